This is an optimization exercise on Yosys and OpenROAD, whose aim is small area, not a production implementation.
Function was checked by simulation only, so behaviour that the tests miss may differ from the original.
Runs are listed by start time; runs that overlapped did not see each other's results, and the first one shown may already differ from the original design.
The series may have gaps, and a smaller design here may also do less where the tests do not look.

`flow/config.mk`:
```
export PLATFORM = sky130hd
export DESIGN_NAME = dma_ctrl_top
export DESIGN_NICKNAME = dma_ctrl_top
export VERILOG_FILES = /design/flow/design.v
export SDC_FILE = /design/flow/constraint.sdc
export NUM_CORES = 4
export LEC_CHECK = 0
export CAP_MARGIN = 20
export CORE_MARGIN = 2
export CORE_UTILIZATION = 40
export SLEW_MARGIN = 20
```
`flow/constraint.sdc`:
```
create_clock -name core_clock -period 6.0 [get_ports {clk}]
set_input_delay 1.2000 -clock core_clock [delete_from_list [all_inputs] [get_ports {clk}]]
set_output_delay 1.2000 -clock core_clock [all_outputs]
set_load 0.01 [all_outputs]
```
`flow/design.v`:
```
`timescale 1ns/1ps
package dma_pkg;
  typedef logic [31:0] reg_addr_t;
  typedef logic [31:0] reg_data_t;
  localparam int PAGE_W = 12;
  localparam int NUM_PAGES = 3;
  typedef logic [1:0] page_t;
  typedef logic [PAGE_W-1:0] reg_off_t;
  localparam page_t PAGE_H2S    = 2'd0;
  localparam page_t PAGE_S2H    = 2'd1;
  localparam page_t PAGE_GLOBAL = 2'd2;
  localparam reg_off_t REG_ADDR   = 12'h000;
  localparam reg_off_t REG_LEN    = 12'h004;
  localparam reg_off_t REG_GO     = 12'h008;
  localparam reg_off_t REG_STATUS = 12'h00c;
  localparam reg_off_t REG_CACHE    = 12'h000;
  localparam reg_off_t REG_SOFT_RST = 12'h004;
  localparam reg_off_t REG_ID       = 12'h008;
  localparam int TAG_W  = 4;
  localparam int BTT_W  = 23;
  localparam int DATA_W = 64;
  localparam int GO_EOF_BIT = 0;
  localparam int GO_TAG_LSB = 4;
  typedef struct packed {
    logic [3:0]       rsvd_hi;
    logic [TAG_W-1:0] tag;
    logic [31:0]      addr;
    logic             rsvd_drr;
    logic             eof;
    logic [6:0]       rsvd_lo;
    logic [BTT_W-1:0] btt;
  } cmd_t;
  typedef logic [7:0] sts_t;
  typedef struct packed {
    logic              last;
    logic [DATA_W-1:0] data;
  } beat_t;
  localparam reg_data_t UNMAPPED_DATA = 32'hdeadbeef;
  localparam reg_data_t ID_VALUE      = 32'h0d3a_0100;
  localparam int DEF_CMD_DEPTH  = 4;
  localparam int DEF_STS_DEPTH  = 4;
  localparam int DEF_LOOP_DEPTH = 16;
endpackage
`timescale 1ns/1ps
module page_decode (
  input  logic                 clk,
  input  logic                 rst,
  input  logic                 set_stb,
  input  dma_pkg::reg_addr_t            set_addr,
  input  logic                 get_stb,
  input  dma_pkg::reg_addr_t            get_addr,
  output logic [dma_pkg::NUM_PAGES-1:0] set_stb_page,
  output logic [dma_pkg::NUM_PAGES-1:0] get_stb_page,
  output dma_pkg::page_t                get_page_q
);
  dma_pkg::page_t set_page;
  dma_pkg::page_t get_page;
  assign set_page = set_addr[dma_pkg::PAGE_W+1:dma_pkg::PAGE_W];
  assign get_page = get_addr[dma_pkg::PAGE_W+1:dma_pkg::PAGE_W];
  always_comb begin
    for (int i = 0; i < dma_pkg::NUM_PAGES; i++) begin
      set_stb_page[i] = set_stb && (set_page == dma_pkg::page_t'(i));
      get_stb_page[i] = get_stb && (get_page == dma_pkg::page_t'(i));
    end
  end
  always_ff @(posedge clk) begin
    if (rst) begin
      get_page_q <= dma_pkg::PAGE_H2S;
    end else if (get_stb) begin
      get_page_q <= get_page;
    end
  end
endmodule
`timescale 1ns/1ps
module sync_fifo #(
  parameter int  WIDTH     = 8,
  parameter int  DEPTH     = 4
) (
  input  logic                       clk,
  input  logic                       rst,
  input  logic                       push,
  input  logic [WIDTH-1:0]           push_data,
  output logic                       full,
  input  logic                       pop,
  output logic [WIDTH-1:0]           pop_data,
  output logic                       empty,
  output logic [$clog2(DEPTH+1)-1:0] count
);
  localparam int PTR_W = (DEPTH > 1) ? $clog2(DEPTH) : 1;
  localparam int CNT_W = $clog2(DEPTH+1);
  logic [WIDTH-1:0] mem [DEPTH];
  logic [PTR_W-1:0] wr_ptr;
  logic [PTR_W-1:0] rd_ptr;
  function automatic logic [PTR_W-1:0] next_ptr(input logic [PTR_W-1:0] ptr);
    next_ptr = (ptr == PTR_W'(DEPTH - 1)) ? PTR_W'(0) : ptr + 1'b1;
  endfunction
  always_ff @(posedge clk) begin
    if (rst) begin
      wr_ptr <= '0;
      rd_ptr <= '0;
      count  <= '0;
    end else begin
      if (push) wr_ptr <= next_ptr(wr_ptr);
      if (pop) rd_ptr <= next_ptr(rd_ptr);
      case ({push, pop})
        2'b10:   count <= count + 1'b1;
        2'b01:   count <= count - 1'b1;
        default: count <= count;
      endcase
    end
  end
  always_ff @(posedge clk) begin
    if (push) mem[wr_ptr] <= push_data;
  end
  assign pop_data = mem[rd_ptr];
  assign full     = (count == CNT_W'(DEPTH));
  assign empty    = (count == '0);
endmodule
`timescale 1ns/1ps
module stream_channel #(
  parameter int DEPTH_CMD = 4,
  parameter int DEPTH_STS = 4
) (
  input  logic      clk,
  input  logic      rst,
  input  logic      set_stb,
  input  dma_pkg::reg_addr_t set_addr,
  input  dma_pkg::reg_data_t set_data,
  input  logic      get_stb,
  input  dma_pkg::reg_addr_t get_addr,
  output dma_pkg::reg_data_t get_data,
  output logic      cmd_valid,
  output dma_pkg::cmd_t      cmd_data,
  input  logic      cmd_ready,
  input  logic      sts_valid,
  input  dma_pkg::sts_t      sts_data,
  output logic      sts_ready,
  output logic      sts_pending
);
  localparam int CMD_CNT_W = $clog2(DEPTH_CMD+1);
  localparam int STS_CNT_W = $clog2(DEPTH_STS+1);
  logic [31:0]          addr_q;
  logic [dma_pkg::BTT_W-1:0]     len_q;
  logic [dma_pkg::TAG_W-1:0]     tag_q;
  logic                 overflow_q;
  logic                 go_wr;
  logic                 cmd_push;
  logic                 cmd_full;
  logic                 cmd_empty;
  logic [CMD_CNT_W-1:0] cmd_count;
  dma_pkg::cmd_t                 go_cmd;
  logic                 sts_push;
  logic                 sts_pop;
  logic                 sts_full;
  logic                 sts_empty;
  logic [STS_CNT_W-1:0] sts_count;
  dma_pkg::sts_t                 sts_head;
  assign go_wr    = set_stb && (set_addr[dma_pkg::PAGE_W-1:0] == dma_pkg::REG_GO);
  assign cmd_push = go_wr && !cmd_full;
  always_comb begin
    go_cmd      = '0;
    go_cmd.addr = addr_q;
    go_cmd.btt  = len_q;
    go_cmd.tag  = set_data[dma_pkg::GO_TAG_LSB +: dma_pkg::TAG_W] + tag_q;
    go_cmd.eof  = set_data[dma_pkg::GO_EOF_BIT];
  end
  always_ff @(posedge clk) begin
    if (rst) begin
      addr_q     <= '0;
      len_q      <= '0;
      tag_q      <= '0;
      overflow_q <= 1'b0;
    end else begin
      if (set_stb && (set_addr[dma_pkg::PAGE_W-1:0] == dma_pkg::REG_ADDR)) addr_q <= set_data;
      if (set_stb && (set_addr[dma_pkg::PAGE_W-1:0] == dma_pkg::REG_LEN)) len_q <= set_data[dma_pkg::BTT_W-1:0];
      if (cmd_push) tag_q <= tag_q + 1'b1;
      if (go_wr && cmd_full) overflow_q <= 1'b1;
    end
  end
  sync_fifo #(.WIDTH($bits(go_cmd)), .DEPTH(DEPTH_CMD)) u_cmd_fifo (
    .clk       (clk),
    .rst       (rst),
    .push      (cmd_push),
    .push_data (go_cmd),
    .full      (cmd_full),
    .pop       (cmd_valid && cmd_ready),
    .pop_data  (cmd_data),
    .empty     (cmd_empty),
    .count     (cmd_count)
  );
  assign cmd_valid = !cmd_empty;
  assign sts_ready = !sts_full;
  assign sts_push  = sts_valid && sts_ready;
  assign sts_pop   = get_stb && (get_addr[dma_pkg::PAGE_W-1:0] == dma_pkg::REG_STATUS) && !sts_empty;
  sync_fifo #(.WIDTH($bits(sts_data)), .DEPTH(DEPTH_STS)) u_sts_fifo (
    .clk       (clk),
    .rst       (rst),
    .push      (sts_push),
    .push_data (sts_data),
    .full      (sts_full),
    .pop       (sts_pop),
    .pop_data  (sts_head),
    .empty     (sts_empty),
    .count     (sts_count)
  );
  assign sts_pending = !sts_empty;
  always_comb begin
    case (get_addr[dma_pkg::PAGE_W-1:0])
      dma_pkg::REG_ADDR:   get_data = addr_q;
      dma_pkg::REG_LEN:    get_data = {{(32-dma_pkg::BTT_W){1'b0}}, len_q};
      dma_pkg::REG_GO:     get_data = {{(32-dma_pkg::TAG_W){1'b0}}, tag_q};
      dma_pkg::REG_STATUS: get_data = {15'b0, overflow_q, 4'(cmd_count), 4'(sts_count),
                              sts_empty ? 8'h00 : sts_head};
      default:    get_data = dma_pkg::UNMAPPED_DATA;
    endcase
  end
endmodule
`timescale 1ns/1ps
module global_settings (
  input  logic       clk,
  input  logic       rst,
  input  logic       set_stb,
  input  dma_pkg::reg_addr_t  set_addr,
  input  dma_pkg::reg_data_t  set_data,
  input  dma_pkg::reg_addr_t  get_addr,
  output dma_pkg::reg_data_t  get_data,
  output logic [3:0] arcache,
  output logic [3:0] awcache,
  output logic       soft_reset
);
  logic [7:0] cache_q;
  dma_pkg::reg_off_t   set_off;
  dma_pkg::reg_off_t   get_off;
  assign set_off = set_addr[dma_pkg::PAGE_W-1:0];
  assign get_off = get_addr[dma_pkg::PAGE_W-1:0];
  always_ff @(posedge clk) begin
    if (rst) begin
      cache_q <= 8'h33;
    end else if (set_stb && (set_off == dma_pkg::REG_CACHE)) begin
      cache_q <= set_data[7:0];
    end
  end
  assign arcache = cache_q[3:0];
  assign awcache = cache_q[7:4];
  always_ff @(posedge clk) begin
    if (rst) begin
      soft_reset <= 1'b0;
    end else begin
      soft_reset <= set_stb && (set_off == dma_pkg::REG_SOFT_RST);
    end
  end
  always_comb begin
    case (get_off)
      dma_pkg::REG_CACHE:    get_data = {24'b0, cache_q};
      dma_pkg::REG_SOFT_RST: get_data = '0;
      dma_pkg::REG_ID:       get_data = dma_pkg::ID_VALUE;
      default:      get_data = dma_pkg::UNMAPPED_DATA;
    endcase
  end
endmodule
`timescale 1ns/1ps
module loopback_path #(
  parameter int DEPTH = 16
) (
  input  logic              clk,
  input  logic              rst,
  input  logic              in_valid,
  input  logic [dma_pkg::DATA_W-1:0] in_data,
  input  logic              in_last,
  output logic              in_ready,
  output logic              out_valid,
  output logic [dma_pkg::DATA_W-1:0] out_data,
  output logic              out_last,
  input  logic              out_ready,
  input  logic              cmd_accept
);
  logic                       active_q;
  logic                       full;
  logic                       empty;
  logic                       pop;
  dma_pkg::beat_t                      in_beat;
  dma_pkg::beat_t                      head;
  assign in_beat.data = in_data;
  assign in_beat.last = in_last;
  assign in_ready     = !full;
  assign out_valid = !empty && active_q;
  assign pop       = out_valid && out_ready;
  assign out_data  = head.data;
  assign out_last  = head.last;
  always_ff @(posedge clk) begin
    if (rst) begin
      active_q <= 1'b0;
    end else if (cmd_accept) begin
      active_q <= 1'b1;
    end else if (pop && head.last) begin
      active_q <= 1'b0;
    end
  end
  sync_fifo #(.WIDTH($bits(in_beat)), .DEPTH(DEPTH)) u_beat_fifo (
    .clk       (clk),
    .rst       (rst),
    .push      (in_valid && in_ready),
    .push_data (in_beat),
    .full      (full),
    .pop       (pop),
    .pop_data  (head),
    .empty     (empty),
    .count     ()
  );
endmodule
`timescale 1ns/1ps
module read_return (
  input  logic      clk,
  input  logic      rst,
  input  logic      get_stb,
  input  dma_pkg::page_t     get_page_q,
  input  dma_pkg::reg_data_t h2s_data,
  input  dma_pkg::reg_data_t s2h_data,
  input  dma_pkg::reg_data_t global_data,
  input  logic      h2s_pending,
  input  logic      s2h_pending,
  output dma_pkg::reg_data_t get_data,
  output logic      get_valid,
  output logic      irq
);
  dma_pkg::reg_data_t h2s_q;
  dma_pkg::reg_data_t s2h_q;
  dma_pkg::reg_data_t global_q;
  always_ff @(posedge clk) begin
    if (get_stb) begin
      h2s_q    <= h2s_data;
      s2h_q    <= s2h_data;
      global_q <= global_data;
    end
  end
  always_ff @(posedge clk) begin
    if (rst) get_valid <= 1'b0;
    else get_valid <= get_stb;
  end
  always_comb begin
    case (get_page_q)
      dma_pkg::PAGE_H2S:    get_data = h2s_q;
      dma_pkg::PAGE_S2H:    get_data = s2h_q;
      dma_pkg::PAGE_GLOBAL: get_data = global_q;
      default:     get_data = dma_pkg::UNMAPPED_DATA;
    endcase
  end
  assign irq = h2s_pending | s2h_pending;
endmodule
`timescale 1ns/1ps
module dma_ctrl_top #(
  parameter int CMD_DEPTH  = dma_pkg::DEF_CMD_DEPTH,
  parameter int STS_DEPTH  = dma_pkg::DEF_STS_DEPTH,
  parameter int LOOP_DEPTH = dma_pkg::DEF_LOOP_DEPTH
) (
  input  logic              clk,
  input  logic              rst,
  input  logic              set_stb,
  input  dma_pkg::reg_addr_t         set_addr,
  input  dma_pkg::reg_data_t         set_data,
  input  logic              get_stb,
  input  dma_pkg::reg_addr_t         get_addr,
  output dma_pkg::reg_data_t         get_data,
  output logic              get_valid,
  output logic              h2s_cmd_valid,
  output dma_pkg::cmd_t              h2s_cmd_data,
  input  logic              h2s_cmd_ready,
  output logic              s2h_cmd_valid,
  output dma_pkg::cmd_t              s2h_cmd_data,
  input  logic              s2h_cmd_ready,
  input  logic              h2s_sts_valid,
  input  dma_pkg::sts_t              h2s_sts_data,
  output logic              h2s_sts_ready,
  input  logic              s2h_sts_valid,
  input  dma_pkg::sts_t              s2h_sts_data,
  output logic              s2h_sts_ready,
  input  logic              in_valid,
  input  logic [dma_pkg::DATA_W-1:0] in_data,
  input  logic              in_last,
  output logic              in_ready,
  output logic              out_valid,
  output logic [dma_pkg::DATA_W-1:0] out_data,
  output logic              out_last,
  input  logic              out_ready,
  output logic              irq,
  output logic [3:0]        arcache,
  output logic [3:0]        awcache
);
  logic [dma_pkg::NUM_PAGES-1:0] set_stb_page;
  logic [dma_pkg::NUM_PAGES-1:0] get_stb_page;
  dma_pkg::page_t                get_page_q;
  dma_pkg::reg_data_t            h2s_get_data;
  dma_pkg::reg_data_t            s2h_get_data;
  dma_pkg::reg_data_t            global_get_data;
  logic                 h2s_pending;
  logic                 s2h_pending;
  logic                 soft_reset;
  logic                 rst_chan;
  assign rst_chan = rst || soft_reset;
  page_decode u_decode (
    .clk(clk), .rst(rst),
    .set_stb(set_stb), .set_addr(set_addr),
    .get_stb(get_stb), .get_addr(get_addr),
    .set_stb_page(set_stb_page), .get_stb_page(get_stb_page),
    .get_page_q(get_page_q)
  );
  stream_channel #(.DEPTH_CMD(CMD_DEPTH), .DEPTH_STS(STS_DEPTH)) u_h2s (
    .clk(clk), .rst(rst_chan),
    .set_stb(set_stb_page[dma_pkg::PAGE_H2S]), .set_addr(set_addr), .set_data(set_data),
    .get_stb(get_stb_page[dma_pkg::PAGE_H2S]), .get_addr(get_addr), .get_data(h2s_get_data),
    .cmd_valid(h2s_cmd_valid), .cmd_data(h2s_cmd_data), .cmd_ready(h2s_cmd_ready),
    .sts_valid(h2s_sts_valid), .sts_data(h2s_sts_data), .sts_ready(h2s_sts_ready),
    .sts_pending(h2s_pending)
  );
  stream_channel #(.DEPTH_CMD(CMD_DEPTH), .DEPTH_STS(STS_DEPTH)) u_s2h (
    .clk(clk), .rst(rst_chan),
    .set_stb(set_stb_page[dma_pkg::PAGE_S2H]), .set_addr(set_addr), .set_data(set_data),
    .get_stb(get_stb_page[dma_pkg::PAGE_S2H]), .get_addr(get_addr), .get_data(s2h_get_data),
    .cmd_valid(s2h_cmd_valid), .cmd_data(s2h_cmd_data), .cmd_ready(s2h_cmd_ready),
    .sts_valid(s2h_sts_valid), .sts_data(s2h_sts_data), .sts_ready(s2h_sts_ready),
    .sts_pending(s2h_pending)
  );
  global_settings u_global (
    .clk(clk), .rst(rst),
    .set_stb(set_stb_page[dma_pkg::PAGE_GLOBAL]), .set_addr(set_addr), .set_data(set_data),
    .get_addr(get_addr), .get_data(global_get_data),
    .arcache(arcache), .awcache(awcache), .soft_reset(soft_reset)
  );
  loopback_path #(.DEPTH(LOOP_DEPTH)) u_loop (
    .clk(clk), .rst(rst_chan),
    .in_valid(in_valid), .in_data(in_data), .in_last(in_last), .in_ready(in_ready),
    .out_valid(out_valid), .out_data(out_data), .out_last(out_last),
    .out_ready(out_ready),
    .cmd_accept(s2h_cmd_valid && s2h_cmd_ready)
  );
  read_return u_read (
    .clk(clk), .rst(rst),
    .get_stb(get_stb), .get_page_q(get_page_q),
    .h2s_data(h2s_get_data), .s2h_data(s2h_get_data), .global_data(global_get_data),
    .h2s_pending(h2s_pending), .s2h_pending(s2h_pending),
    .get_data(get_data), .get_valid(get_valid), .irq(irq)
  );
endmodule
```
`flow/run.sh`:
```
#!/bin/bash
# synth_recipe.tcl (not shown) runs the flow's synth.tcl, then flattens the netlist and writes it again
# the make line also repeats each setting of config.mk as NAME=value (left out here)
make -C /OpenROAD-flow-scripts/flow DESIGN_CONFIG=/design/flow/config.mk WORK_HOME=/design/flow/orfs CLKGATE_MAP_FILE= SYNTH_SCRIPT=/design/flow/synth_recipe.tcl finish
```
==> results of run 1 <==
-- worst reg2reg max path, delay by kind of cell, from the launching register on --
kind	cells	cell delay [ps]
AO/OA/AOI/OAI	5	1110
AND/OR/NAND/NOR	2	720
adder cells (fa/ha/maj)	2	530
flip-flops	1	370
XOR/XNOR	1	170
-- flip-flops by register name, indices dropped and copies added (netlist names), 4 cells and up, named ones only --
register,count
u_s2h.tag_q,4
u_h2s.tag_q,4
u_loop.u_beat_fifo.wr_ptr,4
u_s2h.u_cmd_fifo.mem,240
u_s2h.u_sts_fifo.mem,32
u_loop.u_beat_fifo.count,5
u_h2s.len_q,23
u_h2s.u_sts_fifo.mem,32
u_s2h.len_q,23
u_loop.u_beat_fifo.rd_ptr,4
u_loop.u_beat_fifo.mem,1040
u_read.h2s_q,32
u_h2s.addr_q,32
u_read.s2h_q,32
u_h2s.u_cmd_fifo.mem,240
u_read.global_q,11
u_s2h.addr_q,32
u_global.cache_q,8
-- stage by stage --
| step | hold slack, ps | cells |
|---|---|---|
| floorplan | 431 | 3491 |
| global placement | 446 | 6079 |
| detailed placement | 456 | 6079 |
| CTS | 469 | 6432 |
| global route | 506 | 6435 |
| finish | 474 | 6438 |
-- cells in the final DEF (no fill, tap or decap), types with 26 or more instances in the layout --
cell type	count
a21oi_1	138
buf_12	28
buf_4	56
clkbuf_1	59
clkbuf_16	190
clkdlybuf4s50_1	380
clkinv_1	46
dfxtp_1	177
edfxtp_1	1659
ha_1	40
inv_1	38
mux2i_1	39
mux4_2	460
nand2_1	296
nor2_1	80
nor2b_1	26
-- logic make-up after synthesis --
logic type,count (synthesis),synth area share
xor+xnor,26,0.00322
mux,522,0.156
flops,1845,0.758
compound gates,253,0.0228
fa+ha+maj,46,0.00878
other cells,1,0.0000531
simple gates,519,0.0337
buf+inv,256,0.0178
-- worst max path at each step --
stage                     start                             to  slack (ps)  cells after the start
floorplan              in_valid  u_loop.u_beat_fifo.mem[12][0]         910                      4
global placement    set_addr[2]    u_s2h.u_cmd_fifo.mem[0][55]        1640                      6
detailed placement  set_addr[2]    u_s2h.u_cmd_fifo.mem[0][55]        1620                      6
CTS                    register                    out_data[2]         900                      4
global route           register                   out_data[54]         880                      4
finish                 register                   out_data[47]        1070                      4
-- final cells by class --
| cell class | instances | area [sq um] | area share |
|---|---|---|---|
| inverter | 38 | 143 | 0.00171 |
| antenna | 6 | 15.0 | 0.000180 |
| clock inverter | 99 | 921 | 0.0110 |
| tap | 2340 | 2930 | 0.0351 |
| clock buffer | 254 | 5040 | 0.0604 |
| multi-input combinational | 1390 | 16100 | 0.193 |
| timing repair buffer | 466 | 4790 | 0.0574 |
| sequential | 1845 | 53600 | 0.641 |
-- metal layers --
layer / GRT usage / part of all wire / vias to the layer above
met5: 0 / 0.0011 / -
met4: 0.0566 / 0.026 / 30
met1: 0.232 / 0.39 / 18300
li1: - / - / 14900
met3: 0.0379 / 0.054 / 269
met2: 0.335 / 0.53 / 976
==> run notes, run 1 <==
- For this run, the register share of the synthesized area comes to 0.758.
- The number of setup buffers added after CTS is 0.
- After clock tree synthesis, the clock-pin slew on the worst setup and hold paths is 60 ps.
- CTS saw 1845 sinks.
- The final non-filler cell area is 83500 sq um.
- The run finished with no timing, DRC or antenna violations.
- The signal on the critical path passes through buf_12 -> mux4_2 -> mux4_2 -> clkdlybuf4s50_1.
- Among all flip-flop cells after synthesis, the most frequent one is edfxtp_1.
- For this run, the share of the core covered by cells in the final layout is 0.475.
- At the placement stage, the worst setup path has a slack of 1620 ps.
- The flip-flop and latch count after synthesis is 1845.
- The worst hold path terminates at u_s2h.overflow_q.
- Along the worst path, the maximum fanout reaches 51.
- Synthesis produced 3468 cells.
- At the worst endpoint, the required time is 4800 ps.
- In this design, the stage delay of the slowest critical-path cell is 710 ps.
- From bottom edge to top edge, the die measures 424 microns.
- Static timing analysis puts the maximum clock frequency at 0.203 GHz.
- The total half-perimeter wirelength after legalization and detailed placement is 99900 microns.
- edfxtp_1 is the most common cell in the netlist.
- The number of input and output port buffers inserted is 383.
- After floorplanning, the core was sized to cover 176000 sq um.
- After synthesis the cells add up to 70700 sq um.
- The iteration count of the initial detailed-routing pass is 5.
- Ranked by instance count, the synthesized netlist is headed by edfxtp_1, mux4_2, nand2_1.
- The number of clock buffers added by TritonCTS is 189.
- The count of final hold-check violations is 0.
- The TritonCTS clock tree is built.
- By area the synthesized netlist is led by edfxtp_1, mux4_2, dfxtp_1, nand2_1, a21oi_1.
- On the final layout, the worst clock skew is 42.9 ps.
- The global-route wire length before repair is 246000 microns.
- The synthesized design spends more area on one cell type than any other, namely edfxtp_1.
- The critical path contains buffers and inverters numbering 2 combined.
- The final net count is 4163.
- Dividing the final minimum period by the clock period gives 0.822.
- The detailed-route vias per instance is 5.36.
- The post-synthesis cell type count is 62.
- The count of instances resized after the clock tree is built is 0.
- STA classifies the critical path startpoint as a register.
- The tightest min-delay check is of the register to register type.
- The hold path startpoint is u_s2h.overflow_q.
- The global-route total usage across every layer is 0.188.
- Setup repair after global routing left no endpoint under its margin.
- The layout filler cell count is 14700.
- The total wire length after detailed routing is 171000 microns.
- Entering global routing, the biggest net connects 80 pins.
- The number of buffers between clock root and the deepest sink is 3.
- The total number of yosys warnings is 8.
- The transition time of the tightest slew-check pin is 1110 ps.
- Dividing the detail-routed wire length by the instance count gives 26.6 microns.
- The residual antenna-violating net count after detailed routing is 0.
- The worst register-to-register path begins at u_loop.u_beat_fifo.count[1].
- The start-to-end type of the worst setup path is register to output pin.
- The number of primary I/O pins is 444.
- The reg-to-reg setup timing slack is 2950 ps.
- The routability congestion estimate is 0.788.
- The most prevalent standard cell on the critical path is mux4_2.
- The arrival time reported for the critical path endpoint is 3730 ps.
- The die covers 180000 sq um.
- The latest clock arrival within the worst-skew pair is 850 ps.
- Once routing completed, OpenROAD measured the worst setup slack at 1070 ps.
- The number of hold buffers added after CTS is 0.
- The effective utilization at floorplan is 0.402.
- The via count of the first global-routing pass came to 34800.
- Summing all placed instances gives a cell area of 77600 sq um.
- The max-slew violation total from the final report came to 0.
- The end of the worst register-to-register path is u_loop.u_beat_fifo.count[4].
- The violation count after the first detailed-routing iteration is 3207.
- The slowest cell on the critical path is dfxtp_4.
- The number of endpoints failing setup at the final stage is 0.
- The synthesis-to-finish area growth is 18.2%.
- The die is 424 microns wide.
- The number of cells on the worst reg-to-reg path is 10.
- The sum of negative setup slack is 0 ps.
- The initial antenna violation count is 29.
- The worst path needs 4930 ps of the cycle, external delays included.
- The total number of H-tree levels is 4.
- The total of max-cap violations is 0.
- After synthesis, the share of flip-flops with an asynchronous set or reset is 0.
- The relative slew slack is 0.260.
- The cell family contributing the most delay on the critical path is multiplexers.
- Clock tree synthesis selected as its root buffer the cell clkbuf_16.
- The share of the synthesized area in the top cell type is 0.705.
- In the final layout, the share of cells above drive strength 1 is 0.214.
- The final routed DRC violation total is 0.
- STA classifies the critical path endpoint as an output pin.
- Yosys mapped a number of flops with a built-in enable equal to 1659.
- The detailed router placed 34500 vias in this run.
- The mean cell area of the mapped netlist is 20.4 sq um.
- The aggregate global routing overflow is 0.
- The site row count is 154.
- The cell depth of the worst min-delay path is 2.
Power of run 1 is not shown: the default activity estimate is doubtful for this run.
==> inputs of run 2 (changes only) <==
==> flow/design.v (replaced) <==
`timescale 1ns/1ps
package dma_pkg;
  typedef logic [31:0] reg_addr_t;
  typedef logic [31:0] reg_data_t;
  localparam int PAGE_W = 12;
  localparam int NUM_PAGES = 3;
  typedef logic [1:0] page_t;
  typedef logic [PAGE_W-1:0] reg_off_t;
  localparam page_t PAGE_H2S    = 2'd0;
  localparam page_t PAGE_S2H    = 2'd1;
  localparam page_t PAGE_GLOBAL = 2'd2;
  localparam reg_off_t REG_ADDR   = 12'h000;
  localparam reg_off_t REG_LEN    = 12'h004;
  localparam reg_off_t REG_GO     = 12'h008;
  localparam reg_off_t REG_STATUS = 12'h00c;
  localparam reg_off_t REG_CACHE    = 12'h000;
  localparam reg_off_t REG_SOFT_RST = 12'h004;
  localparam reg_off_t REG_ID       = 12'h008;
  localparam int TAG_W  = 4;
  localparam int BTT_W  = 23;
  localparam int DATA_W = 64;
  localparam int GO_EOF_BIT = 0;
  localparam int GO_TAG_LSB = 4;
  typedef struct packed {
    logic [3:0]       rsvd_hi;
    logic [TAG_W-1:0] tag;
    logic [31:0]      addr;
    logic             rsvd_drr;
    logic             eof;
    logic [6:0]       rsvd_lo;
    logic [BTT_W-1:0] btt;
  } cmd_t;
  typedef logic [7:0] sts_t;
  typedef struct packed {
    logic              last;
    logic [DATA_W-1:0] data;
  } beat_t;
  localparam reg_data_t UNMAPPED_DATA = 32'hdeadbeef;
  localparam reg_data_t ID_VALUE      = 32'h0d3a_0100;
  localparam int DEF_CMD_DEPTH  = 4;
  localparam int DEF_STS_DEPTH  = 4;
  localparam int DEF_LOOP_DEPTH = 16;
endpackage
`timescale 1ns/1ps
`timescale 1ns/1ps
`timescale 1ns/1ps
`timescale 1ns/1ps
`timescale 1ns/1ps
`timescale 1ns/1ps
`timescale 1ns/1ps
module dma_ctrl_top (
  input  logic        clk,
  input  logic        rst,
  input  logic        set_stb,
  input  logic [31:0] set_addr,
  input  logic [31:0] set_data,
  input  logic        get_stb,
  input  logic [31:0] get_addr,
  output logic [31:0] get_data,
  output logic        get_valid,
  output logic        h2s_cmd_valid,
  output logic [71:0] h2s_cmd_data,
  input  logic        h2s_cmd_ready,
  output logic        s2h_cmd_valid,
  output logic [71:0] s2h_cmd_data,
  input  logic        s2h_cmd_ready,
  input  logic        h2s_sts_valid,
  input  logic [7:0]  h2s_sts_data,
  output logic        h2s_sts_ready,
  input  logic        s2h_sts_valid,
  input  logic [7:0]  s2h_sts_data,
  output logic        s2h_sts_ready,
  input  logic        in_valid,
  input  logic [63:0] in_data,
  input  logic        in_last,
  output logic        in_ready,
  output logic        out_valid,
  output logic [63:0] out_data,
  output logic        out_last,
  input  logic        out_ready,
  output logic        irq,
  output logic [3:0]  arcache,
  output logic [3:0]  awcache
);
  logic [1:0] set_page, get_page;
  logic       set_hi0, get_hi0;           
  logic [3:0] set_reg, get_reg;           
  logic       soft_reset;
  logic       rst_chan;
  assign set_page = set_addr[13:12];
  assign get_page = get_addr[13:12];
  assign set_hi0  = (set_addr[11:4] == 8'd0) && (set_addr[1:0] == 2'd0);
  assign get_hi0  = (get_addr[11:4] == 8'd0) && (get_addr[1:0] == 2'd0);
  always_comb begin
    for (int i = 0; i < 4; i++) begin
      set_reg[i] = set_hi0 && (set_addr[3:2] == 2'(i));
      get_reg[i] = get_hi0 && (get_addr[3:2] == 2'(i));
    end
  end
  assign rst_chan = rst || soft_reset;
  logic [7:0] cache_q;
  logic       set_glb;
  assign set_glb = set_stb && (set_page == 2'd2);
  always_ff @(posedge clk) begin
    if (rst) cache_q <= 8'h33;
    else if (set_glb && set_reg[0]) cache_q <= set_data[7:0];
  end
  always_ff @(posedge clk) begin
    if (rst) soft_reset <= 1'b0;
    else soft_reset <= set_glb && set_reg[1];
  end
  assign arcache = cache_q[3:0];
  assign awcache = cache_q[7:4];
  logic [31:0] addr_q   [2];
  logic [22:0] len_q    [2];
  logic [3:0]  tag_q    [2];
  logic        ovf_q    [2];
  logic [2:0]  ccnt_q   [2];
  logic [59:0] cmem     [2][4];    
  logic [2:0]  scnt_q   [2];
  logic [7:0]  smem     [2][4];
  logic [59:0] chead    [2];
  logic [7:0]  shead    [2];
  logic        cmd_rdy  [2];
  logic        sts_vld  [2];
  logic [7:0]  sts_din  [2];
  logic        cvalid   [2];
  logic        sready   [2];
  logic [31:0] chan_rd  [2];
  assign cmd_rdy[0] = h2s_cmd_ready;
  assign cmd_rdy[1] = s2h_cmd_ready;
  assign sts_vld[0] = h2s_sts_valid;
  assign sts_vld[1] = s2h_sts_valid;
  assign sts_din[0] = h2s_sts_data;
  assign sts_din[1] = s2h_sts_data;
  for (genvar c = 0; c < 2; c++) begin : g_chan
    logic set_ch, get_ch, go_wr, cfull, cpush, cpop, sfull, spush, spop;
    logic [59:0] go_cmd;
    assign set_ch = set_stb && (set_page == 2'(c));
    assign get_ch = get_stb && (get_page == 2'(c));
    assign go_wr  = set_ch && set_reg[2];
    assign cfull  = ccnt_q[c][2];
    assign cpush  = go_wr && !cfull;
    assign cvalid[c] = ccnt_q[c] != 3'd0;
    assign cpop   = cvalid[c] && cmd_rdy[c];
    assign go_cmd = {set_data[7:4] + tag_q[c], addr_q[c], set_data[0], len_q[c]};
    always_ff @(posedge clk) begin
      if (rst_chan) begin
        addr_q[c] <= '0;
        len_q[c]  <= '0;
        tag_q[c]  <= '0;
        ovf_q[c]  <= 1'b0;
        ccnt_q[c] <= '0;
      end else begin
        if (set_ch && set_reg[0]) addr_q[c] <= set_data;
        if (set_ch && set_reg[1]) len_q[c] <= set_data[22:0];
        if (cpush) tag_q[c] <= tag_q[c] + 4'd1;
        if (go_wr && cfull) ovf_q[c] <= 1'b1;
        if (cpush && !cpop) ccnt_q[c] <= ccnt_q[c] + 3'd1;
        else if (!cpush && cpop) ccnt_q[c] <= ccnt_q[c] - 3'd1;
      end
    end
    always_ff @(posedge clk) begin
      if (cpush) begin
        cmem[c][0] <= go_cmd;
        for (int i = 1; i < 4; i++) cmem[c][i] <= cmem[c][i-1];
      end
    end
    always_comb begin
      chead[c] = '0;
      for (int i = 0; i < 4; i++)
        chead[c] = chead[c] | ({60{ccnt_q[c] == 3'(i+1)}} & cmem[c][i]);
    end
    assign sfull  = scnt_q[c][2];
    assign sready[c] = !sfull;
    assign spush  = sts_vld[c] && !sfull;
    assign spop   = get_ch && get_reg[3] && (scnt_q[c] != 3'd0);
    always_ff @(posedge clk) begin
      if (rst_chan) scnt_q[c] <= '0;
      else if (spush && !spop) scnt_q[c] <= scnt_q[c] + 3'd1;
      else if (!spush && spop) scnt_q[c] <= scnt_q[c] - 3'd1;
    end
    always_ff @(posedge clk) begin
      if (spush) begin
        smem[c][0] <= sts_din[c];
        for (int i = 1; i < 4; i++) smem[c][i] <= smem[c][i-1];
      end
    end
    always_comb begin
      shead[c] = '0;
      for (int i = 0; i < 4; i++)
        shead[c] = shead[c] | ({8{scnt_q[c] == 3'(i+1)}} & smem[c][i]);
    end
    always_comb begin
      chan_rd[c] = 32'hdeadbeef;
      if (get_reg[0]) chan_rd[c] = addr_q[c];
      if (get_reg[1]) chan_rd[c] = {9'b0, len_q[c]};
      if (get_reg[2]) chan_rd[c] = {28'b0, tag_q[c]};
      if (get_reg[3]) chan_rd[c] = {15'b0, ovf_q[c], 1'b0, ccnt_q[c], 1'b0, scnt_q[c], shead[c]};
    end
  end
  assign h2s_cmd_valid = cvalid[0];
  assign s2h_cmd_valid = cvalid[1];
  assign h2s_sts_ready = sready[0];
  assign s2h_sts_ready = sready[1];
  assign h2s_cmd_data  = {4'b0, chead[0][59:24], 1'b0, chead[0][23], 7'b0, chead[0][22:0]} ;
  assign s2h_cmd_data  = {4'b0, chead[1][59:24], 1'b0, chead[1][23], 7'b0, chead[1][22:0]} ;
  assign irq = (scnt_q[0] != 3'd0) || (scnt_q[1] != 3'd0);
  logic [31:0] rd_next;
  always_comb begin
    case (get_page)
      2'd0: rd_next = chan_rd[0];
      2'd1: rd_next = chan_rd[1];
      2'd2: begin
        rd_next = 32'hdeadbeef;
        if (get_reg[0]) rd_next = {24'b0, cache_q};
        if (get_reg[1]) rd_next = 32'h0;
        if (get_reg[2]) rd_next = 32'h0d3a0100;
      end
      default: rd_next = 32'hdeadbeef;
    endcase
  end
  always_ff @(posedge clk) get_data <= rd_next;
  always_ff @(posedge clk) begin
    if (rst) get_valid <= 1'b0;
    else get_valid <= get_stb;
  end
  logic [4:0]  lcnt_q;
  logic [64:0] lmem [16];
  logic [64:0] lhead;
  logic        active_q, lpush, lpop;
  assign in_ready  = !lcnt_q[4];
  assign lpush     = in_valid && !lcnt_q[4];
  assign out_valid = (lcnt_q != 5'd0) && active_q;
  assign lpop      = out_valid && out_ready;
  always_ff @(posedge clk) begin
    if (rst_chan) begin
      lcnt_q   <= '0;
      active_q <= 1'b0;
    end else begin
      if (lpush && !lpop) lcnt_q <= lcnt_q + 5'd1;
      else if (!lpush && lpop) lcnt_q <= lcnt_q - 5'd1;
      if (s2h_cmd_valid && s2h_cmd_ready) active_q <= 1'b1;
      else if (lpop && lhead[64]) active_q <= 1'b0;
    end
  end
  always_ff @(posedge clk) begin
    if (lpush) begin
      lmem[0] <= {in_last, in_data};
      for (int i = 1; i < 16; i++) lmem[i] <= lmem[i-1];
    end
  end
  always_comb begin
    lhead = '0;
    for (int i = 0; i < 16; i++)
      lhead = lhead | ({65{lcnt_q == 5'(i+1)}} & lmem[i]);
  end
  assign out_data = lhead[63:0];
  assign out_last = lhead[64];
endmodule
==> run 2 against run 1 <==
Against the previous run: still clean on timing, DRC and antenna; register-to-register slack got worse by 1000 ps; clock skew increased by 22 ps; sequential share of layout area increased by 1.5 points; first-iteration DRC count up 51%; non-clock buffer count down 2; via count up 12%; critical endpoint is now out_data[30]; largest cell class unchanged.
==> run notes, run 2 <==
- The flow ran to the end and the layout has no timing, DRC or antenna violations.
- The global-route wire length before repair was 254000 microns (+3.4%).
- By count the netlist is led by edfxtp_1, nand2_1, a22oi_1.
- The worst hold path begins at cmem[2][2].
- The total clock sinks came to 1764 (-4.4%).
- Yosys attributes the largest share of cell area to edfxtp_1, dfxtp_1, a22oi_1, nand2_1, a221oi_1.
- The total of max-cap violations is 0 (unchanged).
- The total number of H-tree levels came to 4 (unchanged).
- The cell depth of the worst min-delay path came to 0 (-2).
- The total wire length after detailed routing is 176000 microns (+2.9%).
- The reg-to-reg setup timing slack is 1950 ps (-1000 ps).
- The layout filler cell count is 13900 (-5.6%).
- The largest registers in the layout are lmem: 1040 flops, cmem: 480 flops.
- The largest net degree at the start of global routing came to 170 (+110%).
- The number of hold buffers added after CTS is 0 (unchanged).
- The number of input and output port buffers inserted came to 383 (unchanged).
- The global-route total usage across every layer is 0.204 (+0.0154).
- The final routed DRC violation total is 0 (unchanged).
- The minimum clock period after layout was 5550 ps (+621 ps).
- The netlist area before placement is 65700 sq um (-7.0%).
- The via count of the first global-routing pass is 37100 (+6.6%).
- The TritonCTS clock tree is built.
- The site row count is 148 (-3.9%).
- The die outline area was 168000 sq um (-6.9%).
- The detailed-route vias per instance came to 5.71 (+6.5%).
- The root buffer cell is clkbuf_16.
- The launching element type of the critical path is a register.
- The sort of element at the end of the critical path is an output pin.
- The required time of the worst setup path is 4800 ps (about the same).
- The library cells used most frequently in the layout, excluding fill and tap cells, are edfxtp_1, nand2_1, clkdlybuf4s50_1, a22oi_1, clkbuf_16.
- The start-to-end type of the worst setup path is register to output pin.
- The total via count after detailed routing was 38700 (+12%).
- The post-CTS setup buffer count came to 0 (unchanged).
- The end point of the worst hold path is cmem[3][2].
- The number of primary I/O pins is 444 (unchanged).
- The synthesis-to-finish area growth is 18.7%.
- The number of instances in the synthesized netlist is 4057 (+17%).
- The final net count came to 4671 (+12%).
- The routed wirelength normalized by instance count is 26.1 microns (-2.2%).
- The initial antenna violation count is 3 (-90%).
- The predominant post-synthesis flop cell is edfxtp_1.
- The aggregate global routing overflow is 0 (unchanged).
- The post-synthesis cell type with the largest combined area is edfxtp_1.
- The number of flip-flops in the largest register is 1040 (unchanged).
- The flip-flop and latch count after synthesis is 1764 (-4.4%).
- The iteration count of the initial detailed-routing pass is 7 (+2).
- The async set or reset register ratio after synthesis is 0 (unchanged).
- The worst clock skew on the final layout came to 65.0 ps (+22.1 ps).
- The number of endpoints failing setup at the final stage is 0 (unchanged).
- The number of enable-type register cells in the synthesized netlist is 1584 (-4.5%).
- The arrival time reported for the critical path endpoint is 4350 ps (+620 ps).
- The final worst-path cycle share was 0.926 (+0.103).
- The fraction of layout cells with a size suffix above 1 is 0.0925 (-0.121).
- The kind of path behind the tightest hold check is register to register.
- The number of buffers between clock root and the deepest sink was 3 (unchanged).
- The highest net fanout along the worst path was 39 (-24%).
- The total clock buffers created by CTS came to 179 (-5.3%).
- The worst-case reg-to-reg path depth is 9 (-1).
- The register with the most flip-flops is lmem.
- The sum of negative setup slack came to 0 ps (unchanged).
- The count of instances resized after the clock tree is built is 0 (unchanged).
- The most common library cell in the layout ignoring fill and taps is edfxtp_1.
- The mean cell area of the mapped netlist is 16.2 sq um (-20%).
- The transition time of the tightest slew-check pin is 1170 ps (+64.4 ps).
- The highest achievable clock rate is 0.180 GHz (-11%).
- The effective utilization at floorplan is 0.403 (+0.00137).
- The fraction of the yosys area taken by sequential cells is 0.778 (+0.0205).
- Setup repair after global routing left no endpoint under its margin.
- The total number of yosys warnings is 18 (+10).
- The share of the synthesized area in the top cell type was 0.724 (+0.0184).
- In this run the critical register-to-register path is launched from lcnt_q[2].
- The die width was 409 microns (-3.5%).
- The area of the placeable core is 163000 sq um (-7.3%).
- The max-slew violation total from the final report is 0 (unchanged).
- By instance count, the leading cell after synthesis is edfxtp_1.
- The residual antenna-violating net count after detailed routing came to 0 (unchanged).
- The routability congestion estimate came to 0.849 (+7.8%).
- The post-synthesis cell type count is 72 (+16%).
- The total half-perimeter wirelength after legalization and detailed placement came to 107000 microns (+6.9%).
- The latest clock arrival within the worst-skew pair is 800 ps (-50 ps).
- The clock slew seen by the registers of the worst setup and hold paths came to 70 ps (about the same).
- The end of the worst register-to-register path is lcnt_q[3].
- The relative slew slack is 0.217 (-0.0430).
- The violation count after the first detailed-routing iteration came to 4837 (+51%).
- The area used by multi-input combinational logic is 13400 sq um (-17%).
- The storage element area came to 51200 sq um (-4.5%).
- The chip height is 409 microns (-3.5%).
- The count of final hold-check violations came to 0 (unchanged).
==> run 2: final cells by class <==
cell class / count / area share
clock inverters: 114 / 0.0146
repair buffers: 464 / 0.0599
well taps: 2175 / 0.0349
flip-flops and latches: 1764 / 0.656
diodes: 2 / 0.0000642
inverters: 25 / 0.00120
clock buffers: 222 / 0.0612
multi-input cells: 2005 / 0.172
==> run 2: cell families after synthesis <==
logic type	synth area share
DFF	0.778
AOI/OAI and AO/OA	0.111
and+or+nand+nor	0.0548
buffers and inverters	0.0219
muxes	0.0225
adders and majority gates	0.00879
xor gates and xnor gates	0.00306
other	0.0000570
==> run 2: worst max-delay path: stages (launching register included) <==
cell and delay (ps):
dfxtp_4 850, buf_4 700, nor2b_4 330, a22o_1 280
a222oi_1 290, and3_1 210, nand3_1 270, clkdlybuf4s50_1 590
==> run 2: worst max path at each step <==
| stage | from | endpoint | slack (ps) | cells after the start |
|---|---|---|---|---|
| after CTS | lcnt_q[2] | out_data[30] | 420 | 7 |
| final | lcnt_q[2] | out_data[30] | 450 | 7 |
| after global placement | lcnt_q[2] | out_data[60] | 1310 | 7 |
| after detailed placement | lcnt_q[2] | out_data[30] | 1280 | 7 |
| after floorplan | in_valid | lcnt_q[2] | -12690 | 5 |
| after global routing | lcnt_q[2] | out_data[30] | 290 | 7 |
==> run 2: through the flow <==
stage               hold WS [ps]  std cells  setup WS, ps   util  cell area [sq um]
floorplan                    418       4080        -12690      -              65800
global placement             424       6433          1310  0.442              72100
detailed placement           431       6433          1280  0.442              72100
CTS                          386       6769           423  0.479              78000
global route                 396       6769           290  0.479              78000
finish                       394       6771           446  0.479              78000
==> run 2: metal layers <==
layer | GRT usage | routed length, microns | vias to the layer above
li1 | - | - | 16900
met5 | 0 | 39 | -
met4 | 0.0678 | 5330 | 6
met3 | 0.0421 | 15600 | 288
met2 | 0.321 | 82700 | 1892
met1 | 0.283 | 72700 | 19600
Power of run 2 is not shown: the default activity estimate is doubtful for this run.
==> inputs of run 3 (changes only) <==
==> flow/flow/run.sh (new file) <==
#!/bin/bash
# Standard ORFS layout with smaller port buffers and a leaner clock tree:
# buf_1 as the port buffer, clkbuf_4 for CTS, no CTS dummy loads.
set -euo pipefail
bash standard.sh \
  BUFFER_PORTS_ARGS="-buffer_cell sky130_fd_sc_hd__buf_1" \
  CTS_ARGS="-sink_clustering_enable -repair_clock_nets -dont_use_dummy_load -buf_list sky130_fd_sc_hd__clkbuf_8 -sink_clustering_size 20 -sink_clustering_max_diameter 50" \
  finish > make.log 2>&1
==> flow/standard.sh (new file) <==
#!/bin/bash
# synth_recipe.tcl (not shown) runs the flow's synth.tcl, then flattens the netlist and writes it again
# the make line also repeats each setting of config.mk as NAME=value (left out here)
make -C /OpenROAD-flow-scripts/flow DESIGN_CONFIG=/design/flow/config.mk WORK_HOME=/design/flow/orfs CLKGATE_MAP_FILE= SYNTH_SCRIPT=/design/flow/synth_recipe.tcl "${@:-finish}"
--- a/flow/config.mk
+++ b/flow/config.mk
@@ -7,5 +7,6 @@
 export LEC_CHECK = 0
 export CAP_MARGIN = 20
 export CORE_MARGIN = 2
-export CORE_UTILIZATION = 40
+export CORE_UTILIZATION = 65
+export PLACE_DENSITY = 0.75
 export SLEW_MARGIN = 20
removed: flow/run.sh
==> run 3 against run 2 <==
Against the previous run: still clean; clock skew up 29 ps; die area is 38% lower; non-clock buffer count down 5; sequential cell count is the same; largest cell class unchanged; highest routed layer unchanged.
==> run notes, run 3 <==
- The reg-to-reg setup timing slack was 2710 ps (+760 ps).
- The global-route total usage across every layer came to 0.304 (+0.0999).
- The number of endpoints failing setup at the final stage was 0 (unchanged).
- The worst path buffer plus inverter count came to 2 (unchanged).
- The max-slew violation total from the final report is 0 (unchanged).
- In this run the critical register-to-register path is captured at lcnt_q[3].
- The number of input and output port buffers inserted is 383 (unchanged).
- The launching element type of the critical path is a register.
- The die width is 322 microns (-21%).
- The chip height is 322 microns (-21%).
- The total half-perimeter wirelength after legalization and detailed placement is 98400 microns (-7.9%).
- The fraction of layout cells with a size suffix above 1 came to 0.0662 (-0.0263).
- The register with the most flip-flops is lmem.
- The number of flip-flops in the largest register came to 1040 (unchanged).
- The initial antenna violation count is 8 (+5).
- The violation count after the first detailed-routing iteration is 5271 (+9.0%).
- The end point of the worst hold path is lmem[11][7].
- The slowest cell on the critical path is dfxtp_4.
- The critical register-to-register path startpoint is lcnt_q[2].
- The predominant post-synthesis flop cell is edfxtp_1.
- The final non-filler cell area was 70500 sq um (-9.7%).
- The final net count is 4629 (-0.90%).
- The area of the placeable core is 100000 sq um (-39%).
- The final worst-path cycle share is 0.880 (-0.0459).
- The clock slew seen by the registers of the worst setup and hold paths is 120 ps (+50 ps).
- The layout filler cell count is 6467 (-53%).
- The residual antenna-violating net count after detailed routing is 0 (unchanged).
- The delay of the slowest cell on the worst path is 1030 ps (+180 ps).
- The global-route wire length before repair came to 231000 microns (-9.0%).
- Ranked by instance count, the synthesized netlist is headed by edfxtp_1, nand2_1, a22oi_1.
- Broken down by cell family, the worst path's largest delay share belongs to simple AND/OR/NAND/NOR gates.
- The highest achievable clock rate was 0.189 GHz (+5.2%).
- The final routed DRC violation total is 0 (unchanged).
- The async set or reset register ratio after synthesis is 0 (unchanged).
- The relative slew slack was 0.184 (-0.0328).
- The sort of element at the end of the critical path is an output pin.
- Setup repair after global routing left no endpoint under its margin.
- The total of max-cap violations came to 0 (unchanged).
- The number of instances in the synthesized netlist came to 4057 (unchanged).
- From synthesis to final layout, the design area changed by 7.22%.
- The aggregate global routing overflow is 0 (unchanged).
- The largest registers in the layout are lmem: 1040 flops, cmem: 480 flops.
- TritonCTS built the clock tree.
- The die outline area is 104000 sq um (-38%).
- The total number of yosys warnings is 18 (unchanged).
- The total via count after detailed routing is 38200 (-1.2%).
- Ranked by total cell area, the synthesized netlist is headed by edfxtp_1, dfxtp_1, a22oi_1, nand2_1, a221oi_1.
- The total clock buffers created by CTS is 142 (-21%).
- The mean cell area of the mapped netlist is 16.2 sq um (unchanged).
- The share of the synthesized area in the top cell type is 0.724 (unchanged).
- The routability congestion estimate is 0.893 (+5.2%).
- The worst clock skew on the final layout was 94.1 ps (+29.0 ps).
- The run finished with no timing, DRC or antenna violations.
- The fraction of the yosys area taken by sequential cells came to 0.778 (unchanged).
- The count of final hold-check violations is 0 (unchanged).
- The root buffer cell is clkbuf_8.
- The post-synthesis cell type count came to 72 (unchanged).
- The number of enable-type register cells in the synthesized netlist came to 1584 (unchanged).
- The required time of the worst setup path was 4800 ps (about the same).
- The via count of the first global-routing pass was 36800 (-0.91%).
- The signal on the critical path passes through and4bb_2 -> buf_4 -> a221oi_1 -> and3_1 -> nand3_1 -> buf_1.
- Of all cell types, the one taking the most synthesized area is edfxtp_1.
- The hold path startpoint is lmem[10][7].
- The final cell count without fillers came to 5699 (-16%).
- The standard cell area after detailed placement was 68500 sq um (-5.0%).
- The number of primary I/O pins came to 444 (unchanged).
- The worst-case reg-to-reg path depth came to 8 (-1).
- The post-CTS setup buffer count is 0 (unchanged).
- The total clock sinks came to 1764 (unchanged).
- The total wire length after detailed routing is 160000 microns (-9.5%).
- The latest clock arrival within the worst-skew pair came to 860 ps (+60 ps).
- In the post-synthesis netlist, the cell with the most instances is edfxtp_1.
- The flip-flop and latch count after synthesis came to 1764 (unchanged).
- The number of buffers between clock root and the deepest sink came to 3 (unchanged).
- The sum of negative setup slack came to 0 ps (unchanged).
- The highest net fanout along the worst path is 51 (+31%).
- The arrival time reported for the critical path endpoint is 4080 ps (-270 ps).
- The count of instances resized after the clock tree is built was 0 (unchanged).
- The number of cells in the design after placement is 5549 (-14%).
- In the layout the commonest cells are edfxtp_1, nand2_1, buf_1, a22oi_1, dfxtp_1.
- The tightest min-delay check is of the register to register type.
- The start-to-end type of the worst setup path is register to output pin.
- The transition time of the tightest slew-check pin is 1220 ps (+49.1 ps).
- The routed wirelength normalized by instance count is 28.0 microns (+7.6%).
- The minimum clock period after layout is 5280 ps (-275 ps).
- The netlist area before placement is 65700 sq um (unchanged).
- The iteration count of the initial detailed-routing pass is 9 (+2).
- The site row count was 116 (-22%).
- The effective utilization at floorplan is 0.656 (+0.253).
- The number of hold buffers added after CTS was 0 (unchanged).
- The total number of H-tree levels came to 4 (unchanged).
- The library cell used most frequently in the layout, excluding fill and tap cells, is edfxtp_1.
- The largest net degree at the start of global routing was 212 (+25%).
- The cell depth of the worst min-delay path is 0 (unchanged).
- The detailed-route vias per instance is 6.71 (+17%).
==> run 3: layout make-up <==
type / instances / area (sq um) / area share
antenna: 6 / 15.0 / 0.000213
clock buffer: 142 / 1950 / 0.0277
inverter: 25 / 93.8 / 0.00133
multi-input combinational: 2005 / 13400 / 0.191
sequential: 1764 / 51200 / 0.726
tap: 1298 / 1620 / 0.0230
timing repair buffer: 459 / 2190 / 0.0310
==> run 3: cell families after synthesis <==
logic type | Yosys count | share of synthesized area
flops | 1764 | 0.778
compound gates | 981 | 0.111
simple gates | 792 | 0.0548
buf+inv | 311 | 0.0219
mux | 140 | 0.0225
fa+ha+maj | 45 | 0.00879
xor+xnor | 23 | 0.00306
other cells | 1 | 0.0000570
==> run 3: routing by layer <==
metal | global-route usage | vias up | routed length, microns | part of all wire
met5 | 0 | - | 46 | 0.00029
met4 | 0.149 | 8 | 8060 | 0.050
met3 | 0.0626 | 426 | 16300 | 0.10
met2 | 0.477 | 2258 | 75800 | 0.47
met1 | 0.410 | 19000 | 59500 | 0.37
li1 | - | 16600 | - | -
==> run 3: worst max-delay path by stage <==
stage	start	cells after the start	to
after global routing	lcnt_q[2]	6	out_data[63]
after detailed placement	lcnt_q[2]	6	out_data[19]
after global placement	lcnt_q[2]	6	out_data[19]
final	lcnt_q[2]	6	out_data[51]
after CTS	lcnt_q[2]	6	out_data[51]
after floorplan	in_valid	5	lcnt_q[2]
==> run 3: stage by stage <==
| step | utilization | setup WS, ps | hold WS, ps |
|---|---|---|---|
| 4_1_cts | 0.703 | 723 | 402 |
| 5_1_grt | 0.704 | 615 | 412 |
| 3_5_place_dp | 0.684 | 1680 | 431 |
| 6_report | 0.704 | 721 | 392 |
| 3_3_place_gp | 0.684 | 1670 | 422 |
| 2_1_floorplan | - | -12690 | 418 |
==> run 3: worst reg2reg max path: cells and delay by family (launching register included) <==
kind / cells / cell delay [ps]
flops: 1 / 1030
compound gates: 2 / 680
xor+xnor: 1 / 130
fa+ha+maj: 1 / 290
simple gates: 4 / 1040
Power of run 3 is not shown: the default activity estimate is doubtful for this run.
==> inputs of run 4 (changes only) <==
==> flow/flow/run.sh (replaced) <==
#!/bin/bash
# Standard ORFS layout with three changes aimed at cell area:
#  - synthesis maps the logic with an area-oriented ABC script (flow/abc_area.script);
#    everything else in synthesis is the standard flow's own synth_recipe.tcl, unchanged
#  - buf_1 as the port buffer
#  - a clock tree of small buffers and no dummy loads
set -euo pipefail
W=$PWD
cat flow/abc_proc.tcl synth_recipe.tcl > my_synth.tcl
export MY_ABC_SCRIPT=$W/flow/abc_area.script
bash standard.sh \
  SYNTH_SCRIPT=$W/my_synth.tcl \
  BUFFER_PORTS_ARGS="-buffer_cell sky130_fd_sc_hd__buf_1" \
  CTS_ARGS="-sink_clustering_enable -repair_clock_nets -dont_use_dummy_load -buf_list sky130_fd_sc_hd__clkbuf_4 -sink_clustering_size 10 -sink_clustering_max_diameter 35" \
  finish > make.log 2>&1
==> flow/flow/abc_area.script (new file) <==
strash
dch
amap
&get -n
&st
&dch
&nf -R 1000
&put
topo
==> flow/flow/abc_proc.tcl (new file) <==
proc abc {args} {
  set i [lsearch -exact $args -script]
  if {$i >= 0 && [info exists ::env(MY_ABC_SCRIPT)]} { lset args [expr {$i + 1}] $::env(MY_ABC_SCRIPT) }
  yosys abc {*}$args
}
==> run 4 against run 3 <==
Against the previous run: non-clock buffer count rose by 12; first-iteration DRC count rose by 25%; synthesized cell count fell by 11%; critical path depth rose by 5; clock skew rose by 9.9 ps; utilization rose by 1.4 points; routed wire length fell by 5.0%; via count fell by 0.67%; die area fell by 4.6%; hold slack got worse by 220 ps; worst setup slack got worse by 290 ps; final cell count fell by 2.4%; critical path type unchanged.
==> run notes, run 4 <==
- The flow ran to the end and the layout has no timing, DRC or antenna violations.
- The routability congestion estimate came to 0.864 (-3.3%).
- The minimum clock period after layout is 5570 ps (+294 ps).
- The library cell used most frequently in the layout, excluding fill and tap cells, is edfxtp_1.
- The synthesized design spends more area on one cell type than any other, namely edfxtp_1.
- The site row count is 113 (-2.6%).
- After synthesis, the most frequently instantiated cells are edfxtp_1, nand2_1, a222oi_1.
- The final routed DRC violation total is 0 (unchanged).
- The most numerous cell in the Yosys netlist is edfxtp_1.
- The post-CTS setup buffer count came to 0 (unchanged).
- The number of enable-type register cells in the synthesized netlist is 1584 (unchanged).
- The effective utilization at floorplan is 0.658 (+0.00109).
- Setup repair after global routing left no endpoint under its margin.
- Yosys attributes the largest share of cell area to edfxtp_1, dfxtp_1, a222oi_1, nand2_1, a22oi_1.
- The critical path goes through clkinv_1 -> nand2_1 -> nor3_2 -> buf_4 -> a222oi_1 -> nand4_1 -> a221oi_1 -> nand3_1 -> a221o_1 -> a221o_1 -> buf_1.
- The arrival time reported for the critical path endpoint came to 4370 ps (+290 ps).
- The count of instances resized after the clock tree is built is 0 (unchanged).
- The latest clock arrival within the worst-skew pair is 1210 ps (+350 ps).
- The top cell types in the final layout, fill and taps aside, are edfxtp_1, buf_1, nand2_1, a222oi_1, nor2_1.
- The chip height came to 314 microns (-2.3%).
- The sum of negative setup slack is 0 ps (unchanged).
- The synthesis-to-finish area growth is 9.20%.
- The netlist area before placement is 62700 sq um (-4.7%).
- In this design, the largest share of critical-path delay is due to compound AO/OA/AOI/OAI gates.
- The iteration count of the initial detailed-routing pass is 10 (+1).
- The final net count came to 4529 (-2.2%).
- The TritonCTS clock tree is built.
- The fraction of the yosys area taken by sequential cells came to 0.817 (+0.0383).
- The required time of the worst setup path is 4800 ps (about the same).
- The total via count after detailed routing was 38000 (-0.67%).
- The flip-flop and latch count after synthesis was 1764 (unchanged).
- The worst clock skew on the final layout is 104 ps (+9.91 ps).
- The violation count after the first detailed-routing iteration is 6602 (+25%).
- The relative slew slack is 0.243 (+0.0593).
- The reg-to-reg setup timing slack is 2750 ps (+40 ps).
- The number of buffers between clock root and the deepest sink came to 3 (unchanged).
- The min-delay analysis places its worst path in the category primary input to register.
- The worst setup path is launched from a register.
- The number of input and output port buffers inserted is 383 (unchanged).
- The highest net fanout along the worst path was 40 (-22%).
- The number of primary I/O pins is 444 (unchanged).
- The residual antenna-violating net count after detailed routing came to 0 (unchanged).
- The count of final hold-check violations was 0 (unchanged).
- The global-route wire length before repair is 224000 microns (-3.2%).
- The number of hold buffers added after CTS is 0 (unchanged).
- The async set or reset register ratio after synthesis is 0 (unchanged).
- The total number of H-tree levels was 4 (unchanged).
- The number of flip-flops in the largest register came to 1040 (unchanged).
- The clock slew seen by the registers of the worst setup and hold paths is 110 ps (about the same).
- The delay of the slowest cell on the worst path is 400 ps (-630 ps).
- The cell depth of the worst setup path is 11 (+5).
- The transition time of the tightest slew-check pin came to 1130 ps (-89.0 ps).
- In the final layout, the registers with the most flip-flops are lmem: 1040 flops, cmem: 480 flops.
- The worst path buffer plus inverter count is 3 (+1).
- The post-synthesis cell type count was 45 (-38%).
- The total clock sinks was 1764 (unchanged).
- The die outline area came to 98900 sq um (-4.6%).
- The cell depth of the worst min-delay path was 1 (+1).
- The worst setup path is captured at an output pin.
- The global-route total usage across every layer is 0.303 (-0.000472).
- The area of the placeable core was 95300 sq um (-4.8%).
- The total clock buffers created by CTS was 222 (+56%).
- The total number of yosys warnings came to 18 (unchanged).
- The share of the synthesized area in the top cell type is 0.759 (+0.0356).
- The aggregate global routing overflow was 0 (unchanged).
- The routed wirelength normalized by instance count is 27.3 microns (-2.7%).
- The total wire length after detailed routing is 152000 microns (-5.0%).
- The detailed-route vias per instance came to 6.82 (+1.7%).
- The fraction of layout cells with a size suffix above 1 came to 0.0815 (+0.0153).
- The largest net degree at the start of global routing is 218 (+2.8%).
- The number of endpoints failing setup at the final stage came to 0 (unchanged).
- The final worst-path cycle share is 0.929 (+0.0491).
- The via count of the first global-routing pass is 36400 (-0.97%).
- The worst setup path is of the register to output pin kind.
- The slowest stage of the critical path belongs to the cell dfxtp_1.
- The highest achievable clock rate is 0.179 GHz (-5.3%).
- The final worst-path setup slack was 426 ps (-294 ps).
- The number of instances in the synthesized netlist is 3603 (-11%).
- The worst-case reg-to-reg path depth is 11 (+3).
- The max-slew violation total from the final report is 0 (unchanged).
- The setup slack after placement is 1600 ps (-89.1 ps).
- The mean cell area of the mapped netlist is 17.4 sq um (+7.3%).
- The total half-perimeter wirelength after legalization and detailed placement is 89600 microns (-8.9%).
- The die width was 314 microns (-2.3%).
- In the synthesized netlist the dominant register cell turns out to be edfxtp_1.
- The total of max-cap violations is 0 (unchanged).
- The cell that appears most often on the critical path is a221o_1.
- lmem holds more flip-flops than any other register.
- The initial antenna violation count is 2 (-6).
- The root buffer cell is clkbuf_4.
-- run 4: cell types whose count changed after synthesis, moves of 36 or more --
cell,change
a21oi_1,-71
clkbuf_1,-152
and3_1,-52
a22oi_1,-169
o21ai_0,+105
nand2_1,-125
nor2_1,+190
buf_2,-81
nand4_1,+66
mux2i_1,-110
a221oi_1,-126
o22ai_1,-36
a222oi_1,+288
a22o_1,-129
-- run 4: worst paths after layout --
check	start	end
max	lcnt_q[4]	out_data[61]
min	in_data[45]	lmem[0][45]
max reg2reg	lcnt_q[0]	active_q
min reg2reg	len_q[0][11]	cmem[0][11]
-- run 4: metrics by stage --
| stage | instances | cell area [sq um] | hold slack, ps | utilization |
|---|---|---|---|---|
| final | 5565 | 68400 | 177 | 0.718 |
| after global routing | 5565 | 68400 | 84.9 | 0.718 |
| after CTS | 5559 | 68400 | 58.7 | 0.718 |
| after detailed placement | 5337 | 66700 | 432 | 0.700 |
| after global placement | 5336 | 66700 | 426 | 0.700 |
| after floorplan | 3626 | 62800 | 418 | - |
-- run 4: logic make-up after synthesis --
group	count (synthesis)	synth area share
DFF	1764	0.817
AOI/OAI and AO/OA	852	0.106
buffers and inverters	52	0.00455
other	1	0.0000598
and+or+nand+nor	865	0.0596
adders and majority gates	45	0.00923
muxes	7	0.00116
xor gates and xnor gates	17	0.00238
-- run 4: area by class of cell --
type,count,area (sq um)
well taps,1265,1580
clock buffers,222,1670
inverters,28,106
fillers,6088,26900
flip-flops and latches,1764,51200
diodes,5,12.5
repair buffers,471,2350
multi-input cells,1810,11500
-- run 4: worst reg2reg max path, delay by kind of cell, from the launching register on --
kind                       cells  cell delay [ps]
DFF                            1              340
and+or+nand+nor                4             1630
AOI/OAI and AO/OA              4              470
adders and majority gates      1              210
buffers and inverters          2              500
-- run 4: routing by layer --
layer	vias to the layer above	wire, microns	global-route usage
met5	-	0	0
met4	0	5180	0.114
met3	329	18600	0.0662
met2	2588	69300	0.449
met1	18700	58700	0.451
li1	16300	-	-
Power of run 4 is not shown: the default activity estimate is doubtful for this run.
==> inputs of run 5 (changes only) <==
--- a/flow/flow/run.sh
+++ b/flow/flow/run.sh
@@ -11,5 +11,5 @@
 bash standard.sh \
   SYNTH_SCRIPT=$W/my_synth.tcl \
   BUFFER_PORTS_ARGS="-buffer_cell sky130_fd_sc_hd__buf_1" \
-  CTS_ARGS="-sink_clustering_enable -repair_clock_nets -dont_use_dummy_load -buf_list sky130_fd_sc_hd__clkbuf_4 -sink_clustering_size 10 -sink_clustering_max_diameter 35" \
+  CTS_ARGS="-sink_clustering_enable -repair_clock_nets -dont_use_dummy_load -buf_list sky130_fd_sc_hd__clkbuf_8 -sink_clustering_size 20 -sink_clustering_max_diameter 50" \
   finish > make.log 2>&1
==> run 5 against run 4 <==
Against the previous run: still clean; non-clock buffer count stayed put; hold slack improved by 240 ps; cell area is 0.39% higher; utilization rose by 0.28 points; via count down 1.4%; die area unchanged; sequential share of layout area fell by 0.29 points; final cell count fell by 1.5%; critical path depth increased by 1; clock skew is 37 ps lower; synthesized cell count unchanged; first-iteration DRC count grew 2.0%; critical endpoint unchanged; largest cell class unchanged; highest routed layer unchanged.
==> run notes, run 5 <==
- The run finished with no timing, DRC or antenna violations.
- The critical path goes through clkinv_1 -> ha_1 -> nand2_1 -> nor3_2 -> buf_4 -> a222oi_1 -> nand4_1 -> a221oi_1 -> nand3_1 -> a221o_1 -> a221o_1 -> buf_1.
- The residual antenna-violating net count after detailed routing is 0 (unchanged).
- The count of instances resized after the clock tree is built is 0 (unchanged).
- For this run, the leading register cell type out of synthesis is edfxtp_1.
- The final net count is 4448 (-1.8%).
- The total of max-cap violations is 0 (unchanged).
- The fraction of layout cells with a size suffix above 1 came to 0.0638 (-0.0177).
- The total wire length after detailed routing is 151000 microns (-0.66%).
- The die outline area was 98900 sq um (unchanged).
- The slowest stage of the critical path is the dfxtp_1 cell.
- The share of the synthesized area in the top cell type is 0.759 (unchanged).
- The library cell used most frequently in the layout, excluding fill and tap cells, is edfxtp_1.
- The number of cells in the design after placement came to 5337 (unchanged).
- The minimum clock period after layout came to 5220 ps (-349 ps).
- Counting flops per register, the top entry is lmem.
- The mean cell area of the mapped netlist is 17.4 sq um (unchanged).
- The violation count after the first detailed-routing iteration came to 6737 (+2.0%).
- The routed wirelength normalized by instance count came to 27.5 microns (+0.86%).
- The total clock sinks was 1764 (unchanged).
- The reg-to-reg setup timing slack is 2780 ps (+30 ps).
- The relative slew slack is 0.136 (-0.107).
- The worst clock skew on the final layout is 67.2 ps (-36.8 ps).
- The final worst-path cycle share is 0.871 (-0.0581).
- The total number of yosys warnings is 18 (unchanged).
- The latest clock arrival within the worst-skew pair was 860 ps (-350 ps).
- The post-CTS setup buffer count is 0 (unchanged).
- The effective utilization at floorplan came to 0.658 (unchanged).
- Setup repair after global routing left no endpoint under its margin.
- The post-synthesis cell type count is 45 (unchanged).
- The fraction of the yosys area taken by sequential cells is 0.817 (unchanged).
- The number of input and output port buffers inserted is 383 (unchanged).
- The worst path buffer plus inverter count is 3 (unchanged).
- The netlist area before placement is 62700 sq um (unchanged).
- In the layout the commonest cells are edfxtp_1, buf_1, nand2_1, a222oi_1, nor2_1.
- The cell depth of the worst min-delay path is 0 (-1).
- The transition time of the tightest slew-check pin is 1300 ps (+161 ps).
- The die width is 314 microns (unchanged).
- The commonest cells after synthesis are edfxtp_1, nand2_1, a222oi_1.
- The worst register-to-register path begins at lcnt_q[0].
- The number of enable-type register cells in the synthesized netlist is 1584 (unchanged).
- The number of flip-flops in the largest register came to 1040 (unchanged).
- The total half-perimeter wirelength after legalization and detailed placement is 89600 microns (unchanged).
- The chip height is 314 microns (unchanged).
- The min-delay analysis places its worst path in the category register to register.
- The site row count is 113 (unchanged).
- The tree is rooted in a clkbuf_8.
- The max-slew violation total from the final report was 0 (unchanged).
- The post-synthesis cell type with the largest combined area is edfxtp_1.
- The initial antenna violation count came to 2 (unchanged).
- The total clock buffers created by CTS came to 141 (-36%).
- The number of instances in the synthesized netlist is 3603 (unchanged).
- After synthesis, the cell types taking the most area are edfxtp_1, dfxtp_1, a222oi_1, nand2_1, a22oi_1.
- The number of hold buffers added after CTS is 0 (unchanged).
- The required time of the worst setup path is 4800 ps (about the same).
- The iteration count of the initial detailed-routing pass is 12 (+2).
- The worst-case reg-to-reg path depth was 11 (unchanged).
- The launching element type of the critical path is a register.
- The detailed-route vias per instance was 6.83 (about the same).
- The final routed DRC violation total is 0 (unchanged).
- The startpoint of the most critical setup path is lcnt_q[0].
- The sort of element at the end of the critical path is an output pin.
- The count of final hold-check violations is 0 (unchanged).
- The routability congestion estimate is 0.864 (unchanged).
- The aggregate global routing overflow is 0 (unchanged).
- The path with the worst hold slack has its endpoint at lmem[6][52].
- The most prevalent standard cell on the critical path is a221o_1.
- The endpoint identified for the worst register-to-register timing path is active_q.
- The highest achievable clock rate is 0.191 GHz (+6.7%).
- The area of the placeable core came to 95300 sq um (unchanged).
- The global-route total usage across every layer is 0.300 (-0.00321).
- The sum of negative setup slack is 0 ps (unchanged).
- The critical path in this run is classified as register to output pin.
- The via count of the first global-routing pass is 35700 (-2.0%).
- The final cell count without fillers is 5481 (-1.5%).
- The number of endpoints failing setup at the final stage is 0 (unchanged).
- Relative to the synthesized area, the layout overhead comes to 9.63%.
- The number of buffers between clock root and the deepest sink is 3 (unchanged).
- The number of primary I/O pins is 444 (unchanged).
- The arrival time reported for the critical path endpoint was 4020 ps (-350 ps).
- The global-route wire length before repair is 222000 microns (-1.0%).
- The total number of H-tree levels came to 4 (unchanged).
- The delay of the slowest cell on the worst path is 380 ps (-20 ps).
- The end-of-flow core utilization is 0.721 (+0.00280).
- The most common cell in the synthesized netlist is edfxtp_1.
- The clock slew seen by the registers of the worst setup and hold paths is 90 ps (-20 ps).
- The hold path startpoint is lmem[5][52].
- The TritonCTS clock tree is built.
- The highest net fanout along the worst path is 40 (unchanged).
- Grouping stages by cell kind, the critical path spends the most delay in compound AO/OA/AOI/OAI gates.
- The async set or reset register ratio after synthesis is 0 (unchanged).
- The flip-flop and latch count after synthesis is 1764 (unchanged).
- The worst hold slack across all endpoints was 413 ps (+236 ps).
- The total via count after detailed routing is 37400 (-1.4%).
- The largest registers in the layout are lmem: 1040 flops, cmem: 480 flops.
- The largest net degree at the start of global routing is 218 (unchanged).
-- run 5: cell counts after synthesis --
Identical to the previous run, type by type.
-- run 5: routing by layer --
metal | track usage | wire length [microns] | vias to the layer above
li1 | - | - | 16100
met1 | 0.449 | 59000 | 18600
met2 | 0.448 | 69400 | 2422
met3 | 0.0605 | 17300 | 290
met4 | 0.107 | 5070 | 0
met5 | 0 | 0 | -
-- run 5: cell families (layout without fill, tap and decap cells) --
logic type / count (synthesis) / after routing / synth area share
DFF: 1764 / 1764 / 0.817
and+or+nand+nor: 865 / 865 / 0.0596
AOI/OAI and AO/OA: 852 / 852 / 0.106
buffers and inverters: 52 / 640 / 0.00455
adders and majority gates: 45 / 45 / 0.00923
xor gates and xnor gates: 17 / 17 / 0.00238
muxes: 7 / 7 / 0.00116
other: 1 / 26 / 0.0000598
-- run 5: through the flow --
step / cell area, sq um / setup WS (ps)
after floorplan: 62800 / -13160
final: 68700 / 775
after global placement: 66700 / 1680
after CTS: 68700 / 701
after detailed placement: 66700 / 1600
after global routing: 68700 / 540
-- run 5: worst max-delay path by stage --
stage	endpoint	slack, ps	cells after the start
CTS	out_data[61]	700	11
global placement	out_data[61]	1680	11
floorplan	lcnt_q[3]	-13160	6
finish	out_data[61]	780	12
global route	out_data[61]	540	11
detailed placement	out_data[61]	1600	11
-- run 5: final cells by class --
cell class / instances / area (sq um)
Sequential cell: 1764 / 51200
Fill cell: 5970 / 26600
Multi-Input combinational cell: 1810 / 11500
Timing Repair Buffer: 471 / 2350
Clock buffer: 141 / 1940
Tap cell: 1265 / 1580
Inverter: 28 / 106
Antenna cell: 2 / 5.00
Power of run 5 is not shown: the default activity estimate is doubtful for this run.
==> inputs of run 6 (changes only) <==
==> flow/config.mk (replaced) <==
export PLATFORM = sky130hd
export DESIGN_NAME = dma_ctrl_top
export DESIGN_NICKNAME = dma_ctrl_top
export VERILOG_FILES = /design/flow/design.v
export SDC_FILE = /design/flow/constraint.sdc
export NUM_CORES = 4
export LEC_CHECK = 0
export CAP_MARGIN = 5
export CORE_MARGIN = 2
export CORE_UTILIZATION = 50
export PLACE_DENSITY = 0.65
export SLEW_MARGIN = 5
==> run 6 against run 5 <==
Against the previous run: still clean; clock skew grew 18 ps; die area grew 30%; routed wire length grew 3.6%; largest cell class unchanged; highest routed layer is now met5.
==> run notes, run 6 <==
- In this run the most critical hold path is launched from lmem[0][23].
- The effective utilization at floorplan was 0.505 (-0.152).
- Compared with the post-synthesis result, the final layout area differs by 10.2%.
- The global-route wire length before repair is 227000 microns (+2.4%).
- The aggregate global routing overflow is 0 (unchanged).
- The residual antenna-violating net count after detailed routing was 0 (unchanged).
- The chip height is 358 microns (+14%).
- The routed wirelength normalized by instance count was 26.7 microns (-3.1%).
- The latest clock arrival within the worst-skew pair is 850 ps (about the same).
- The total wire length after detailed routing came to 156000 microns (+3.6%).
- The commonest cells after synthesis are edfxtp_1, nand2_1, a222oi_1.
- The predominant post-synthesis flop cell is edfxtp_1.
- The iteration count of the initial detailed-routing pass was 10 (-2).
- The cell depth of the worst min-delay path came to 0 (unchanged).
- The fraction of the yosys area taken by sequential cells is 0.817 (unchanged).
- The synthesized design spends more area on one cell type than any other, namely edfxtp_1.
- The number of hold buffers added after CTS is 0 (unchanged).
- The initial antenna violation count is 17 (+15).
- The final net count was 4442 (-0.13%).
- In the post-synthesis netlist, the cell with the most instances is edfxtp_1.
- The netlist area before placement was 62700 sq um (unchanged).
- The total clock buffers created by CTS was 143 (+1.4%).
- The number of input and output port buffers inserted came to 383 (unchanged).
- The total clock sinks is 1764 (unchanged).
- The flip-flop and latch count after synthesis is 1764 (unchanged).
- The number of flip-flops in the largest register was 1040 (unchanged).
- The final worst-path setup slack is 766 ps (-9.67 ps).
- The routability congestion estimate was 0.842 (-2.5%).
- The largest net degree at the start of global routing is 190 (-13%).
- The fraction of layout cells with a size suffix above 1 came to 0.0625 (-0.00133).
- The number of enable-type register cells in the synthesized netlist is 1584 (unchanged).
- The most common library cell in the layout ignoring fill and taps is edfxtp_1.
- The post-synthesis cell type count is 45 (unchanged).
- Setup repair after global routing left no endpoint under its margin.
- The die width is 358 microns (+14%).
- The max-slew violation total from the final report is 0 (unchanged).
- TritonCTS built the clock tree.
- The sort of element at the end of the critical path is an output pin.
- The final routed DRC violation total is 0 (unchanged).
- The worst hold slack across all endpoints is 383 ps (-30.3 ps).
- The site row count is 129 (+14%).
- The worst register-to-register path ends at active_q.
- The required time of the worst setup path came to 4800 ps (about the same).
- The async set or reset register ratio after synthesis came to 0 (unchanged).
- The number of instances in the synthesized netlist is 3603 (unchanged).
- The total number of yosys warnings is 18 (unchanged).
- Leaving out fill and tap cells, the most frequent cells in the layout are edfxtp_1, buf_1, nand2_1, a222oi_1, nor2_1.
- The highest achievable clock rate came to 0.191 GHz (-0.18%).
- The run finished with no timing, DRC or antenna violations.
- The via count of the first global-routing pass is 35200 (-1.3%).
- The post-CTS setup buffer count is 0 (unchanged).
- The worst clock skew on the final layout was 85.3 ps (+18.1 ps).
- The area of the placeable core came to 124000 sq um (+30%).
- The final worst-path cycle share is 0.872 (+0.00161).
- The sum of negative setup slack is 0 ps (unchanged).
- The number of buffers between clock root and the deepest sink is 3 (unchanged).
- The global-route total usage across every layer is 0.238 (-0.0625).
- The highest net fanout along the worst path came to 29 (-28%).
- The total via count after detailed routing is 37000 (-1.2%).
- The count of final hold-check violations is 0 (unchanged).
- The total of max-cap violations is 0 (unchanged).
- The arrival time reported for the critical path endpoint is 4030 ps (about the same).
- The clock slew seen by the registers of the worst setup and hold paths is 70 ps (-20 ps).
- The worst setup path is of the register to output pin kind.
- The root buffer cell is clkbuf_8.
- The die outline area is 128000 sq um (+30%).
- The setup slack after placement is 1630 ps (+35.5 ps).
- The number of endpoints failing setup at the final stage was 0 (unchanged).
- The detailed-route vias per instance is 6.31 (-7.5%).
- The critical register-to-register path startpoint is lcnt_q[0].
- The path class of the tightest hold or removal check is register to register.
- The mean cell area of the mapped netlist is 17.4 sq um (unchanged).
- The relative slew slack is 0.193 (+0.0566).
- The number of primary I/O pins is 444 (unchanged).
- In the post-synthesis netlist, the biggest area contributors are edfxtp_1, dfxtp_1, a222oi_1, nand2_1, a22oi_1.
- The worst hold path terminates at lmem[1][23].
- The count of instances resized after the clock tree is built was 0 (unchanged).
- The minimum clock period after layout is 5230 ps (+9.67 ps).
- The total half-perimeter wirelength after legalization and detailed placement is 96300 microns (+7.4%).
- The transition time of the tightest slew-check pin was 1210 ps (-86.2 ps).
- The violation count after the first detailed-routing iteration was 6255 (-7.2%).
- The reg-to-reg setup timing slack came to 2910 ps (+130 ps).
- The end-of-flow core utilization was 0.557 (-0.164).
- The launching element type of the critical path is a register.
- The worst-case reg-to-reg path depth is 11 (unchanged).
- In the final layout, the registers with the most flip-flops are lmem: 1040 flops, cmem: 480 flops.
- The register with the most flip-flops is lmem.
- The share of the synthesized area in the top cell type is 0.759 (unchanged).
- The total number of H-tree levels is 4 (unchanged).
[run 6: cell counts after synthesis]
No cell type changed its count.
[run 6: worst max-delay path by stage]
stage                         to  slack (ps)       from
finish              out_data[58]         770  lcnt_q[4]
global route        out_data[58]         460  lcnt_q[4]
CTS                 out_data[58]         650  lcnt_q[4]
detailed placement  out_data[58]        1630  lcnt_q[4]
global placement    out_data[58]        1700  lcnt_q[4]
floorplan              lcnt_q[3]      -13160   in_valid
[run 6: cell type report]
type	count	area, sq um
antenna	11	27.5
fill	9871	54900
sequential	1764	51200
inverter	28	106
multi-input combinational	1810	11500
timing repair buffer	463	2190
clock buffer	143	1970
tap	1637	2050
[run 6: logic make-up (layout without fill, tap and decap cells)]
| family | after synthesis | count (layout) | share of synthesized area |
|---|---|---|---|
| AO/OA/AOI/OAI | 852 | 852 | 0.106 |
| XOR/XNOR | 17 | 17 | 0.00238 |
| adder cells (fa/ha/maj) | 45 | 45 | 0.00923 |
| buffers and inverters | 52 | 634 | 0.00455 |
| flip-flops | 1764 | 1764 | 0.817 |
| multiplexers | 7 | 7 | 0.00116 |
| other | 1 | 35 | 0.0000598 |
| AND/OR/NAND/NOR | 865 | 865 | 0.0596 |
[run 6: worst max-delay path, stage by stage (launching register included)]
cell	delay, ps
dfxtp_1	400
clkinv_1	320
nand2_1	350
nor3_2	120
buf_4	320
a222oi_1	410
nand4_1	150
a221oi_1	280
nand3_1	130
a221o_1	260
a221o_1	250
buf_1	180
[run 6: stage by stage]
step / cells / instance area (sq um)
floorplan: 3626 / 62800
global placement: 5702 / 67100
detailed placement: 5702 / 67100
CTS: 5845 / 69000
global route: 5855 / 69000
finish: 5856 / 69100
[run 6: layer usage]
metal,global-route usage,vias up,share of wire
met5,0,-,0.00037
met4,0.0848,8,0.031
met3,0.0572,275,0.10
met2,0.361,1963,0.46
met1,0.338,18600,0.40
li1,-,16100,-
Power of run 6 is not shown: the default activity estimate is doubtful for this run.
==> inputs of run 7 (changes only) <==
--- a/flow/flow/run.sh
+++ b/flow/flow/run.sh
@@ -11,5 +11,5 @@
 bash standard.sh \
   SYNTH_SCRIPT=$W/my_synth.tcl \
   BUFFER_PORTS_ARGS="-buffer_cell sky130_fd_sc_hd__buf_1" \
-  CTS_ARGS="-sink_clustering_enable -repair_clock_nets -dont_use_dummy_load -buf_list sky130_fd_sc_hd__clkbuf_8 -sink_clustering_size 20 -sink_clustering_max_diameter 50" \
+  CTS_ARGS="-sink_clustering_enable -repair_clock_nets -dont_use_dummy_load -buf_list sky130_fd_sc_hd__clkbuf_4 -sink_clustering_size 10 -sink_clustering_max_diameter 50" \
   finish > make.log 2>&1
==> flow/flow/abc_area.script (replaced) <==
strash
dc2
dch
amap
&get -n
&st
&dch
&nf -R 1000
&put
topo
==> flow/config.mk (replaced) <==
export PLATFORM = sky130hd
export DESIGN_NAME = dma_ctrl_top
export DESIGN_NICKNAME = dma_ctrl_top
export VERILOG_FILES = /design/flow/design.v
export SDC_FILE = /design/flow/constraint.sdc
export NUM_CORES = 4
export LEC_CHECK = 0
export CAP_MARGIN = 20
export CORE_MARGIN = 2
export CORE_UTILIZATION = 65
export PLACE_DENSITY = 0.75
export SLEW_MARGIN = 20
==> run 7 against run 6 <==
Against the previous run: synthesized area shrank 0.11%; sequential cell count did not move; critical path depth stayed put; utilization increased by 16 points; count of clock-buffer cells in the layout is 55 higher; final cell count is 6.1% lower; worst setup slack got worse by 170 ps; non-clock buffer count fell by 5; first-iteration DRC count grew 8.5%; hold slack worse by 160 ps; critical endpoint is now out_data[49]; highest routed layer unchanged.
==> run notes, run 7 <==
- The count of instances resized after the clock tree is built came to 0 (unchanged).
- The area of the placeable core is 95200 sq um (-23%).
- The end point of the worst hold path is lmem[0][29].
- The total number of yosys warnings was 18 (unchanged).
- The flip-flop and latch count after synthesis is 1764 (unchanged).
- The post-CTS setup buffer count is 0 (unchanged).
- The critical path's top delay family is simple AND/OR/NAND/NOR gates.
- Sorting the synthesized cells by area gives the leading types as edfxtp_1, a222oi_1, dfxtp_1, nand2_1, a22oi_1.
- Leaving out fill and tap cells, the most frequent cell in the layout is edfxtp_1.
- The area used by multi-input combinational logic came to 11400 sq um (-0.93%).
- The final net count is 4451 (+0.20%).
- The die outline area is 98800 sq um (-23%).
- The library cells used most frequently in the layout, excluding fill and tap cells, are edfxtp_1, buf_1, a222oi_1, nand2_1, nor2_1.
- The total of max-cap violations came to 0 (unchanged).
- The iteration count of the initial detailed-routing pass came to 12 (+2).
- The fraction of the yosys area taken by sequential cells is 0.818 (+0.000931).
- The final routed DRC violation total came to 0 (unchanged).
- The total half-perimeter wirelength after legalization and detailed placement came to 94500 microns (-1.8%).
- The commonest cells after synthesis are edfxtp_1, a222oi_1, nand2_1.
- The flow ran to the end and the layout has no timing, DRC or antenna violations.
- The count of final hold-check violations came to 0 (unchanged).
- The effective utilization at floorplan is 0.658 (+0.152).
- The most prevalent standard cell on the critical path is nand2_1.
- The violation count after the first detailed-routing iteration came to 6787 (+8.5%).
- The kind of path behind the tightest hold check is primary input to register.
- The fraction of layout cells with a size suffix above 1 is 0.0735 (+0.0110).
- The routed wirelength normalized by instance count is 28.4 microns (+6.5%).
- The residual antenna-violating net count after detailed routing was 0 (unchanged).
- The highest achievable clock rate is 0.185 GHz (-3.1%).
- The delay of the slowest cell on the worst path is 830 ps (+420 ps).
- The number of hold buffers added after CTS was 0 (unchanged).
- The via count of the first global-routing pass was 35900 (+1.8%).
- The mean cell area of the mapped netlist is 17.6 sq um (+1.0%).
- The number of flip-flops in the largest register is 1040 (unchanged).
- The number of endpoints failing setup at the final stage was 0 (unchanged).
- The largest individual stage delay along the critical path comes from the cell nor2_4.
- The total clock buffers created by CTS is 198 (+38%).
- The hold path startpoint is in_data[29].
- The site row count is 113 (-12%).
- The chip height is 314 microns (-12%).
- The initial antenna violation count was 21 (+4).
- The required time of the worst setup path is 4800 ps (about the same).
- The register with the most flip-flops is lmem.
- The total via count after detailed routing is 37700 (+2.0%).
- The critical register-to-register path startpoint is lcnt_q[0].
- The number of enable-type register cells in the synthesized netlist came to 1584 (unchanged).
- In the final layout, the registers with the most flip-flops are lmem: 1040 flops, cmem: 480 flops.
- The worst-case reg-to-reg path depth came to 10 (-1).
- The number of instances in the synthesized netlist is 3562 (-1.1%).
- The reg-to-reg setup timing slack was 3040 ps (+130 ps).
- The sort of element at the end of the critical path is an output pin.
- The cell depth of the worst min-delay path is 1 (+1).
- The total wire length after detailed routing is 156000 microns (about the same).
- The worst path buffer plus inverter count is 3 (unchanged).
- The global-route wire length before repair is 227000 microns (about the same).
- The storage element area came to 51200 sq um (unchanged).
- The global-route total usage across every layer is 0.311 (+0.0738).
- The detailed-route vias per instance is 6.85 (+8.6%).
- The share of the synthesized area in the top cell type came to 0.760 (+0.000865).
- The netlist area before placement is 62600 sq um (-0.11%).
- The transition time of the tightest slew-check pin was 1080 ps (-127 ps).
- The number of primary I/O pins was 444 (unchanged).
- STA classifies the critical path startpoint as a register.
- The highest net fanout along the worst path is 25 (-14%).
- Relative to the synthesized area, the layout overhead comes to 8.86%.
- The total number of H-tree levels came to 4 (unchanged).
- The start-to-end type of the worst setup path is register to output pin.
- The final non-filler cell area is 68100 sq um (-1.3%).
- The relative slew slack is 0.278 (+0.0849).
- The max-slew violation total from the final report came to 0 (unchanged).
- The end of the worst register-to-register path is active_q.
- The routability congestion estimate is 0.905 (+7.4%).
- The worst clock skew on the final layout was 89.1 ps (+3.84 ps).
- The post-synthesis cell type with the largest combined area is edfxtp_1.
- The die width is 314 microns (-12%).
- In the post-synthesis netlist, the cell with the most instances is edfxtp_1.
- The standard cell area after detailed placement was 66600 sq um (-0.71%).
- The post-synthesis cell type count was 47 (+4.4%).
- The largest net degree at the start of global routing is 151 (-21%).
- The sum of negative setup slack was 0 ps (unchanged).
- The number of cells in the design after placement is 5283 (-7.3%).
- The TritonCTS clock tree is built.
- The tree is rooted in a clkbuf_4.
- The final worst-path cycle share is 0.900 (+0.0277).
- The total clock sinks came to 1764 (unchanged).
- The clock slew seen by the registers of the worst setup and hold paths is 100 ps (+30 ps).
- Walking the worst path, the cells encountered are clkinv_1 -> ha_1 -> nand2_1 -> nor2_4 -> buf_4 -> a22o_1 -> a21oi_1 -> nand4_1 -> a221oi_1 -> nand2_1 -> buf_1.
- The arrival time reported for the critical path endpoint is 4200 ps (+170 ps).
- The minimum clock period after layout is 5400 ps (+166 ps).
- The latest clock arrival within the worst-skew pair is 1120 ps (+270 ps).
- Setup repair after global routing left no endpoint under its margin.
- The async set or reset register ratio after synthesis is 0 (unchanged).
- The layout filler cell count came to 6103 (-38%).
- The final cell count without fillers is 5499 (-6.1%).
- The number of input and output port buffers inserted came to 383 (unchanged).
- The aggregate global routing overflow is 0 (unchanged).
- For this run, the leading register cell type out of synthesis is edfxtp_1.
- The number of buffers between clock root and the deepest sink was 3 (unchanged).
==> run 7: stage by stage <==
stage	hold slack [ps]	utilization	worst slack (ps)
2_1_floorplan	420	-	-13150
3_3_place_gp	425	0.699	1830
3_5_place_dp	432	0.700	1810
4_1_cts	89.0	0.715	491
5_1_grt	142	0.716	428
6_report	224	0.716	599
==> run 7: kinds of logic (layout without fill, tap and decap cells) <==
kind of cell | Yosys count | count (layout) | share of synthesized area
mux | 6 | 6 | 0.000960
flops | 1764 | 1764 | 0.818
other cells | 1 | 41 | 0.0000599
buf+inv | 50 | 682 | 0.00444
fa+ha+maj | 45 | 45 | 0.00924
xor+xnor | 14 | 14 | 0.00196
simple gates | 828 | 828 | 0.0579
compound gates | 854 | 854 | 0.108
==> run 7: final cells by class <==
class,instances,area share
Sequential cell,1764,0.751
Multi-Input combinational cell,1771,0.168
Timing Repair Buffer,458,0.0340
Tap cell,1265,0.0232
Clock buffer,198,0.0218
Inverter,26,0.00143
Antenna cell,17,0.000624
==> run 7: worst max-delay path by stage <==
stage / start / endpoint / slack [ps] / depth (start not counted)
after global placement: lcnt_q[1] / out_data[49] / 1830 / 11
after global routing: lcnt_q[1] / out_data[49] / 430 / 11
after CTS: lcnt_q[1] / out_data[49] / 490 / 11
after floorplan: in_valid / lcnt_q[3] / -13150 / 6
after detailed placement: lcnt_q[1] / out_data[49] / 1810 / 11
final: lcnt_q[1] / out_data[49] / 600 / 11
==> run 7: per-layer routing <==
metal	vias up	track usage	wire (microns)
met5	-	0	142
met4	22	0.125	5730
met3	322	0.0767	19500
met2	2585	0.480	73400
met1	18500	0.435	57400
li1	16200	-	-
Power of run 7 is not shown: the default activity estimate is doubtful for this run.
==> inputs of run 8 (changes only) <==
--- a/flow/config.mk
+++ b/flow/config.mk
@@ -5,8 +5,9 @@
 export SDC_FILE = /design/flow/constraint.sdc
 export NUM_CORES = 4
 export LEC_CHECK = 0
-export CAP_MARGIN = 20
+export CAP_MARGIN = 5
 export CORE_MARGIN = 2
 export CORE_UTILIZATION = 65
+export GPL_TIMING_DRIVEN = 0
 export PLACE_DENSITY = 0.75
-export SLEW_MARGIN = 20
+export SLEW_MARGIN = 5
==> run 8 against run 7 <==
Against the previous run: still clean; global-route usage is 0.73 points higher; utilization is 1.7 points higher; hold slack worse by 17 ps; cell area is 2.4% higher; synthesized cell count stayed put; critical path type unchanged.
==> run notes, run 8 <==
- The run finished with no timing, DRC or antenna violations.
- The final worst-path cycle share was 0.883 (-0.0172).
- The number of input and output port buffers inserted is 383 (unchanged).
- The reg-to-reg setup timing slack is 3120 ps (+80 ps).
- The worst hold slack across all endpoints is 207 ps (-17.2 ps).
- The met2 track demand over resource in global routing is 0.489 (+0.00861).
- lmem holds more flip-flops than any other register.
- The worst hold path terminates at lmem[0][20].
- The number of buffers between clock root and the deepest sink was 3 (unchanged).
- The cell depth of the worst min-delay path is 1 (unchanged).
- The total wire length after detailed routing is 160000 microns (+2.2%).
- The total clock sinks is 1764 (unchanged).
- The global-route wire length before repair is 231000 microns (+1.7%).
- The most numerous cell type found on the critical path is buf_16.
- The mean cell area of the mapped netlist is 17.6 sq um (unchanged).
- The total number of H-tree levels is 4 (unchanged).
- The worst-case reg-to-reg path depth came to 5 (-5).
- The total of max-cap violations was 0 (unchanged).
- The standard cell area after detailed placement is 68200 sq um (+2.4%).
- The highest achievable clock rate was 0.189 GHz (+2.0%).
- The number of cells in the design after placement is 5336 (+1.0%).
- The layer carrying the most global-route usage is met2.
- The sum of negative setup slack is 0 ps (unchanged).
- Leaving out fill and tap cells, the most frequent cells in the layout are edfxtp_1, buf_1, a222oi_1, nand2_1, nor2_1.
- The residual antenna-violating net count after detailed routing came to 0 (unchanged).
- The critical path's top delay family is buffers and inverters.
- The routability congestion estimate is 0.871 (-3.7%).
- The final non-filler cell area is 69800 sq um (+2.4%).
- STA classifies the critical path endpoint as an output pin.
- The tree is rooted in a clkbuf_4.
- The worst clock skew on the final layout is 73.2 ps (-15.9 ps).
- The clock slew seen by the registers of the worst setup and hold paths is 120 ps (+20 ps).
- The violation count after the first detailed-routing iteration was 6746 (-0.60%).
- The transition time of the tightest slew-check pin is 1270 ps (+190 ps).
- edfxtp_1 is the most common cell in the netlist.
- The predominant post-synthesis flop cell is edfxtp_1.
- The initial antenna violation count is 25 (+19%).
- The slowest cell on the critical path is dfxtp_1.
- The async set or reset register ratio after synthesis is 0 (unchanged).
- The share of the synthesized area in the top cell type is 0.760 (unchanged).
- The area of the placeable core is 95200 sq um (unchanged).
- The total clock buffers created by CTS is 198 (unchanged).
- The latest clock arrival within the worst-skew pair was 1120 ps (about the same).
- The site row count is 113 (unchanged).
- The worst register-to-register path begins at ccnt_q[1][2].
- edfxtp_1 takes more of the synthesized area than any other cell.
- The number of flip-flops in the largest register was 1040 (unchanged).
- The flip-flop and latch count after synthesis came to 1764 (unchanged).
- The worst path buffer plus inverter count is 5 (+2).
- The post-CTS setup buffer count is 0 (unchanged).
- The count of instances resized after the clock tree is built is 0 (unchanged).
- The aggregate global routing overflow is 0 (unchanged).
- The total number of yosys warnings came to 18 (unchanged).
- By area the synthesized netlist is led by edfxtp_1, a222oi_1, dfxtp_1, nand2_1, a22oi_1.
- The total via count after detailed routing came to 38200 (+1.2%).
- By count the netlist is led by edfxtp_1, a222oi_1, nand2_1.
- The minimum clock period after layout is 5300 ps (-103 ps).
- The iteration count of the initial detailed-routing pass is 10 (-2).
- The final net count came to 4504 (+1.2%).
- The routed wirelength normalized by instance count was 28.7 microns (+1.2%).
- The synthesis-to-finish area growth is 11.5%.
- The number of hold buffers added after CTS is 0 (unchanged).
- The post-synthesis cell type count is 47 (unchanged).
- The detailed-route vias per instance is 6.87 (+0.20%).
- The number of primary I/O pins is 444 (unchanged).
- The end of the worst register-to-register path is cmem[6][47].
- The chip height was 314 microns (unchanged).
- The arrival time reported for the critical path endpoint is 4100 ps (-100 ps).
- The critical path is of the register to output pin type.
- The die outline area was 98800 sq um (unchanged).
- The launching element type of the critical path is a register.
- The final cell count without fillers is 5556 (+1.0%).
- The largest net degree at the start of global routing is 71 (-53%).
- The count of final hold-check violations is 0 (unchanged).
- The met1 demand-to-capacity share in global routing is 0.436 (+0.00145).
- The fraction of the yosys area taken by sequential cells came to 0.818 (unchanged).
- The relative slew slack is 0.149 (-0.129).
- The total half-perimeter wirelength after legalization and detailed placement is 102000 microns (+8.0%).
- Traced cell by cell, the critical path runs through clkinv_1 -> nand2_1 -> nor2_4 -> buf_16 -> buf_16 -> buf_16 -> a222oi_1 -> nand4_1 -> a221oi_1 -> nand3_1 -> buf_1.
- The number of endpoints failing setup at the final stage is 0 (unchanged).
- The global-route total usage across every layer was 0.319 (+0.00726).
- The required time of the worst setup path is 4800 ps (about the same).
- The TritonCTS clock tree is built.
- In the final layout, the registers with the most flip-flops are lmem: 1040 flops, cmem: 480 flops.
- The highest net fanout along the worst path is 15 (-40%).
- The hold path startpoint is in_data[20].
- The delay of the slowest cell on the worst path is 410 ps (-420 ps).
- The die width came to 314 microns (unchanged).
- The routing usage on met3 came to 0.0903 (+0.0136).
- The min-delay analysis places its worst path in the category primary input to register.
- The layout filler cell count is 5816 (-4.7%).
- The number of enable-type register cells in the synthesized netlist is 1584 (unchanged).
- The netlist area before placement was 62600 sq um (unchanged).
- The fraction of layout cells with a size suffix above 1 came to 0.0862 (+0.0127).
- The via count of the first global-routing pass came to 36600 (+2.2%).
- Leaving out fill and tap cells, the most frequent cell in the layout is edfxtp_1.
- The number of instances in the synthesized netlist is 3562 (unchanged).
- The effective utilization at floorplan came to 0.658 (unchanged).
- The final routed DRC violation total is 0 (unchanged).
- Setup repair after global routing left no endpoint under its margin.
- The max-slew violation total from the final report is 0 (unchanged).
-- run 8: cell counts after synthesis --
No cell type changed its count.
-- run 8: final cells by class --
class                   count  area (sq um)  area share
flip-flops and latches   1764         51200       0.734
multi-input cells        1771         11500       0.165
repair buffers            487          3700      0.0530
well taps                1265          1580      0.0227
clock buffers             198          1490      0.0213
plain buffers              24           180     0.00258
inverters                  26          97.6     0.00140
diodes                     21          52.6    0.000753
-- run 8: worst max-delay path by stage --
stage                       from           end  slack (ps)  depth (start not counted)
floorplan               in_valid     lcnt_q[3]      -13150                          6
global placement        in_valid     lcnt_q[3]      -18580                          7
detailed placement  set_addr[11]   cmem[7][47]        1400                          8
CTS                    lcnt_q[4]  out_data[16]         610                         10
global route           lcnt_q[4]   out_data[0]         390                         11
finish                 lcnt_q[4]   out_data[0]         700                         11
-- run 8: per-layer routing --
metal	up-vias	share of wire
li1	16300	-
met1	18700	0.36
met2	2716	0.47
met3	349	0.14
met4	28	0.039
met5	-	0.0011
-- run 8: logic make-up (layout without fill, tap and decap cells) --
| group | after synthesis | count (layout) | synth area share |
|---|---|---|---|
| other | 1 | 45 | 0.0000599 |
| AO/OA/AOI/OAI | 854 | 854 | 0.108 |
| buffers and inverters | 50 | 735 | 0.00444 |
| AND/OR/NAND/NOR | 828 | 828 | 0.0579 |
| adder cells (fa/ha/maj) | 45 | 45 | 0.00924 |
| XOR/XNOR | 14 | 14 | 0.00196 |
| flip-flops | 1764 | 1764 | 0.818 |
| multiplexers | 6 | 6 | 0.000960 |
-- run 8: metrics by stage --
step	utilization	setup WS (ps)
CTS	0.732	610
global placement	0.691	-18580
detailed placement	0.717	1400
global route	0.733	389
finish	0.733	703
floorplan	-	-13150
Power of run 8 is not shown: the default activity estimate is doubtful for this run.
==> inputs of run 9 (changes only) <==
--- a/flow/flow/run.sh
+++ b/flow/flow/run.sh
@@ -11,5 +11,5 @@
 bash standard.sh \
   SYNTH_SCRIPT=$W/my_synth.tcl \
   BUFFER_PORTS_ARGS="-buffer_cell sky130_fd_sc_hd__buf_1" \
-  CTS_ARGS="-sink_clustering_enable -repair_clock_nets -dont_use_dummy_load -buf_list sky130_fd_sc_hd__clkbuf_4 -sink_clustering_size 10 -sink_clustering_max_diameter 50" \
+  CTS_ARGS="-sink_clustering_enable -repair_clock_nets -dont_use_dummy_load -buf_list sky130_fd_sc_hd__clkbuf_4 -sink_clustering_size 10 -sink_clustering_max_diameter 40" \
   finish > make.log 2>&1
--- a/flow/config.mk
+++ b/flow/config.mk
@@ -8,6 +8,5 @@
 export CAP_MARGIN = 5
 export CORE_MARGIN = 2
 export CORE_UTILIZATION = 65
-export GPL_TIMING_DRIVEN = 0
 export PLACE_DENSITY = 0.75
 export SLEW_MARGIN = 5
==> run 9 against run 8 <==
Against the previous run: final cell count decreased by 0.90%; routed wire length decreased by 2.1%; global-route usage decreased by 0.64 points; count of clock-buffer cells in the layout increased by 11; via count decreased by 1.2%; synthesized area unchanged; clock skew decreased by 0.73 ps.
==> run notes, run 9 <==
- The post-synthesis cell type with the largest combined area is edfxtp_1.
- The total via count after detailed routing is 37700 (-1.2%).
- The final worst-path setup slack was 610 ps (-92.9 ps).
- The largest registers in the layout are lmem: 1040 flops, cmem: 480 flops.
- The count of instances resized after the clock tree is built is 0 (unchanged).
- The routed wirelength normalized by instance count is 28.4 microns (-1.2%).
- The clock slew seen by the registers of the worst setup and hold paths is 120 ps (about the same).
- The number of endpoints failing setup at the final stage came to 0 (unchanged).
- The run finished with no timing, DRC or antenna violations.
- The worst clock skew on the final layout is 72.5 ps (-0.730 ps).
- The residual antenna-violating net count after detailed routing is 0 (unchanged).
- The total half-perimeter wirelength after legalization and detailed placement is 94200 microns (-7.7%).
- The number of enable-type register cells in the synthesized netlist was 1584 (unchanged).
- The number of hold buffers added after CTS is 0 (unchanged).
- The final net count is 4458 (-1.0%).
- The arrival time reported for the critical path endpoint is 4190 ps (+90 ps).
- The via count of the first global-routing pass is 36000 (-1.7%).
- The detailed-route vias per instance is 6.85 (-0.32%).
- The post-synthesis cell type count is 47 (unchanged).
- The end-of-flow core utilization came to 0.716 (-0.0172).
- The slowest stage of the critical path belongs to the cell nor2_4.
- The storage element area is 51200 sq um (unchanged).
- In the post-synthesis netlist, the biggest area contributors are edfxtp_1, a222oi_1, dfxtp_1, nand2_1, a22oi_1.
- The site row count came to 113 (unchanged).
- The sum of negative setup slack is 0 ps (unchanged).
- The minimum clock period after layout came to 5390 ps (+92.9 ps).
- The total clock buffers created by CTS came to 209 (+5.6%).
- In the layout the commonest cells are edfxtp_1, buf_1, a222oi_1, nand2_1, nor2_1.
- The worst hold slack across all endpoints is 214 ps (+7.12 ps).
- The share of the synthesized area in the top cell type is 0.760 (unchanged).
- The root buffer cell is clkbuf_4.
- In the synthesized netlist the dominant register cell turns out to be edfxtp_1.
- STA classifies the critical path startpoint as a register.
- The total clock sinks is 1764 (unchanged).
- The layout filler cell count is 6156 (+5.8%).
- The max-slew violation total from the final report is 0 (unchanged).
- The worst-case reg-to-reg path depth is 10 (+5).
- The netlist area before placement was 62600 sq um (unchanged).
- The cell depth of the worst min-delay path came to 1 (unchanged).
- The area of the placeable core is 95200 sq um (unchanged).
- The highest net fanout along the worst path came to 25 (+10).
- The total number of H-tree levels is 4 (unchanged).
- The area used by multi-input combinational logic is 11400 sq um (-0.44%).
- The delay of the slowest cell on the worst path is 830 ps (+420 ps).
- The number of instances in the synthesized netlist came to 3562 (unchanged).
- The required time of the worst setup path is 4800 ps (about the same).
- Setup repair after global routing left no endpoint under its margin.
- The setup slack after placement is 1780 ps (+383 ps).
- The initial antenna violation count is 20 (-20%).
- The sort of element at the end of the critical path is an output pin.
- The violation count after the first detailed-routing iteration was 6910 (+2.4%).
- The path class of the tightest hold or removal check is primary input to register.
- The final routed DRC violation total was 0 (unchanged).
- The die outline area is 98800 sq um (unchanged).
- The number of buffers between clock root and the deepest sink is 3 (unchanged).
- The number of primary I/O pins is 444 (unchanged).
- From synthesis to final layout, the design area changed by 8.84%.
- The global-route total usage across every layer is 0.312 (-0.00638).
- The total wire length after detailed routing is 156000 microns (-2.1%).
- The iteration count of the initial detailed-routing pass came to 10 (unchanged).
- The relative slew slack is 0.164 (+0.0154).
- By count the netlist is led by edfxtp_1, a222oi_1, nand2_1.
- The highest achievable clock rate is 0.186 GHz (-1.7%).
- The chip height is 314 microns (unchanged).
- The effective utilization at floorplan came to 0.658 (unchanged).
- TritonCTS built the clock tree.
- The number of input and output port buffers inserted is 383 (unchanged).
- By instance count, the leading cell after synthesis is edfxtp_1.
- The start-to-end type of the worst setup path is register to output pin.
- Walking the worst path, the cells encountered are clkinv_1 -> nand2_1 -> nor2_4 -> buf_4 -> a22o_1 -> a21oi_1 -> nand4_1 -> a221oi_1 -> nand2_1 -> buf_1.
- The largest net degree at the start of global routing was 151 (+110%).
- The async set or reset register ratio after synthesis is 0 (unchanged).
- The register with the most flip-flops in the final layout is lmem.
- The latest clock arrival within the worst-skew pair is 1150 ps (+30 ps).
- The mean cell area of the mapped netlist was 17.6 sq um (unchanged).
- In this design, the critical path's most frequently occurring cell is nand2_1.
- The total number of yosys warnings is 18 (unchanged).
- The count of final hold-check violations came to 0 (unchanged).
- The aggregate global routing overflow is 0 (unchanged).
- The global-route wire length before repair was 227000 microns (-1.4%).
- The post-CTS setup buffer count came to 0 (unchanged).
- The total of max-cap violations is 0 (unchanged).
- The fraction of layout cells with a size suffix above 1 is 0.0750 (-0.0111).
- The number of flip-flops in the largest register is 1040 (unchanged).
- The fraction of the yosys area taken by sequential cells is 0.818 (unchanged).
- The final worst-path cycle share is 0.898 (+0.0155).
- The die width is 314 microns (unchanged).
- The most common library cell in the layout ignoring fill and taps is edfxtp_1.
- The routability congestion estimate is 0.905 (+3.9%).
- The transition time of the tightest slew-check pin is 1250 ps (-21.4 ps).
- The flip-flop and latch count after synthesis is 1764 (unchanged).
## run 9: cell count changes in the layout (fill, tap and decap cells not counted), sizes merged
cell,delta
buf,-57
clkbuf,+11
diode,-4
## run 9: area by class of cell
class / instances / share of cell area
Inverter: 26 / 0.00143
Timing Repair Buffer: 454 / 0.0326
Multi-Input combinational cell: 1771 / 0.168
Antenna cell: 17 / 0.000625
Clock buffer: 209 / 0.0230
Tap cell: 1265 / 0.0232
Sequential cell: 1764 / 0.751
## run 9: critical path, delay by kind of cell, from the launching register on
family                 cells  cell delay (ps)
AOI/OAI and AO/OA          3              350
buffers and inverters      3              960
DFF                        1              360
and+or+nand+nor            4             1380
## run 9: cells by family (layout without fill, tap and decap cells)
group                    Yosys count  count (layout)  synth area share
XOR/XNOR                          14              14           0.00196
AND/OR/NAND/NOR                  828             828            0.0579
multiplexers                       6               6          0.000960
buffers and inverters             50             689           0.00444
AO/OA/AOI/OAI                    854             854             0.108
adder cells (fa/ha/maj)           45              45           0.00924
other                              1              41         0.0000599
flip-flops                      1764            1764             0.818
## run 9: path summary, 6_finish.rpt
| path | from | endpoint | slack (ps) |
|---|---|---|---|
| max | lcnt_q[4] | out_data[49] | 610 |
| min | s2h_sts_data[5] | smem[4][5] | 210 |
| max reg2reg | lcnt_q[0] | active_q | 3000 |
| min reg2reg | smem[5][1] | smem[6][1] | 390 |
## run 9: through the flow
step	std cells	area [sq um]
final	5506	68100
after global routing	5494	68100
after CTS	5489	68100
after detailed placement	5280	66500
after global placement	5280	66500
after floorplan	3585	62700
## run 9: layer usage
metal  global-route usage  wire [microns]
met5                    0             160
met4                0.125            5670
met3               0.0771           20000
met2                0.483           73400
met1                0.435           57100
Power of run 9 is not shown: the default activity estimate is doubtful for this run.
==> inputs of run 10 (changes only) <==
--- a/flow/config.mk
+++ b/flow/config.mk
@@ -5,8 +5,8 @@
 export SDC_FILE = /design/flow/constraint.sdc
 export NUM_CORES = 4
 export LEC_CHECK = 0
-export CAP_MARGIN = 5
+export CAP_MARGIN = 0
 export CORE_MARGIN = 2
 export CORE_UTILIZATION = 65
 export PLACE_DENSITY = 0.75
-export SLEW_MARGIN = 5
+export SLEW_MARGIN = 0
==> run 10 against run 9 <==
Against the previous run: final cell count unchanged; critical path depth did not move; sequential share of layout area unchanged; synthesized area is the same; clock skew did not move.
==> run notes, run 10 <==
- Walking the worst path, the cells encountered are clkinv_1 -> nand2_1 -> nor2_4 -> buf_4 -> a22o_1 -> a21oi_1 -> nand4_1 -> a221oi_1 -> nand2_1 -> buf_1.
- The reg-to-reg setup timing slack came to 3000 ps (about the same).
- The end-of-flow core utilization was 0.716 (unchanged).
- The kind of path behind the tightest hold check is primary input to register.
- The count of final hold-check violations is 0 (unchanged).
- The async set or reset register ratio after synthesis was 0 (unchanged).
- The number of flip-flops in the largest register is 1040 (unchanged).
- The end point of the worst hold path is smem[4][5].
- Among all flip-flop cells after synthesis, the most frequent one is edfxtp_1.
- The worst clock skew on the final layout is 72.5 ps (unchanged).
- The total via count after detailed routing is 37700 (unchanged).
- The final routed DRC violation total is 0 (unchanged).
- The hold path startpoint is s2h_sts_data[5].
- The area of the placeable core was 95200 sq um (unchanged).
- The xor/xnor share of the synthesized area is 0.00196 (unchanged).
- The max-slew violation total from the final report came to 0 (unchanged).
- The total clock buffers created by CTS was 209 (unchanged).
- The fraction of the mapped netlist area in compound gates was 0.108 (unchanged).
- The fraction of the yosys area taken by sequential cells was 0.818 (unchanged).
- The mean cell area of the mapped netlist was 17.6 sq um (unchanged).
- The largest net degree at the start of global routing is 151 (unchanged).
- The simple-gate share of the synthesized area is 0.0579 (unchanged).
- The number of enable-type register cells in the synthesized netlist was 1584 (unchanged).
- The run finished with no timing, DRC or antenna violations.
- The worst register-to-register path ends at active_q.
- The required time of the worst setup path is 4800 ps (about the same).
- The post-synthesis cell type count is 47 (unchanged).
- The latest clock arrival within the worst-skew pair was 1150 ps (about the same).
- The routability congestion estimate is 0.905 (unchanged).
- The number of input and output port buffers inserted came to 383 (unchanged).
- The number of instances in the synthesized netlist is 3562 (unchanged).
- The largest family of logic cells by synthesized area is compound AO/OA/AOI/OAI gates.
- The total number of yosys warnings was 18 (unchanged).
- The TritonCTS clock tree is built.
- In the post-synthesis netlist, the cell with the most instances is edfxtp_1.
- The setup slack after placement is 1780 ps (unchanged).
- The slowest stage of the critical path belongs to the cell nor2_4.
- By count the netlist is led by edfxtp_1, a222oi_1, nand2_1.
- The final worst-path setup slack is 610 ps (unchanged).
- The transition time of the tightest slew-check pin is 1250 ps (unchanged).
- The cell depth of the worst min-delay path is 1 (unchanged).
- The arrival time reported for the critical path endpoint is 4190 ps (about the same).
- The routed wirelength normalized by instance count was 28.4 microns (unchanged).
- The highest achievable clock rate is 0.186 GHz (unchanged).
- The worst setup path is launched from a register.
- The global-route total usage across every layer was 0.312 (unchanged).
- The count of instances resized after the clock tree is built came to 0 (unchanged).
- The initial antenna violation count is 20 (unchanged).
- The tree is rooted in a clkbuf_4.
- Yosys attributes the largest share of cell area to edfxtp_1, a222oi_1, dfxtp_1, nand2_1, a22oi_1.
- The arithmetic-cell share of the synthesized area counting full adders, half adders and majority gates is 0.00924 (unchanged).
- The residual antenna-violating net count after detailed routing is 0 (unchanged).
- The flip-flop and latch count after synthesis is 1764 (unchanged).
- The violation count after the first detailed-routing iteration came to 6910 (unchanged).
- The total wire length after detailed routing came to 156000 microns (unchanged).
- The site row count is 113 (unchanged).
- The total number of H-tree levels is 4 (unchanged).
- The relative slew slack is 0.164 (unchanged).
- The iteration count of the initial detailed-routing pass came to 10 (unchanged).
- The die width is 314 microns (unchanged).
- The largest registers in the layout are lmem: 1040 flops, cmem: 480 flops.
- The netlist area before placement is 62600 sq um (unchanged).
- The sum of negative setup slack came to 0 ps (unchanged).
- The number of endpoints failing setup at the final stage is 0 (unchanged).
- The total clock sinks is 1764 (unchanged).
- The global-route wire length before repair is 227000 microns (unchanged).
- The chip height is 314 microns (unchanged).
- The synthesis-to-finish area growth is 8.84% (unchanged).
- The mux share of post-synthesis cell area is 0.000960 (unchanged).
- The clock slew seen by the registers of the worst setup and hold paths is 120 ps (about the same).
- The critical register-to-register path startpoint is lcnt_q[0].
- The number of primary I/O pins came to 444 (unchanged).
- The highest net fanout along the worst path was 25 (unchanged).
- The post-CTS setup buffer count is 0 (unchanged).
- The detailed-route vias per instance is 6.85 (unchanged).
- The share of the synthesized area in the top cell type is 0.760 (unchanged).
- The effective utilization at floorplan is 0.658 (unchanged).
- The worst setup path is captured at an output pin.
- The via count of the first global-routing pass was 36000 (unchanged).
- The final worst-path cycle share is 0.898 (unchanged).
- The total of max-cap violations is 0 (unchanged).
- The minimum clock period after layout is 5390 ps (unchanged).
- Setup repair after global routing left no endpoint under its margin.
- The library cell used most frequently in the layout, excluding fill and tap cells, is edfxtp_1.
- The aggregate global routing overflow is 0 (unchanged).
- The start-to-end type of the worst setup path is register to output pin.
- The delay of the slowest cell on the worst path was 830 ps (about the same).
- The number of buffers between clock root and the deepest sink is 3 (unchanged).
- The die outline area is 98800 sq um (unchanged).
- The post-synthesis cell type with the largest combined area is edfxtp_1.
- The fraction of layout cells with a size suffix above 1 is 0.0750 (unchanged).
- The total half-perimeter wirelength after legalization and detailed placement is 94200 microns (unchanged).
- The most prevalent standard cell on the critical path is nand2_1.
- The library cells used most frequently in the layout, excluding fill and tap cells, are edfxtp_1, buf_1, a222oi_1, nand2_1, nor2_1.
- The number of hold buffers added after CTS is 0 (unchanged).
- The final net count is 4458 (unchanged).
- The worst-case reg-to-reg path depth is 10 (unchanged).
- lmem holds more flip-flops than any other register.
## run 10: cell counts after synthesis
No cell type changed its count.
## run 10: kinds of logic after synthesis
logic type	after synthesis
simple gates	828
compound gates	854
fa+ha+maj	45
other cells	1
flops	1764
mux	6
xor+xnor	14
buf+inv	50
## run 10: metrics by stage
step	instances	hold slack (ps)	area, sq um
floorplan	3585	420	62700
global placement	5280	425	66500
detailed placement	5280	432	66500
CTS	5489	85.9	68100
global route	5494	104	68100
finish	5506	214	68100
## run 10: how the worst max path moves through the flow
stage          slack (ps)       from            to  depth (start not counted)
2_1_floorplan      -13150   in_valid     lcnt_q[3]                          6
3_3_place_gp         1830  lcnt_q[1]  out_data[49]                         11
3_5_place_dp         1780  lcnt_q[1]  out_data[49]                         11
4_1_cts               520  lcnt_q[0]  out_data[49]                         10
5_1_grt               450  lcnt_q[0]  out_data[49]                         10
6_report              610  lcnt_q[4]  out_data[49]                         10
## run 10: routing by layer
metal  global-route usage  part of all wire  vias up  wire length, microns
met5                    0            0.0010        -                   160
met4                0.125             0.036       24                  5670
met3               0.0771              0.13      362                 20000
met2                0.483              0.47     2700                 73400
met1                0.435              0.37    18400                 57100
li1                     -                 -    16200                     -
## run 10: worst max-delay path: cells and delay by family, from the launching register on
family | cells | cell delay, ps
AO/OA/AOI/OAI | 3 | 350
buffers and inverters | 3 | 960
flip-flops | 1 | 360
AND/OR/NAND/NOR | 4 | 1380
## run 10: area by class of cell
class,instances,area [sq um]
Fill cell,6156,27000
Inverter,26,97.6
Timing Repair Buffer,454,2220
Multi-Input combinational cell,1771,11400
Sequential cell,1764,51200
Antenna cell,17,42.5
Clock buffer,209,1570
Tap cell,1265,1580
Power of run 10 is not shown: the default activity estimate is doubtful for this run.
==> inputs of run 11 (changes only) <==
==> flow/config.mk (replaced) <==
export PLATFORM = sky130hd
export DESIGN_NAME = dma_ctrl_top
export DESIGN_NICKNAME = dma_ctrl_top
export VERILOG_FILES = /design/flow/design.v
export SDC_FILE = /design/flow/constraint.sdc
export NUM_CORES = 4
export LEC_CHECK = 0
export CAP_MARGIN = 5
export CORE_MARGIN = 2
export CORE_UTILIZATION = 72
export PLACE_DENSITY = 0.85
export SLEW_MARGIN = 5
==> run 11 against run 10 <==
Against the previous run: via count rose by 2.9%; cell area fell by 0.24%; hold slack improved by 4.3 ps; synthesized cell count did not move; non-clock buffer count rose by 13; first-iteration DRC count rose by 16%.
==> run notes, run 11 <==
- The most numerous cell in the Yosys netlist is edfxtp_1.
- The max-slew violation total from the final report is 0 (unchanged).
- The post-synthesis cell type with the largest combined area is edfxtp_1.
- The post-CTS setup buffer count was 0 (unchanged).
- The required time of the worst setup path is 4800 ps (about the same).
- The highest achievable clock rate is 0.184 GHz (-0.85%).
- The run finished with no timing, DRC or antenna violations.
- The effective utilization at floorplan is 0.724 (+0.0659).
- The number of hold buffers added after CTS is 0 (unchanged).
- The signal on the critical path passes through clkinv_1 -> ha_1 -> nand2_1 -> nor2_4 -> buf_4 -> a222oi_1 -> nand4_1 -> a221oi_1 -> nand2_1 -> buf_1.
- The count of instances resized after the clock tree is built is 0 (unchanged).
- The worst setup path is launched from a register.
- The fraction of the yosys area taken by sequential cells is 0.818 (unchanged).
- The largest net degree at the start of global routing is 194 (+28%).
- The share of the synthesized area in the top cell type is 0.760 (unchanged).
- The start-to-end type of the worst setup path is register to output pin.
- The final cell count without fillers is 5395 (-2.0%).
- The sum of negative setup slack is 0 ps (unchanged).
- The total number of yosys warnings is 18 (unchanged).
- The latest clock arrival within the worst-skew pair was 1160 ps (about the same).
- The register with the most flip-flops is lmem.
- The layout filler cell count was 4594 (-25%).
- The detailed-route vias per instance is 7.19 (+5.0%).
- The worst path buffer plus inverter count is 3 (unchanged).
- After synthesis, the cell types taking the most area are edfxtp_1, a222oi_1, dfxtp_1, nand2_1, a22oi_1.
- The top cell types in the final layout, fill and taps aside, are edfxtp_1, buf_1, a222oi_1, nand2_1, nor2_1.
- The clock slew seen by the registers of the worst setup and hold paths is 110 ps (about the same).
- The number of flip-flops in the largest register was 1040 (unchanged).
- The number of endpoints failing setup at the final stage is 0 (unchanged).
- The final routed DRC violation total is 0 (unchanged).
- The total number of H-tree levels is 4 (unchanged).
- The end-of-flow core utilization is 0.786 (+0.0699).
- The transition time of the tightest slew-check pin is 1300 ps (+50.5 ps).
- The post-synthesis cell type count is 47 (unchanged).
- The final worst-path cycle share is 0.906 (+0.00775).
- The worst clock skew on the final layout is 148 ps (+76.0 ps).
- The chip height is 299 microns (-4.9%).
- The global-route wire length before repair is 225000 microns (-0.94%).
- The iteration count of the initial detailed-routing pass is 13 (+3).
- The routability congestion estimate was 0.865 (-4.4%).
- The residual antenna-violating net count after detailed routing is 0 (unchanged).
- The via count of the first global-routing pass is 37400 (+3.9%).
- The number of primary I/O pins was 444 (unchanged).
- The total clock sinks came to 1764 (unchanged).
- The count of final hold-check violations came to 0 (unchanged).
- The async set or reset register ratio after synthesis came to 0 (unchanged).
- The root buffer cell is clkbuf_4.
- The flip-flop and latch count after synthesis is 1764 (unchanged).
- The area of the placeable core is 86500 sq um (-9.1%).
- The number of instances in the synthesized netlist is 3562 (unchanged).
- The slowest cell on the critical path is nor2_4.
- The highest net fanout along the worst path is 27 (+8.0%).
- The commonest cells after synthesis are edfxtp_1, a222oi_1, nand2_1.
- The total half-perimeter wirelength after legalization and detailed placement came to 93500 microns (-0.77%).
- The number of cells in the design after placement is 5183 (-1.8%).
- The site row count was 108 (-4.4%).
- The delay of the slowest cell on the worst path is 900 ps (+70 ps).
- The total clock buffers created by CTS is 203 (-2.9%).
- The final net count is 4465 (+0.16%).
- The TritonCTS clock tree is built.
- The worst setup path is captured at an output pin.
- In the final layout, the registers with the most flip-flops are lmem: 1040 flops, cmem: 480 flops.
- Among cell families on the critical path, the largest total delay comes from simple AND/OR/NAND/NOR gates.
- The arrival time reported for the critical path endpoint is 4240 ps (+50 ps).
- The die width is 299 microns (-4.9%).
- The total via count after detailed routing is 38800 (+2.9%).
- In this design, the critical path's most frequently occurring cell is nand2_1.
- The initial antenna violation count was 5 (-75%).
- The violation count after the first detailed-routing iteration came to 8041 (+16%).
- The synthesis-to-finish area growth is 8.58%.
- The path class of the tightest hold or removal check is primary input to register.
- The routed wirelength normalized by instance count is 28.4 microns (about the same).
- The netlist area before placement is 62600 sq um (unchanged).
- The total of max-cap violations came to 0 (unchanged).
- The predominant post-synthesis flop cell is edfxtp_1.
- The global-route total usage across every layer is 0.338 (+0.0258).
- Setup repair after global routing left no endpoint under its margin.
- The number of enable-type register cells in the synthesized netlist is 1584 (unchanged).
- The die outline area was 89300 sq um (-9.6%).
- Leaving out fill and tap cells, the most frequent cell in the layout is edfxtp_1.
- The minimum clock period after layout is 5440 ps (+46.5 ps).
- The number of input and output port buffers inserted is 383 (unchanged).
- The fraction of layout cells with a size suffix above 1 is 0.0756 (+0.000585).
- The mean cell area of the mapped netlist is 17.6 sq um (unchanged).
- The number of buffers between clock root and the deepest sink came to 3 (unchanged).
- The aggregate global routing overflow is 0 (unchanged).
- The relative slew slack is 0.130 (-0.0338).
- The total wire length after detailed routing was 153000 microns (-2.0%).
run 11: kinds of logic after synthesis:
logic type / count (synthesis) / share of synthesized area
AO/OA/AOI/OAI: 854 / 0.108
AND/OR/NAND/NOR: 828 / 0.0579
multiplexers: 6 / 0.000960
adder cells (fa/ha/maj): 45 / 0.00924
other: 1 / 0.0000599
buffers and inverters: 50 / 0.00444
flip-flops: 1764 / 0.818
XOR/XNOR: 14 / 0.00196
run 11: stage by stage:
stage / worst slack [ps] / area [sq um] / hold WS (ps)
floorplan: -13150 / 62700 / 420
global placement: 1770 / 66400 / 426
detailed placement: 1750 / 66400 / 431
CTS: 571 / 67900 / 106
global route: 408 / 68000 / 126
finish: 563 / 68000 / 218
run 11: layout make-up:
type,instances,area (sq um),share of cell area
multi-input combinational,1771,11400,0.168
timing repair buffer,467,2270,0.0334
antenna,9,22.5,0.000331
sequential,1764,51200,0.753
inverter,26,97.6,0.00144
clock buffer,203,1520,0.0224
tap,1155,1450,0.0213
run 11: metal layers:
layer  up-vias  routed length [microns]  track usage  part of all wire
li1      16200                        -            -                 -
met1     18600                    53500        0.490              0.35
met2      3491                    69900        0.498              0.46
met3       487                    22500       0.0803              0.15
met4         2                     7100        0.158             0.046
met5         -                       10            0          0.000065
run 11: path summary, 6_finish.rpt:
path	end	startpoint	slack (ps)	cells past startpoint
worst max-delay path	out_data[28]	lcnt_q[1]	560	10
worst min-delay path	lmem[0][26]	in_data[26]	220	1
worst max register to register	active_q	lcnt_q[0]	2970	9
worst min register to register	cmem[3][50]	cmem[2][50]	340	0
Power of run 11 is not shown: the default activity estimate is doubtful for this run.
==> inputs of run 12 (changes only) <==
--- a/flow/config.mk
+++ b/flow/config.mk
@@ -7,6 +7,6 @@
 export LEC_CHECK = 0
 export CAP_MARGIN = 5
 export CORE_MARGIN = 2
-export CORE_UTILIZATION = 72
+export CORE_UTILIZATION = 65
 export PLACE_DENSITY = 0.85
 export SLEW_MARGIN = 5
==> run 12 against run 11 <==
Against the previous run: count of clock-buffer cells in the layout grew 2; non-clock buffer count shrank 9; register-to-register slack gained 110 ps; sequential share of layout area shrank 0.12 points; cell area grew 0.16%; final cell count grew 2.0%; critical path depth shrank 1; synthesized area is the same; routed wire length grew 1.3%; worst setup slack gained 42 ps; clock skew grew 36 ps; die area grew 11%.
==> run notes, run 12 <==
- In this run the worst hold path is classified as primary input to register.
- The chip height is 314 microns (+5.2%).
- The register with the most flip-flops is lmem.
- The critical register-to-register path startpoint is lcnt_q[4].
- The most numerous cell in the Yosys netlist is edfxtp_1.
- The detailed-route vias per instance is 7.05 (-1.9%).
- The number of primary I/O pins came to 444 (unchanged).
- The share of the synthesized area in the top cell type is 0.760 (unchanged).
- The worst clock skew on the final layout is 185 ps (+36.2 ps).
- The number of buffers between clock root and the deepest sink was 3 (unchanged).
- The netlist area before placement is 62600 sq um (unchanged).
- The highest net fanout along the worst path is 25 (-7.4%).
- The aggregate global routing overflow came to 0 (unchanged).
- The most common library cell in the layout ignoring fill and taps is edfxtp_1.
- The worst-case reg-to-reg path depth came to 8 (-1).
- The highest achievable clock rate is 0.185 GHz (+0.78%).
- The largest net degree at the start of global routing is 210 (+8.2%).
- The total of max-cap violations came to 0 (unchanged).
- The clock slew seen by the registers of the worst setup and hold paths was 100 ps (about the same).
- The final net count came to 4458 (-0.16%).
- The initial antenna violation count is 11 (+6).
- The delay of the slowest cell on the worst path is 940 ps (+40 ps).
- The slowest cell on the critical path is nor2_4.
- The routability congestion estimate is 0.898 (+3.9%).
- The final routed DRC violation total is 0 (unchanged).
- TritonCTS built the clock tree.
- The run finished with no timing, DRC or antenna violations.
- The worst setup path is launched from a register.
- The routed wirelength normalized by instance count is 28.2 microns (-0.70%).
- The transition time of the tightest slew-check pin is 1430 ps (+133 ps).
- By count the netlist is led by edfxtp_1, a222oi_1, nand2_1.
- The reg-to-reg setup timing slack was 3080 ps (+110 ps).
- The number of flip-flops in the largest register is 1040 (unchanged).
- The critical path's top delay family is simple AND/OR/NAND/NOR gates.
- The end of the worst register-to-register path is active_q.
- Traced cell by cell, the critical path runs through clkinv_1 -> nand2_1 -> nor2_4 -> buf_4 -> a222oi_1 -> nand4_1 -> a21oi_1 -> nand3_1 -> buf_1.
- The destination of the critical timing path is out_data[56].
- The iteration count of the initial detailed-routing pass is 11 (-2).
- The largest registers in the layout are lmem: 1040 flops, cmem: 480 flops.
- The top cell types in the final layout, fill and taps aside, are edfxtp_1, buf_1, a222oi_1, nand2_1, nor2_1.
- The number of endpoints failing setup at the final stage is 0 (unchanged).
- The residual antenna-violating net count after detailed routing is 0 (unchanged).
- The die outline area is 98800 sq um (+11%).
- The violation count after the first detailed-routing iteration was 8381 (+4.2%).
- The via count of the first global-routing pass is 37600 (+0.45%).
- The count of final hold-check violations was 0 (unchanged).
- The total half-perimeter wirelength after legalization and detailed placement came to 91900 microns (-1.6%).
- The number of hold buffers added after CTS was 0 (unchanged).
- The worst setup path is captured at an output pin.
- The total wire length after detailed routing was 155000 microns (+1.3%).
- The async set or reset register ratio after synthesis came to 0 (unchanged).
- The predominant post-synthesis flop cell is edfxtp_1.
- The minimum clock period after layout is 5390 ps (-42.0 ps).
- The number of input and output port buffers inserted is 383 (unchanged).
- The final worst-path cycle share is 0.899 (-0.00700).
- The max-slew violation total from the final report came to 0 (unchanged).
- The mean cell area of the mapped netlist is 17.6 sq um (unchanged).
- The worst path buffer plus inverter count is 3 (unchanged).
- The relative slew slack is 0.0438 (-0.0866).
- In the post-synthesis netlist, the biggest area contributors are edfxtp_1, a222oi_1, dfxtp_1, nand2_1, a22oi_1.
- The number of instances in the synthesized netlist is 3562 (unchanged).
- The sum of negative setup slack is 0 ps (unchanged).
- The critical path starts at lcnt_q[4].
- The root buffer cell is clkbuf_4.
- Setup repair after global routing left no endpoint under its margin.
- The global-route total usage across every layer was 0.308 (-0.0305).
- The total number of yosys warnings is 18 (unchanged).
- The worst setup path is of the register to output pin kind.
- The effective utilization at floorplan is 0.658 (-0.0659).
- Relative to the synthesized area, the layout overhead comes to 8.75%.
- The post-CTS setup buffer count is 0 (unchanged).
- The site row count is 113 (+4.6%).
- The arrival time reported for the critical path endpoint is 4190 ps (-50 ps).
- The cell depth of the worst setup path is 9 (-1).
- The total clock sinks is 1764 (unchanged).
- The flip-flop and latch count after synthesis is 1764 (unchanged).
- The count of instances resized after the clock tree is built is 0 (unchanged).
- The post-synthesis cell type count is 47 (unchanged).
- The die width is 314 microns (+5.2%).
- The global-route wire length before repair is 227000 microns (+0.70%).
- The latest clock arrival within the worst-skew pair is 1210 ps (+50 ps).
- The area of the placeable core is 95200 sq um (+10%).
- The number of enable-type register cells in the synthesized netlist is 1584 (unchanged).
- The synthesized design spends more area on one cell type than any other, namely edfxtp_1.
- The total number of H-tree levels came to 4 (unchanged).
- The total via count after detailed routing is 38800 (+0.0077%).
- The required time of the worst setup path was 4800 ps (about the same).
- The fraction of the yosys area taken by sequential cells is 0.818 (unchanged).
- The total clock buffers created by CTS is 205 (+0.99%).
- The fraction of layout cells with a size suffix above 1 is 0.0748 (-0.000822).
run 12: worst register-to-register path, delay by kind of cell (launching register included):
family | cells | cell delay [ps]
AOI/OAI and AO/OA | 3 | 820
DFF | 1 | 430
buffers and inverters | 2 | 610
and+or+nand+nor | 3 | 980
run 12: routing by layer:
layer  wire length (microns)  global-route usage
met1                   54900               0.434
met2                   70400               0.454
met3                   21900              0.0768
met4                    7680               0.154
met5                       0                   0
run 12: logic make-up after synthesis:
logic type               share of synthesized area
flip-flops                                   0.818
AO/OA/AOI/OAI                                0.108
AND/OR/NAND/NOR                             0.0579
buffers and inverters                      0.00444
adder cells (fa/ha/maj)                    0.00924
XOR/XNOR                                   0.00196
multiplexers                              0.000960
other                                    0.0000599
run 12: layout make-up:
class / instances / area, sq um
diodes: 12 / 30.0
clock buffers: 205 / 1540
fillers: 5675 / 27100
inverters: 26 / 97.6
multi-input cells: 1771 / 11400
flip-flops and latches: 1764 / 51200
well taps: 1265 / 1580
repair buffers: 458 / 2200
run 12: worst min path at each step:
| stage | startpoint | endpoint | slack [ps] | cells past startpoint |
|---|---|---|---|---|
| CTS | s2h_sts_data[7] | smem[4][7] | 30 | 1 |
| finish | s2h_sts_data[7] | smem[4][7] | 160 | 1 |
| global placement | cmem[2][43] | cmem[3][43] | 430 | 0 |
| floorplan | addr_q[0][11] | cmem[0][35] | 420 | 0 |
| detailed placement | cmem[0][50] | cmem[1][50] | 430 | 0 |
| global route | s2h_sts_data[7] | smem[4][7] | 70 | 1 |
run 12: metrics by stage:
stage | setup WS (ps) | utilization | hold slack (ps) | instance area (sq um) | std cells
floorplan | -13150 | - | 420 | 62700 | 3585
global placement | 1730 | 0.699 | 427 | 66500 | 5284
detailed placement | 1610 | 0.699 | 432 | 66500 | 5284
CTS | 551 | 0.715 | 33.2 | 68000 | 5489
global route | 416 | 0.715 | 65.7 | 68100 | 5499
finish | 605 | 0.715 | 159 | 68100 | 5501
Power of run 12 is not shown: the default activity estimate is doubtful for this run.

## separate check: timing with driven ports
The results above use ideal ports. As a check the final layouts listed here were re-extracted and re-timed, cells and wires unchanged. Step 1: set_driving_cell puts a clkbuf_16 on clk and a buf_2 on each other input, an assumption about the parent block. Step 2 moves the port delays by t, midway between the first and last clock arrival at a register: inputs arrive t later, outputs are due t later. That takes back most of the time a late clock gives input paths. Three values: ideal, step 1, step 2; two values: the first two.
| run | t, ns | setup slack, ns | worst setup path after step 2 | clock arrival spread, ns | worst data-port slew with drivers (ns) |
|---|---|---|---|---|---|
| run 1 | 0.904 | 1.066 / 0.984 / 1.584 | input to register | 0.058 / 0.058 | 0.18 |
| run 2 | 0.854 | 0.446 / 0.367 / 1.221 | register to output | 0.081 / 0.080 | 0.13 |
| run 3 | 0.895 | 0.721 / 0.651 / 1.547 | register to output | 0.120 / 0.121 | 0.10 |
| run 4 | 1.209 | 0.426 / 0.361 / 1.570 | register to output | 0.124 / 0.123 | 0.08 |
| run 5 | 0.885 | 0.775 / 0.708 / 1.593 | register to output | 0.085 / 0.085 | 0.09 |
| run 6 | 0.898 | 0.766 / 0.695 / 1.594 | register to output | 0.131 / 0.131 | 0.16 |
| run 7 | 1.139 | 0.599 / 0.531 / 1.670 | register to output | 0.148 / 0.147 | 0.16 |
| run 8 | 1.169 | 0.703 / 0.634 / 1.298 | input to register | 0.103 / 0.102 | 0.17 |
| run 9 | 1.168 | 0.610 / 0.540 / 1.688 | input to register | 0.111 / 0.111 | 0.15 |
| run 10 | 1.168 | 0.610 / 0.540 / 1.688 | input to register | 0.111 / 0.111 | 0.15 |
| run 11 | 1.141 | 0.563 / 0.495 / 1.636 | register to output | 0.185 / 0.185 | 0.11 |
| run 12 | 1.176 | 0.605 / 0.543 / 1.464 | input to register | 0.185 / 0.185 | 0.11 |
After both steps setup and hold are still met in every run listed.
